This is an optimization exercise on Yosys and OpenROAD, whose aim is small area, a short achievable clock period and few clock cycles per item, not a production implementation. Function was checked by simulation only, so behaviour that the tests miss may differ from the original. Runs are listed by start time; runs that overlapped did not see each other's results, and the first one shown may already differ from the original design. Not every run is shown, and edits may drop behaviour that the tests do not exercise. Power and IR drop assume default switching activity.

<file path="flow/config.mk">
export PLATFORM = sky130hd
export DESIGN_NAME = arp_cache_table_top
export DESIGN_NICKNAME = arp_cache_table_top
export VERILOG_FILES = /design/flow/design.v
export SDC_FILE = /design/flow/constraint.sdc
export NUM_CORES = 4
export LEC_CHECK = 0
export CAP_MARGIN = 20
export CORE_MARGIN = 2
export CORE_UTILIZATION = 40
export SLEW_MARGIN = 20
</file>
<file path="flow/constraint.sdc">
create_clock -name core_clock -period 7.0 [get_ports {clk}]
set_input_delay 1.4000 -clock core_clock [delete_from_list [all_inputs] [get_ports {clk}]]
set_output_delay 1.4000 -clock core_clock [all_outputs]
set_load 0.01 [all_outputs]
</file>
<file path="flow/design.v">
package act_pkg;
  typedef enum logic [1:0] {
    ACT_LOOKUP   = 2'd0,
    ACT_INS_RES  = 2'd1,
    ACT_INS_WAIT = 2'd2,
    ACT_TICK     = 2'd3
  } action_t;
  typedef enum logic [2:0] {
    KIND_LOOKUP = 3'd0,
    KIND_INSERT = 3'd1,
    KIND_RESEND = 3'd2,
    KIND_FREED  = 3'd3,
    KIND_TICK   = 3'd4
  } kind_t;
  localparam logic [1:0] ST_FREE = 2'd0;
  localparam logic [1:0] ST_WAIT = 2'd1;
  localparam logic [1:0] ST_RES  = 2'd2;
  localparam logic CFG_TIMEOUT = 1'b0;
  localparam logic CFG_RETRY   = 1'b1;
  typedef enum logic [2:0] {
    S_IDLE,
    S_SCAN,
    S_EMIT,
    S_DONE,
    S_OUT
  } fsm_t;
  typedef struct packed {
    logic start;
    logic step;
    logic apply;
    logic age;
    logic load_out;
    logic [2:0] out_kind;
    logic out_ok;
    logic out_slot;
    logic out_last;
  } cmd_t;
  typedef struct packed {
    logic scan_end;
    logic hit;
    logic act_tick;
  } sts_t;
endpackage
import act_pkg::*;
module act_ctrl (
  input  logic          clk,
  input  logic          rst,
  input  logic          in_fire,
  input  logic          out_busy,
  input  act_pkg::sts_t sts,
  output act_pkg::cmd_t cmd,
  output logic          idle
);
  act_pkg::fsm_t state, state_next;
  always_ff @(posedge clk) begin
    if (rst) begin
      state <= S_IDLE;
    end else begin
      state <= state_next;
    end
  end
  always_comb begin
    state_next   = state;
    cmd          = '0;
    idle         = 1'b0;
    unique case (state)
      S_IDLE: begin
        idle = 1'b1;
        if (in_fire) begin
          cmd.start  = 1'b1;
          state_next = S_SCAN;
        end
      end
      S_SCAN: begin
        if (sts.act_tick) begin
          if (sts.hit) begin
            state_next = S_EMIT;
          end else begin
            cmd.age = 1'b1;
            if (sts.scan_end) begin
              state_next = S_DONE;
            end else begin
              cmd.step = 1'b1;
            end
          end
        end else if (sts.hit || sts.scan_end) begin
          state_next = S_OUT;
        end else begin
          cmd.step = 1'b1;
        end
      end
      S_EMIT: begin
        if (!out_busy) begin
          cmd.load_out = 1'b1;
          cmd.out_slot = 1'b1;
          cmd.apply    = 1'b1;
          if (sts.scan_end) begin
            state_next = S_DONE;
          end else begin
            cmd.step   = 1'b1;
            state_next = S_SCAN;
          end
        end
      end
      S_DONE: begin
        if (!out_busy) begin
          cmd.load_out = 1'b1;
          cmd.out_kind = KIND_TICK;
          cmd.out_last = 1'b1;
          state_next   = S_IDLE;
        end
      end
      S_OUT: begin
        if (!out_busy) begin
          cmd.load_out = 1'b1;
          cmd.apply    = 1'b1;
          cmd.out_ok   = sts.hit;
          cmd.out_slot = sts.hit;
          cmd.out_last = 1'b1;
          state_next   = S_IDLE;
        end
      end
      default: state_next = S_IDLE;
    endcase
  end
endmodule
import act_pkg::*;
module act_dp #(
  parameter int ENTRIES = 16
) (
  input  logic          clk,
  input  logic          rst,
  input  act_pkg::cmd_t cmd,
  input  logic [117:0]  in_data,
  input  logic          cfg_fire,
  input  logic          cfg_index,
  input  logic [15:0]   cfg_data,
  input  logic          out_take,
  output act_pkg::sts_t sts,
  output logic          out_valid,
  output logic [109:0]  out_data,
  output logic          out_last
);
  localparam int IW = (ENTRIES > 1) ? $clog2(ENTRIES) : 1;
  logic [15:0] timeout_ticks;
  logic [3:0]  retry_limit;
  logic [1:0]  slot_state [ENTRIES];
  logic [17:0] slot_ttl [ENTRIES];
  logic [4:0]  slot_retries [ENTRIES];
  logic [15:0] slot_protocol [ENTRIES];
  logic [31:0] slot_ip [ENTRIES];
  logic [47:0] slot_hw [ENTRIES];
  logic [3:0]  slot_port [ENTRIES];
  logic [IW-1:0] alloc_pointer;
  logic [1:0]  act;
  logic [15:0] r_pro, r_elapsed;
  logic [31:0] r_ip;
  logic [47:0] r_hw;
  logic [3:0]  r_port;
  logic [IW-1:0] idx, cnt;
  logic [17:0] ttl_sub;
  logic        live, hit;
  assign live    = slot_state[idx] != ST_FREE;
  assign ttl_sub = (slot_ttl[idx] > {2'b0, r_elapsed}) ?
                   slot_ttl[idx] - {2'b0, r_elapsed} : 18'd0;
  always_comb begin
    unique case (act)
      ACT_LOOKUP: hit = live && slot_protocol[idx] == r_pro && slot_ip[idx] == r_ip;
      ACT_TICK:   hit = live && ttl_sub == 18'd0;
      default:    hit = !live;
    endcase
  end
  assign sts.hit      = hit;
  assign sts.scan_end = cnt == IW'(ENTRIES - 1);
  assign sts.act_tick = act == ACT_TICK;
  logic resend;
  assign resend = slot_state[idx] == ST_WAIT && slot_retries[idx] != 5'd0;
  always_ff @(posedge clk) begin
    if (rst) begin
      timeout_ticks <= 16'd600;
      retry_limit   <= 4'd4;
      alloc_pointer <= '0;
      out_valid     <= 1'b0;
      act           <= ACT_LOOKUP;
      idx           <= '0;
      cnt           <= '0;
      for (int i = 0; i < ENTRIES; i++) slot_state[i] <= ST_FREE;
    end else begin
      if (cfg_fire) begin
        if (cfg_index == CFG_TIMEOUT) timeout_ticks <= cfg_data;
        else retry_limit <= cfg_data[3:0];
      end
      if (cmd.load_out) out_valid <= 1'b1;
      else if (out_take) out_valid <= 1'b0;
      if (cmd.start) begin
        act       <= in_data[1:0];
        r_pro     <= in_data[17:2];
        r_ip      <= in_data[49:18];
        r_hw      <= in_data[97:50];
        r_port    <= in_data[101:98];
        r_elapsed <= in_data[117:102];
        cnt       <= '0;
        idx       <= (in_data[1:0] == ACT_INS_RES || in_data[1:0] == ACT_INS_WAIT) ?
                     alloc_pointer : '0;
      end
      if (cmd.age && live) begin
        slot_ttl[idx] <= ttl_sub;
      end
      if (cmd.step) begin
        cnt <= cnt + IW'(1);
        idx <= (idx == IW'(ENTRIES - 1)) ? '0 : idx + IW'(1);
      end
      if (cmd.load_out) begin
        out_last  <= cmd.out_last;
        if (cmd.out_kind == KIND_TICK) begin
          out_data <= {107'd0, KIND_TICK};
        end else if (!cmd.out_slot) begin
          out_data <= {106'd0, cmd.out_ok,
                       (act == ACT_LOOKUP) ? KIND_LOOKUP : KIND_INSERT};
        end else if (act == ACT_TICK) begin
          out_data <= {slot_port[idx], slot_hw[idx], slot_ip[idx], slot_protocol[idx],
                       slot_state[idx], 4'(idx), 1'b0,
                       resend ? KIND_RESEND : KIND_FREED};
        end else if (act == ACT_LOOKUP) begin
          out_data <= {slot_port[idx], slot_hw[idx], slot_ip[idx], slot_protocol[idx],
                       slot_state[idx], 4'(idx), cmd.out_ok, KIND_LOOKUP};
        end else begin
          out_data <= {r_port, (act == ACT_INS_RES) ? r_hw : 48'd0, r_ip, r_pro,
                       (act == ACT_INS_RES) ? ST_RES : ST_WAIT, 4'(idx), cmd.out_ok,
                       KIND_INSERT};
        end
      end
      if (cmd.apply && cmd.out_slot) begin
        if (act == ACT_TICK) begin
          if (resend) begin
            slot_retries[idx] <= slot_retries[idx] - 5'd1;
            slot_ttl[idx]     <= {2'b0, timeout_ticks};
          end else begin
            slot_state[idx] <= ST_FREE;
          end
        end else if (act != ACT_LOOKUP) begin
          slot_state[idx]    <= (act == ACT_INS_RES) ? ST_RES : ST_WAIT;
          slot_ttl[idx]      <= {2'b0, timeout_ticks};
          slot_retries[idx]  <= {1'b0, retry_limit};
          slot_protocol[idx] <= r_pro;
          slot_ip[idx]       <= r_ip;
          slot_hw[idx]       <= (act == ACT_INS_RES) ? r_hw : 48'd0;
          slot_port[idx]     <= r_port;
          alloc_pointer      <= (idx == IW'(ENTRIES - 1)) ? '0 : idx + IW'(1);
        end
      end
    end
  end
endmodule
import act_pkg::*;
module arp_cache_table_top #(
  parameter int ENTRIES = 16
) (
  input  logic         clk,
  input  logic         rst,
  input  logic         s_axis_tvalid,
  output logic         s_axis_tready,
  input  logic [119:0] s_axis_tdata,
  output logic         m_axis_tvalid,
  input  logic         m_axis_tready,
  output logic [111:0] m_axis_tdata,
  output logic         m_axis_tlast,
  input  logic         cfg_valid,
  output logic         cfg_ready,
  input  logic [1:0]   cfg_index,
  input  logic [15:0]  cfg_data
);
  act_pkg::cmd_t cmd;
  act_pkg::sts_t sts;
  logic idle, in_fire, out_busy;
  logic [109:0] od;
  assign s_axis_tready = idle;
  assign in_fire       = s_axis_tvalid && idle;
  assign cfg_ready     = 1'b1;
  assign out_busy      = m_axis_tvalid && !m_axis_tready;
  assign m_axis_tdata  = {2'b0, od};
  act_ctrl u_ctrl (
    .clk(clk), .rst(rst), .in_fire(in_fire), .out_busy(out_busy),
    .sts(sts), .cmd(cmd), .idle(idle)
  );
  act_dp #(.ENTRIES(ENTRIES)) u_dp (
    .clk(clk), .rst(rst), .cmd(cmd), .in_data(s_axis_tdata[117:0]),
    .cfg_fire(cfg_valid && cfg_index[1] == 1'b0), .cfg_index(cfg_index[0]),
    .cfg_data(cfg_data), .out_take(m_axis_tvalid && m_axis_tready),
    .sts(sts), .out_valid(m_axis_tvalid), .out_data(od), .out_last(m_axis_tlast)
  );
endmodule
</file>
<file path="flow/run.sh">
#!/bin/bash
# synth_recipe.tcl (not shown) runs the flow's synth.tcl, then flattens the netlist and writes it again
# the make line also repeats each setting of config.mk as NAME=value (left out here)
make -C /OpenROAD-flow-scripts/flow DESIGN_CONFIG=/design/flow/config.mk WORK_HOME=/design/flow/orfs CLKGATE_MAP_FILE= SYNTH_SCRIPT=/design/flow/synth_recipe.tcl finish
</file>
==> results of run 1 <==
==> state kept, by name (all words and copies together), names as in the netlist, named ones only <==
| signal | cells |
|---|---|
| u_dp.out_valid | 1 |
| u_dp.r_pro | 16 |
| u_dp.r_port | 4 |
| u_dp.timeout_ticks | 16 |
| u_dp.slot_state | 32 |
| u_dp.alloc_pointer | 4 |
| u_dp.r_ip | 32 |
| u_dp.r_elapsed | 16 |
| u_dp.slot_ip | 512 |
| u_dp.out_last | 1 |
| u_dp.cnt | 4 |
| u_ctrl.state | 3 |
| u_dp.slot_hw | 768 |
| u_dp.r_hw | 48 |
| u_dp.out_data | 110 |
| u_dp.slot_ttl | 288 |
| u_dp.idx | 4 |
| u_dp.retry_limit | 4 |
| u_dp.slot_port | 64 |
| u_dp.slot_retries | 80 |
| u_dp.act | 2 |
| u_dp.slot_protocol | 256 |
==> layout by cell type (no fill, tap or decap), types with 13 or more instances in the layout <==
master and n:
inv_1 43, a22oi_1 24, and2_1 62, clkbuf_1 56, a211oi_1 21, nand2b_1 17
nor4_1 16, buf_4 116, a221oi_1 13, xnor2_1 33, a21oi_1 153, xor2_1 26
nor3_1 44, mux2_2 32, nor2_4 18, clkbuf_16 232, clkinv_1 46, mux4_2 506
clkdlybuf4s50_1 252, o21ai_0 55, a21oi_2 14, o211ai_1 17, clkinv_2 45, buf_12 76
ha_1 25, nand2_1 285, o22ai_1 27, nand3_1 49, nor2_1 186, bufinv_16 20
dfxtp_1 38, edfxtp_1 2227, mux2i_1 158, nor2b_1 23
==> final cells by class <==
| class | instances | area share |
|---|---|---|
| flip-flops and latches | 2269 | 0.643 |
| multi-input cells | 2027 | 0.203 |
| clock buffers | 288 | 0.0571 |
| repair buffers | 445 | 0.0467 |
| well taps | 2992 | 0.0356 |
| clock inverters | 139 | 0.0128 |
| inverters | 46 | 0.00171 |
| diodes | 4 | 0.0000951 |
==> path summary, 6_finish.rpt <==
kind	startpoint	endpoint	slack [ns]	cells past startpoint
setup / recovery	flop	u_dp.slot_ttl[6][0]	0.48	18
hold / removal	u_dp.timeout_ticks[5]	u_dp.timeout_ticks[5]	0.46	2
setup reg to reg	flop	u_dp.slot_ttl[6][0]	0.48	18
hold reg to reg	u_dp.timeout_ticks[5]	u_dp.timeout_ticks[5]	0.46	2
==> routing by layer <==
metal / routed length, um / vias up / track usage
met5: 32 / - / 0
met4: 6290 / 4 / 0.0568
met1: 102000 / 25000 / 0.293
li1: - / 19600 / -
met2: 112000 / 1861 / 0.325
met3: 16500 / 320 / 0.0312
==> per-stage QoR <==
stage | instance area [sq um] | setup TNS [ns]
after floorplan | 90500 | -813.83
after global placement | 97900 | 0
final | 105000 | 0
after detailed placement | 97900 | 0
after global routing | 105000 | 0
after CTS | 105000 | 0
==> power by group through the flow <==
stage	logic (W)	clock network, W	registers [W]
2_1_floorplan	0.00170	0	0.0155
3_3_place_gp	0.00246	0	0.0155
3_5_place_dp	0.00250	0	0.0155
4_1_cts	0.00251	0.0123	0.0152
5_1_grt	0.00267	0.0128	0.0152
6_report	0.00249	0.0121	0.0152
==> worst max-delay path, stage by stage (launching register included) <==
cell,delay (ns)
dfxtp_4,0.56
mux4_2,0.56
mux4_2,0.50
inv_1,0.09
ha_1,0.18
inv_1,0.07
fa_1,0.43
a21o_1,0.20
a221oi_2,0.30
o22ai_1,0.19
o41ai_1,0.58
xor2_1,0.19
and2_1,0.18
a31o_2,0.26
and2_1,0.18
o211a_1,0.27
o21ai_4,0.60
buf_4,0.35
mux2_2,0.49
==> logic make-up (layout without fill, tap and decap cells) <==
group                    Yosys count  count (layout)  share of synthesized area
AO/OA/AOI/OAI                    438             438                     0.0312
buffers and inverters            300             918                     0.0176
adder cells (fa/ha/maj)           27              27                    0.00382
flip-flops                      2269            2269                      0.749
XOR/XNOR                          60              60                    0.00590
multiplexers                     717             717                      0.152
other                              2               7                  0.0000831
AND/OR/NAND/NOR                  782             782                     0.0403
==> results.cfg, run 1 <==
[outcome]
status = no timing/DRC/antenna violations

[route]
drt_iter0_markers = 5625
via_per_inst = 5.70
drt_pre_antenna_iters = 5
drc = 0
final_antenna_net_count = 0
vias = 46800
drt_wl_total_mm = 237
wl_per_cell_um = 28.8

[cells_and_area]
multiInputGateArea_sq_mm = 0.0213
fin_cells = 8210
area_growth_pct = 16.5
utilization = 0.469
layout.area.seq_sq_mm = 0.0677
drive_above_1_share = 0.218
fillers = 18800
nets = 5188

[clock_tree]
cts_tree = done
clock_path_buffers = 3
ctsHoldBuffers = 0
cts_setup_buffers = 0
insertion_delay_ns = 0.88
htree_num_levels = 4
clock-sinks = 2269
root_buffer = clkbuf_16
ctsResizeCount = 0
numCtsBuffers = 229
clk_pin_slew_ns = 0.06

[critical_path]
cp.required_ns = 7.55
cp-end-kind = flop
cp.arrival_ns = 7.07
crit_type = flop to flop
path_max_fanout = 16
cp-start-kind = flop

[grt]
antenna_found_initial = 5
globalRouteOverflowTotal = 0
groute.usage.overall = 0.204
grt_max_degree = 120
grt_pass1_wl_mm = 340
grt_pass1_vias = 47300

[sta]
final_hold_viol_count = 0
holdWs_ns = 0.458
clock.fmax_ghz = 0.153
worst_pin_slew_ns = 1.05
slew_violations = 0
max_slew_margin = 0.298
min_period_ns = 6.52
rsz0062_at_grt = no
layout_setup_ws_ns = 0.485
fin_crit_sh = 0.931
finalSetupViolCount = 0
fin_skew_ns = 0.0611

[synth]
avgSynthCellArea_sq_um = 19.7
ys_ff_latch = 2269
synthArstFlopShare = 0
yosysMostFrequentCell = edfxtp_1
syn_area_sq_mm = 0.0904
ys_types = 95
synth_edf_count = 2227
synth_top_area_share = 0.740
yosys-top-cells-count = edfxtp_1 (2227), mux4_2 (506), nand2_1 (285)
ys.flop_type = edfxtp_1
synth_top_area_cell = edfxtp_1
ys_seq_area_frac = 0.749
synth_area_leaders = edfxtp_1 (74%), mux4_2 (13%), mux2i_1 (1.7%)
synth_cells = 4595
ys_warn_count = 2

[place]
finalWeightedCongestion = 0.885
dp_cells = 7777
io_buffers = 253
hpwlAfterDp_mm = 133
post-place-ws_ns = 0.474

[power]
internal_power_w = 0.0230
power_switching_w = 0.00677
powerDensity_mw_per_mm2 = 283
power_frac_clock = 0.405
irDropWorstVdd_mv = 0.268
comb_power_share = 0.084
switching_share = 0.227
total_power_w = 0.0298
p_leak_nw = 33.6
p_seq_frac = 0.511

[floorplan]
start_util = 0.402
fp.dieW_um = 479
fp.dieH_um = 479
die-area_sq_mm = 0.230
core-area_sq_mm = 0.225
row_count = 174
num_io_pins = 259

[min_path]
hp-class = flop to flop

[flow_run]
cap_viol_max_count = 0
Testbench counts, summed over its fixed seeds: cycles 42,515, requests 3,200.
==> run 2: changes to the inputs <==
==> flow/design.v (replaced) <==
package act_pkg;
  typedef enum logic [1:0] {
    ACT_LOOKUP   = 2'd0,
    ACT_INS_RES  = 2'd1,
    ACT_INS_WAIT = 2'd2,
    ACT_TICK     = 2'd3
  } action_t;
  typedef enum logic [2:0] {
    KIND_LOOKUP = 3'd0,
    KIND_INSERT = 3'd1,
    KIND_RESEND = 3'd2,
    KIND_FREED  = 3'd3,
    KIND_TICK   = 3'd4
  } kind_t;
  localparam logic [1:0] ST_FREE = 2'd0;
  localparam logic [1:0] ST_WAIT = 2'd1;
  localparam logic [1:0] ST_RES  = 2'd2;
  localparam logic CFG_TIMEOUT = 1'b0;
  localparam logic CFG_RETRY   = 1'b1;
  typedef enum logic [2:0] {
    S_IDLE,
    S_SCAN,
    S_EMIT,
    S_DONE,
    S_OUT
  } fsm_t;
  typedef struct packed {
    logic start;
    logic step;
    logic apply;
    logic age;
    logic load_out;
    logic [2:0] out_kind;
    logic out_ok;
    logic out_slot;
    logic out_last;
  } cmd_t;
  typedef struct packed {
    logic scan_end;
    logic hit;
    logic act_tick;
  } sts_t;
endpackage
import act_pkg::*;
module arp_cache_table_top #(
  parameter int ENTRIES = 16
) (
  input  logic         clk,
  input  logic         rst,
  input  logic         s_axis_tvalid,
  output logic         s_axis_tready,
  input  logic [119:0] s_axis_tdata,
  output logic         m_axis_tvalid,
  input  logic         m_axis_tready,
  output logic [111:0] m_axis_tdata,
  output logic         m_axis_tlast,
  input  logic         cfg_valid,
  output logic         cfg_ready,
  input  logic [1:0]   cfg_index,
  input  logic [15:0]  cfg_data
);
  localparam int N = 16;
  logic [15:0] timeout_ticks;
  logic [3:0]  retry_limit;
  logic [16:0] tnow;
  logic [1:0]  st   [N];
  logic [16:0] expt [N];
  logic [3:0]  ret  [N];
  logic [15:0] pro  [N];
  logic [31:0] ip   [N];
  logic [47:0] hw   [N];
  logic [3:0]  prt  [N];
  logic [3:0]  alloc;
  logic         rv, sv;
  logic [117:0] sd;
  logic [101:0] rd;           
  logic         tmask_init;
  logic [N-1:0] tmask;
  logic [1:0]  r_act;
  logic [15:0] r_pro;
  logic [31:0] r_ip;
  logic [47:0] r_hw;
  logic [3:0]  r_port;
  assign r_act  = rd[1:0];
  assign r_pro  = rd[17:2];
  assign r_ip   = rd[49:18];
  assign r_hw   = rd[97:50];
  assign r_port = rd[101:98];
  logic is_lk, is_ins, is_tick;
  assign is_lk   = r_act == ACT_LOOKUP;
  assign is_tick = r_act == ACT_TICK;
  assign is_ins  = !is_lk && !is_tick;
  logic         ov, olast;
  logic [109:0] od;
  logic         out_free, proc;
  assign out_free = !ov || m_axis_tready;
  assign proc     = rv && out_free;
  assign m_axis_tvalid = ov;
  assign m_axis_tdata  = {2'b0, od};
  assign m_axis_tlast  = olast;
  assign cfg_ready     = 1'b1;
  assign s_axis_tready = !sv;
  logic [N-1:0] live, hit, ev, cand, sel, free_m, geq, hi, seli, resend_v;
  logic         any, anyi, anyhi;
  logic [16:0]  tload;
  assign tload = tnow + {1'b0, timeout_ticks};
  always_comb begin
    for (int i = 0; i < N; i++) begin
      logic [16:0] d;
      live[i]     = st[i] != ST_FREE;
      hit[i]      = live[i] && pro[i] == r_pro && ip[i] == r_ip;
      d           = expt[i] + ~tnow;
      ev[i]       = live[i] && d[16] && tmask[i];
      free_m[i]   = !live[i];
      geq[i]      = 4'(i) >= alloc;
      resend_v[i] = st[i] == ST_WAIT && ret[i] != 4'd0;
    end
  end
  assign cand = is_lk ? hit : (is_tick ? ev : '0);
  assign sel  = cand & ~(cand - 16'd1);
  assign any  = |cand;
  assign hi    = free_m & geq;
  assign anyhi = |hi;
  assign seli  = anyhi ? (hi & ~(hi - 16'd1)) : (free_m & ~(free_m - 16'd1));
  assign anyi  = is_ins && |free_m;
  logic [101:0] rdslot;
  logic         rs_resend;
  logic [3:0]   idx_s, idx_i;
  always_comb begin
    rdslot    = '0;
    rs_resend = 1'b0;
    idx_s     = '0;
    idx_i     = '0;
    for (int i = 0; i < N; i++) begin
      if (sel[i]) begin
        rdslot    = rdslot | {prt[i], hw[i], ip[i], pro[i], st[i]};
        rs_resend = rs_resend | resend_v[i];
        idx_s     = idx_s | 4'(i);
      end
      if (seli[i]) idx_i = idx_i | 4'(i);
    end
  end
  logic [1:0]   newst;
  logic [47:0]  w_hw;
  assign newst = (r_act == ACT_INS_RES) ? ST_RES : ST_WAIT;
  assign w_hw  = (r_act == ACT_INS_RES) ? r_hw : 48'd0;
  logic [109:0] res;
  logic [2:0]   kind;
  logic         ok, tick_ev, done;
  assign tick_ev = is_tick && any;
  always_comb begin
    if (is_lk)        kind = KIND_LOOKUP;
    else if (is_ins)  kind = KIND_INSERT;
    else if (any)     kind = rs_resend ? KIND_RESEND : KIND_FREED;
    else              kind = KIND_TICK;
    ok  = (is_lk && any) || anyi;
    res = {rdslot[101:2], rdslot[1:0], idx_s, ok, kind};
    if (anyi) res = res | {r_port, w_hw, r_ip, r_pro, newst, idx_i, 4'b0};
  end
  assign done = proc && !tick_ev;
  logic [117:0] in_d;
  logic         in_fire, r_load;
  assign in_fire = s_axis_tvalid && !sv;
  assign r_load  = !rv || done;
  assign in_d    = sv ? sd : s_axis_tdata[117:0];
  always_ff @(posedge clk) begin
    if (rst) begin
      timeout_ticks <= 16'd600;
      retry_limit   <= 4'd4;
      tnow          <= '0;
      alloc         <= '0;
      rv            <= 1'b0;
      sv            <= 1'b0;
      ov            <= 1'b0;
      tmask         <= '1;
      for (int i = 0; i < N; i++) st[i] <= ST_FREE;
    end else begin
      if (cfg_valid && cfg_index == 2'd0) timeout_ticks <= cfg_data;
      if (cfg_valid && cfg_index == 2'd1) retry_limit   <= cfg_data[3:0];
      if (r_load) begin
        rv <= sv || in_fire;
        if (sv || in_fire) begin
          rd <= in_d[101:0];
          if (in_d[1:0] == ACT_TICK) tnow <= tnow + {1'b0, in_d[117:102]};
        end
        sv <= 1'b0;
      end else if (in_fire) begin
        sv <= 1'b1;
        sd <= s_axis_tdata[117:0];
      end
      if (proc) begin
        ov    <= 1'b1;
        od    <= res;
        olast <= !tick_ev;
      end else if (m_axis_tready) begin
        ov <= 1'b0;
      end
      if (proc && is_tick) tmask <= any ? (ev & ~sel) : '1;
      if (proc && anyi) alloc <= idx_i + 4'd1;
      for (int i = 0; i < N; i++) begin
        if (proc && anyi && seli[i]) begin
          st[i]   <= newst;
          expt[i] <= tload;
          ret[i]  <= retry_limit;
          pro[i]  <= r_pro;
          ip[i]   <= r_ip;
          hw[i]   <= w_hw;
          prt[i]  <= r_port;
        end
        if (proc && is_tick && sel[i]) begin
          if (resend_v[i]) begin
            ret[i]  <= ret[i] - 4'd1;
            expt[i] <= tload;
          end else begin
            st[i] <= ST_FREE;
          end
        end
      end
    end
  end
endmodule
==> results.cfg, run 2 <==
[outcome]
status = no timing/DRC/antenna violations

[place]
post-place-ws_ns = 0.769
finalWeightedCongestion = 0.976
io_buffers = 253
hpwlAfterDp_mm = 234

[route]
drt_wl_total_mm = 353
wl_per_cell_um = 30.2
drc = 0
drt_pre_antenna_iters = 11
drt_iter0_markers = 10200
via_per_inst = 6.03
final_antenna_net_count = 0
vias = 70600

[floorplan]
fp.dieH_um = 519
num_io_pins = 259
fp.dieW_um = 519
start_util = 0.401
row_count = 189
die-area_sq_mm = 0.270
core-area_sq_mm = 0.265

[grt]
groute.usage.overall = 0.253
grt_pass1_vias = 67200
antenna_found_initial = 17
globalRouteOverflowTotal = 0
grt_pass1_wl_mm = 496
grt_max_degree = 137

[critical_path]
r2r-start = rd[43]
crit_chain = buf_4 > xor2_1 > nor4_1 > nand4_1 > nor4_1 > buf_4 > nor3_1 > clkbuf_2 > inv_2 > nor3b_1 > and4_4 > buf_4 > a22o_1 > a2111oi_0 > buf_4 > nand2_1
path_max_fanout = 22
reg2reg_setup_slack_ns = 0.41
rr_worst_depth = 16
reg2reg_to = od[10]
cp-end-kind = flop
max_stage_delay_ns = 1.03
cp.required_ns = 7.59
cp-start-kind = flop
cp.arrival_ns = 7.19
crit_type = flop to flop
crit_top_cell = buf_4
cp_slowest_cell = a2111oi_0

[clock_tree]
numCtsBuffers = 270
clk_pin_slew_ns = 0.06
ctsResizeCount = 0
ctsHoldBuffers = 0
cts_setup_buffers = 0
htree_num_levels = 5
clock-sinks = 2359
root_buffer = clkbuf_16
insertion_delay_ns = 0.91
cts_tree = done
clock_path_buffers = 4

[synth]
ys_ff_latch = 2359
ys_seq_area_frac = 0.658
avgSynthCellArea_sq_um = 14.1
synth_top_area_cell = edfxtp_1
yosysMostFrequentCell = edfxtp_1
ys_warn_count = 8
ys_types = 95
yosys-top-cells-count = edfxtp_1 (2267), xor2_1 (574), nand2_1 (539)
synth_top_area_share = 0.641
synth_cells = 7558
synth_edf_count = 2267
syn_area_sq_mm = 0.106
synth_area_leaders = edfxtp_1 (64%), xor2_1 (4.7%), ha_1 (3.5%)
ys.flop_type = edfxtp_1
synthArstFlopShare = 0

[sta]
fin_crit_sh = 0.942
min_period_ns = 6.59
rsz0062_at_grt = no
setup_tns_ns = 0
fin_skew_ns = 0.118
max_slew_margin = 0.0949
worst_pin_slew_ns = 1.32
clock.fmax_ghz = 0.152
finalSetupViolCount = 0
final_hold_viol_count = 0
layout_setup_ws_ns = 0.406
slew_violations = 0

[power]
p_leak_nw = 41.5
irDropWorstVdd_mv = 0.210
powerDensity_mw_per_mm2 = 253
total_power_w = 0.0313

[min_path]
holdPathEnd = timeout_ticks[0]
hp-class = flop to flop
min-delay-start = timeout_ticks[0]
worstHoldPathCells = 2

[cells_and_area]
final_common_cell = edfxtp_1
reg.largest.list = hw: 768 flops, ip: 512 flops, expt: 272 flops
area_growth_pct = 16.3
drive_above_1_share = 0.131
largest_register_ffs = 768
final_cell_mix = edfxtp_1 (2267), xor2_1 (571), nand2_1 (538)
top_register = hw
nets = 8401

[flow_run]
cap_viol_max_count = 0
==> run 2: cell types whose count changed after synthesis, moves of 117 or more <==
cell	before	now
a221oi_1	14	164
a222oi_1	1	152
a22oi_1	24	217
clkbuf_1	119	301
ha_1	26	293
inv_1	43	160
mux2_2	32	232
mux2i_1	158	17
mux4_2	506	0
nand2_1	285	539
nor4_1	16	156
o21ai_0	55	323
xnor2_1	33	257
xor2_1	26	574
==> run 2: cell type report <==
class,count,area [sq um]
Fill cell,22900,141000
Sequential cell,2359,69900
Multi-Input combinational cell,4568,34300
Clock buffer,337,7150
Timing Repair Buffer,603,5910
Tap cell,3533,4420
Clock inverter,133,1220
Inverter,161,616
Antenna cell,11,27.5
==> run 2: cell families after synthesis <==
group	share of synthesized area
AO/OA/AOI/OAI	0.112
XOR/XNOR	0.0685
adder cells (fa/ha/maj)	0.0349
buffers and inverters	0.0243
flip-flops	0.658
multiplexers	0.0267
other	0.0000707
AND/OR/NAND/NOR	0.0750
==> run 2: worst max-delay path by stage <==
stage          endpoint  cells after the start  slack (ns)  startpoint
2_1_floorplan     sd[0]                     14       0.002     tnow[1]
3_3_place_gp     od[15]                     15        0.74      rd[43]
3_5_place_dp    od[102]                     13        0.77     tnow[2]
4_1_cts         od[102]                     13        0.75     tnow[2]
5_1_grt          od[10]                     15        0.48      rd[43]
6_report         od[10]                     16        0.41      rd[43]
==> run 2: through the flow <==
stage | hold WS, ns | utilization | cells | cell area [sq um]
finish | 0.474 | 0.467 | 11700 | 124000
global route | 0.511 | 0.467 | 11700 | 124000
detailed placement | 0.467 | 0.435 | 11200 | 115000
CTS | 0.479 | 0.467 | 11700 | 124000
global placement | 0.458 | 0.435 | 11200 | 115000
floorplan | 0.441 | - | 7559 | 106000
==> run 2: report_power, final <==
group / leakage (nW) / internal [W] / switching [W]
clock network: 4.08 / 0.00789 / 0.00581
logic: 15.9 / 0.000642 / 0.00110
registers: 21.5 / 0.0157 / 0.000195
==> run 2: metal layers <==
layer  routed length, um  vias up  GRT usage  share of wire
met5                  34        -          0       0.000096
met4               17000        6      0.108          0.048
met3               33200      665     0.0452          0.094
met2              157000     3762      0.384           0.44
met1              146000    35700      0.356           0.41
li1                    -    30400          -              -
==> run 2: worst max-delay path, delay by kind of cell (launching register included) <==
| kind | cells | cell delay [ns] |
|---|---|---|
| buffers and inverters | 6 | 1.60 |
| XOR/XNOR | 1 | 0.13 |
| AND/OR/NAND/NOR | 7 | 2.54 |
| flip-flops | 1 | 0.74 |
| AO/OA/AOI/OAI | 2 | 1.27 |
Testbench counts for the RTL of run 2, summed over its fixed seeds: cycles 4,239, requests 3,200.
==> run 3: changes to the inputs <==
==> flow/design.v (replaced) <==
package act_pkg;
  typedef enum logic [1:0] {
    ACT_LOOKUP   = 2'd0,
    ACT_INS_RES  = 2'd1,
    ACT_INS_WAIT = 2'd2,
    ACT_TICK     = 2'd3
  } action_t;
  typedef enum logic [2:0] {
    KIND_LOOKUP = 3'd0,
    KIND_INSERT = 3'd1,
    KIND_RESEND = 3'd2,
    KIND_FREED  = 3'd3,
    KIND_TICK   = 3'd4
  } kind_t;
  localparam logic [1:0] ST_FREE = 2'd0;
  localparam logic [1:0] ST_WAIT = 2'd1;
  localparam logic [1:0] ST_RES  = 2'd2;
  localparam logic CFG_TIMEOUT = 1'b0;
  localparam logic CFG_RETRY   = 1'b1;
  typedef enum logic [2:0] {
    S_IDLE,
    S_SCAN,
    S_EMIT,
    S_DONE,
    S_OUT
  } fsm_t;
  typedef struct packed {
    logic start;
    logic step;
    logic apply;
    logic age;
    logic load_out;
    logic [2:0] out_kind;
    logic out_ok;
    logic out_slot;
    logic out_last;
  } cmd_t;
  typedef struct packed {
    logic scan_end;
    logic hit;
    logic act_tick;
  } sts_t;
endpackage
module act_lowest (
  input  logic [15:0] m,
  output logic [15:0] r
);
  logic [15:0] p0, p1, p2, p3;
  assign p0 = m | (m << 1);
  assign p1 = p0 | (p0 << 2);
  assign p2 = p1 | (p1 << 4);
  assign p3 = p2 | (p2 << 8);
  assign r  = m & ~(p3 << 1);
endmodule
module act_add17 (
  input  logic [16:0] a,
  input  logic [16:0] b,
  output logic [16:0] s
);
  assign s = a + b;
endmodule
module act_expired (
  input  logic [16:0] e,
  input  logic [16:0] t,
  output logic        x
);
  logic [15:0] g, p;
  logic [7:0]  g1, p1;
  logic [3:0]  g2, p2;
  logic [1:0]  g3, p3;
  logic        c;
  always_comb begin
    for (int k = 0; k < 16; k++) begin
      g[k] = e[k] && !t[k];
      p[k] = e[k] || !t[k];
    end
    for (int k = 0; k < 8; k++) begin
      g1[k] = g[2*k+1] || (p[2*k+1] && g[2*k]);
      p1[k] = p[2*k+1] && p[2*k];
    end
    for (int k = 0; k < 4; k++) begin
      g2[k] = g1[2*k+1] || (p1[2*k+1] && g1[2*k]);
      p2[k] = p1[2*k+1] && p1[2*k];
    end
    for (int k = 0; k < 2; k++) begin
      g3[k] = g2[2*k+1] || (p2[2*k+1] && g2[2*k]);
      p3[k] = p2[2*k+1] && p2[2*k];
    end
    c = g3[1] || (p3[1] && g3[0]);
  end
  assign x = e[16] ^ !t[16] ^ c;
endmodule
import act_pkg::*;
module arp_cache_table_top #(
  parameter int ENTRIES = 16
) (
  input  logic         clk,
  input  logic         rst,
  input  logic         s_axis_tvalid,
  output logic         s_axis_tready,
  input  logic [119:0] s_axis_tdata,
  output logic         m_axis_tvalid,
  input  logic         m_axis_tready,
  output logic [111:0] m_axis_tdata,
  output logic         m_axis_tlast,
  input  logic         cfg_valid,
  output logic         cfg_ready,
  input  logic [1:0]   cfg_index,
  input  logic [15:0]  cfg_data
);
  localparam int N = 16;
  function automatic logic [N-1:0] above(input logic [N-1:0] m);
    logic [N-1:0] p;
    p = m;
    p = p | (p << 1);
    p = p | (p << 2);
    p = p | (p << 4);
    p = p | (p << 8);
    above = p << 1;
  endfunction
  function automatic logic [3:0] encode(input logic [N-1:0] m);
    logic [3:0] r;
    r = '0;
    for (int i = 0; i < N; i++) if (m[i]) r = r | 4'(i);
    encode = r;
  endfunction
  logic [15:0] timeout_ticks;
  logic [3:0]  retry_limit;
  logic [16:0] tnow;
  logic [1:0]  st   [N];
  logic [16:0] expt [N];
  logic [3:0]  ret  [N];
  logic [15:0] pro  [N];
  logic [31:0] ip   [N];
  logic [47:0] hw   [N];
  logic [3:0]  prt  [N];
  logic [N-1:0] amask;        
  logic [N-1:0] nf;           
  logic         rv, sv;
  logic [117:0] sd;
  logic [101:0] rd;           
  logic [N-1:0] cand;          
  logic [N-1:0] tmask;         
  logic [16:0]  tld;           
  logic [1:0]  r_act;
  logic [15:0] r_pro;
  logic [31:0] r_ip;
  logic [47:0] r_hw;
  logic [3:0]  r_port;
  assign r_act  = rd[1:0];
  assign r_pro  = rd[17:2];
  assign r_ip   = rd[49:18];
  assign r_hw   = rd[97:50];
  assign r_port = rd[101:98];
  logic tact;                 
  logic is_lk, is_ins, is_tick, a_tick;
  assign is_lk   = !tact && r_act == ACT_LOOKUP;
  assign is_tick = r_act == ACT_TICK;
  assign is_ins  = !tact && r_act != ACT_LOOKUP && r_act != ACT_TICK;
  assign a_tick  = tact || (rv && is_tick);
  logic         adv, proc, r_done;
  logic         bv, blast, bok;
  logic         pend, pend_res;    
  logic [N-1:0] bsel;
  logic [2:0]   bkind;
  logic [3:0]   bidx;
  logic [1:0]   bst;
  logic         ov, olast;
  logic [109:0] od;
  assign adv  = !ov || m_axis_tready;
  assign proc   = adv && (rv || tact);
  assign r_done = adv && rv && !tact;
  assign m_axis_tvalid = ov;
  assign m_axis_tdata  = {2'b0, od};
  assign m_axis_tlast  = olast;
  assign cfg_ready     = 1'b1;
  assign s_axis_tready = !sv;
  logic [N-1:0] live, sel, free_m, seli, resend_v, ev, exp_t, cm;
  logic         any, anyi;
  logic [16:0]  tload;
  act_add17 u_tadd (.a(tnow), .b({1'b0, timeout_ticks}), .s(tload));
  always_comb begin
    for (int i = 0; i < N; i++) begin
      live[i]     = st[i] != ST_FREE;
      free_m[i]   = !live[i];
      resend_v[i] = st[i] == ST_WAIT && ret[i] != 4'd0;
    end
  end
  for (genvar gi = 0; gi < N; gi++) begin : g_exp
    act_expired u_exp (.e(expt[gi]), .t(tnow), .x(exp_t[gi]));
  end
  assign ev = tact ? tmask : (live & exp_t);
  assign cm = a_tick ? ev : (cand & live);
  act_lowest u_sel (.m(cm), .r(sel));
  assign any  = |cm;
  assign seli = is_ins ? nf : '0;
  assign anyi = |seli;
  logic [1:0] st_s, newst;
  logic       rs_resend;
  always_comb begin
    st_s      = '0;
    rs_resend = 1'b0;
    for (int i = 0; i < N; i++) begin
      if (sel[i]) begin
        st_s      = st_s | st[i];
        rs_resend = rs_resend | resend_v[i];
      end
    end
  end
  assign newst = (r_act == ACT_INS_RES) ? ST_RES : ST_WAIT;
  logic [2:0] a_kind;
  logic       tick_ev;
  assign tick_ev = a_tick && any;
  always_comb begin
    if (a_tick)      a_kind = any ? (rs_resend ? KIND_RESEND : KIND_FREED) : KIND_TICK;
    else if (is_lk)  a_kind = KIND_LOOKUP;
    else             a_kind = KIND_INSERT;
  end
  logic [99:0] rdslot;
  always_comb begin
    rdslot = '0;
    for (int i = 0; i < N; i++)
      if (bsel[i]) rdslot = rdslot | {prt[i], hw[i], ip[i], pro[i]};
  end
  logic [N-1:0] free_n, amask_n, hi_n, nf_n;
  logic [N-1:0] pfree;
  assign pfree  = {N{pend && !pend_res}} & bsel;
  assign free_n = (free_m & ~({N{proc}} & seli)) | pfree;
  assign amask_n = (proc && anyi) ? above(seli) : amask;
  assign hi_n    = free_n & amask_n;
  logic [N-1:0] nf_hi, nf_lo;
  act_lowest u_nfh (.m(hi_n), .r(nf_hi));
  act_lowest u_nfl (.m(free_n), .r(nf_lo));
  assign nf_n    = (|hi_n) ? nf_hi : nf_lo;
  logic [117:0] in_d;
  logic         in_fire, r_free, r_load;
  logic [47:0]  w_hw;
  assign in_fire = s_axis_tvalid && !sv;
  assign in_d    = sv ? sd : s_axis_tdata[117:0];
  assign r_free  = !rv || r_done;
  assign r_load  = r_free;
  assign w_hw    = (r_act == ACT_INS_RES) ? r_hw : 48'd0;
  logic [1:0]   x_act;
  logic [15:0]  x_pro, x_el;
  logic [31:0]  x_ip;
  logic [16:0]  x_tnow;
  logic         x_same;
  logic [N-1:0] x_cand;
  assign x_act  = in_d[1:0];
  assign x_pro  = in_d[17:2];
  assign x_ip   = in_d[49:18];
  assign x_el   = in_d[117:102];
  act_add17 u_xadd (.a(tnow), .b({1'b0, x_el}), .s(x_tnow));
  assign x_same = r_pro == x_pro && r_ip == x_ip;
  always_comb begin
    for (int i = 0; i < N; i++) begin
      if (x_act == ACT_LOOKUP)
        x_cand[i] = (proc && seli[i]) ? x_same :
                    (pro[i] == x_pro && ip[i] == x_ip);
      else
        x_cand[i] = 1'b0;
    end
  end
  always_ff @(posedge clk) begin
    if (rst) begin
      timeout_ticks <= 16'd600;
      retry_limit   <= 4'd4;
      tnow          <= '0;
      amask         <= '1;
      pend          <= 1'b0;
      tact          <= 1'b0;
      nf            <= 16'd1;
      rv            <= 1'b0;
      sv            <= 1'b0;
      bv            <= 1'b0;
      ov            <= 1'b0;
      for (int i = 0; i < N; i++) st[i] <= ST_FREE;
    end else begin
      if (cfg_valid && cfg_index == 2'd0) timeout_ticks <= cfg_data;
      if (cfg_valid && cfg_index == 2'd1) retry_limit   <= cfg_data[3:0];
      if (r_load) begin
        rv <= sv || in_fire;
        if (sv || in_fire) begin
          rd   <= in_d[101:0];
          cand <= x_cand;
          if (x_act == ACT_TICK) tnow <= x_tnow;
        end
        sv <= 1'b0;
      end else begin
        if (r_free) rv <= 1'b0;
        if (in_fire) begin
          sv <= 1'b1;
          sd <= s_axis_tdata[117:0];
        end
      end
      if (adv) begin
        bv <= proc;
        if (proc) begin
          bsel  <= is_ins ? seli : sel;
          bkind <= a_kind;
          bok   <= (is_lk && any) || anyi;
          bidx  <= encode(sel) | encode(seli);
          bst   <= is_ins ? (anyi ? newst : ST_FREE) : st_s;
          blast <= !tick_ev;
        end
        ov <= bv;
        if (bv) begin
          od    <= {rdslot, bst, bidx, bok, bkind};
          olast <= blast;
        end
      end
      if (adv && a_tick) begin
        tmask <= ev & ~sel;
        tact  <= any;
      end
      pend     <= adv && tick_ev;
      if (r_done && is_tick) tld <= tload;
      pend_res <= rs_resend;
      amask <= amask_n;
      nf    <= nf_n;
      for (int i = 0; i < N; i++) begin
        if (proc && seli[i]) begin
          st[i]   <= newst;
          expt[i] <= tload;
          ret[i]  <= retry_limit;
          pro[i]  <= r_pro;
          ip[i]   <= r_ip;
          hw[i]   <= w_hw;
          prt[i]  <= r_port;
        end
        if (pend && bsel[i]) begin
          if (pend_res) begin
            ret[i]  <= ret[i] - 4'd1;
            expt[i] <= tld;
          end else begin
            st[i] <= ST_FREE;
          end
        end
      end
    end
  end
endmodule
--- a/flow/config.mk
+++ b/flow/config.mk
@@ -7,5 +7,10 @@
 export LEC_CHECK = 0
 export CAP_MARGIN = 20
 export CORE_MARGIN = 2
-export CORE_UTILIZATION = 40
+export CORE_UTILIZATION = 55
+export CTS_CLUSTER_DIAMETER = 100
+export CTS_CLUSTER_SIZE = 22
+export SETUP_SLACK_MARGIN = 3.0
 export SLEW_MARGIN = 20
+export SYNTH_HIERARCHICAL = 1
+export SYNTH_MINIMUM_KEEP_SIZE = 0
==> results.cfg, run 3 <==
[power]
powerDensity_mw_per_mm2 = 217
irDropWorstVdd_mv = 0.252
power_switching_w = 0.00675
comb_power_share = 0.085
p_leak_nw = 42.7
p_seq_frac = 0.599
internal_power_w = 0.0207
power_frac_clock = 0.316
switching_share = 0.246

[route]
wl_per_cell_um = 37.4
drt_pre_antenna_iters = 7
drt_wl_total_mm = 423
drt_iter0_markers = 12500
final_antenna_net_count = 0
drc = 0
vias = 78800
via_per_inst = 6.98

[floorplan]
fp.dieW_um = 455
core-area_sq_mm = 0.202
row_count = 165
die-area_sq_mm = 0.207
start_util = 0.554
num_io_pins = 259
fp.dieH_um = 455

[sta]
setup_tns_ns = 0
max_slew_margin = 0.176
fin_crit_sh = 0.616
layout_setup_ws_ns = 2.69
slew_violations = 0
clock.fmax_ghz = 0.232
finalSetupViolCount = 0
final_hold_viol_count = 0
fin_skew_ns = 0.0387
rsz0062_at_grt = yes
min_period_ns = 4.31
worst_pin_slew_ns = 1.24

[synth]
ys_ff_latch = 2451
synth_edf_count = 2344
yosysMostFrequentCell = edfxtp_1
yosys-top-cells-count = edfxtp_1 (2344), xor2_1 (698), nand2_1 (541)
syn_area_sq_mm = 0.112
synth_top_area_share = 0.628
synth_area_leaders = edfxtp_1 (63%), xor2_1 (5.5%), a22o_1 (3.2%)
avgSynthCellArea_sq_um = 13.6
ys_seq_area_frac = 0.647
synthArstFlopShare = 0
ys_warn_count = 22
synth_cells = 8212
synth_top_area_cell = edfxtp_1
ys.flop_type = edfxtp_1
ys_types = 101

[min_path]
holdPathEnd = od[7]
min-delay-start = bidx[3]
hp-class = flop to flop
worstHoldPathCells = 0

[clock_tree]
insertion_delay_ns = 0.86
root_buffer = clkbuf_16
cts_tree = done
numCtsBuffers = 133
clk_pin_slew_ns = 0.10
ctsHoldBuffers = 0
clock-sinks = 2451
htree_num_levels = 4
clock_path_buffers = 3

[place]
post-place-ws_ns = 1.28
finalWeightedCongestion = 1.09
io_buffers = 253
hpwlAfterDp_mm = 267
dp_cells = 10900

[cells_and_area]
layout.area.seq_sq_mm = 0.0726
final_common_cell = edfxtp_1
reg.largest.list = hw: 768 flops, ip: 512 flops, expt: 272 flops
drive_above_1_share = 0.127
top_register = hw
largest_register_ffs = 768
nets = 8736
area_growth_pct = 12.7
multiInputGateArea_sq_mm = 0.0381
fillers = 15500
fin_cells = 11300
final_cell_mix = edfxtp_1 (2344), xor2_1 (683), nand2_1 (536)

[critical_path]
crit_type = flop to flop
cp.required_ns = 7.59
cp.arrival_ns = 4.90
cp-start-kind = flop
crit_chain = buf_12 > nor2b_4 > maj3_2 > maj3_2 > a21oi_2 > o2111ai_2 > xnor2_1 > buf_4 > a22oi_2 > o21ai_4 > or4_4 > buf_4 > nor4_4 > nand2_2 > nor3_4 > nor4_2 > nand4_1 > a211oi_1
rr_worst_depth = 18
cp-end-kind = flop
r2r-start = tnow[10]
max_stage_delay_ns = 0.62
cp_slowest_cell = or4_4
reg2reg_setup_slack_ns = 2.69
path_max_fanout = 8
reg2reg_to = bkind[0]

[flow_run]
cap_viol_max_count = 0

[grt]
groute.usage.overall = 0.400
grt_pass1_vias = 73500
grt_pass1_wl_mm = 579
gr-usage-met1 = 0.537
antenna_found_initial = 32
globalRouteOverflowTotal = 0
grt_max_degree = 137
busiest_layer = met2
grtUsageMet2 = 0.597
met3_usage = 0.108

[outcome]
status = no timing/DRC/antenna violations
[run 3: layout make-up]
class	instances	share of cell area
flip-flops and latches	2451	0.575
multi-input cells	4968	0.302
repair buffers	714	0.0579
clock buffers	172	0.0280
well taps	2672	0.0265
inverters	275	0.00827
clock inverters	26	0.00292
diodes	12	0.000238
[run 3: what timing repair did]
action | CTS | global route
cloned | 4 | 1
endpoints found under the hold margin | 0 | 0
setup buffers | 171 | 53
pin swaps | 49 | 25
gates resized for setup | 206 | 46
setup endpoints to repair | 1098 | 46
[run 3: critical path: cells and delay by family (launching register included)]
kind,cells,cell delay (ns)
xor+xnor,1,0.17
simple gates,7,1.52
compound gates,5,0.71
flops,1,0.50
fa+ha+maj,2,0.60
buf+inv,3,0.53
[run 3: how the worst max path moves through the flow]
stage                       start  endpoint  slack (ns)  depth (start not counted)
finish                   tnow[10]  bkind[0]        2.69                         18
global placement         tnow[11]    bst[1]        1.30                         19
floorplan           m_axis_tready     sd[0]        1.73                          4
detailed placement  m_axis_tready    nf[11]        1.28                          9
global route              tnow[9]    bst[1]        2.52                         20
CTS                      tnow[10]    bst[1]        2.68                         19
[run 3: logic make-up after synthesis]
logic type                 synth area share
muxes                                0.0375
xor gates and xnor gates             0.0685
AOI/OAI and AO/OA                     0.120
other                             0.0000670
DFF                                   0.647
adders and majority gates            0.0104
and+or+nand+nor                      0.0867
buffers and inverters                0.0293
[run 3: routing by layer]
layer,wire length (um),vias to the layer above
met5,307,-
met4,27800,28
met3,50000,1095
met2,185000,5296
met1,159000,39900
li1,-,32500
[run 3: per-module statistics from Yosys (local to each module, per instance)]
| module | cells inside | times used | flops+latches |
|---|---|---|---|
| act_lowest | 31 | 3 | 0 |
| act_add17 | 119 | 2 | 0 |
| arp_cache_table_top | 7097 | 1 | 2451 |
| act_expired | 49 | 16 | 0 |
[run 3: stage by stage]
step                      cell area (sq um)  hold slack, ns  total power (W)  utilization
after floorplan                      112000           0.400           0.0178            -
final                                126000           0.428           0.0274        0.624
after CTS                            126000           0.427           0.0273        0.620
after detailed placement             119000           0.406           0.0188        0.588
after global routing                 126000           0.437           0.0280        0.624
after global placement               119000           0.405           0.0188        0.588
[run 3: power groups by stage]
stage / sequential (W) / clock [W] / combinational (W)
2_1_floorplan: 0.0167 / 0 / 0.00113
3_3_place_gp: 0.0167 / 0 / 0.00201
3_5_place_dp: 0.0168 / 0 / 0.00203
4_1_cts: 0.0164 / 0.00869 / 0.00220
5_1_grt: 0.0164 / 0.00912 / 0.00240
6_report: 0.0164 / 0.00867 / 0.00234
Testbench counts for the RTL of run 3, summed over its fixed seeds: cycles 4,247, requests 3,200.
==> run 4: changes to the inputs <==
--- a/flow/design.v
+++ b/flow/design.v
@@ -136,8 +136,7 @@
   logic [3:0]  prt  [N];
   logic [N-1:0] amask;        
   logic [N-1:0] nf;           
-  logic         rv, sv;
-  logic [117:0] sd;
+  logic         rv;
   logic [101:0] rd;           
   logic [N-1:0] cand;          
   logic [N-1:0] tmask;         
@@ -160,11 +159,9 @@
   assign a_tick  = tact || (rv && is_tick);
   logic         adv, proc, r_done;
   logic         bv, blast, bok;
-  logic         pend, pend_res;    
+  logic         pend;              
+  logic         b_tick, b_lk, b_any;
   logic [N-1:0] bsel;
-  logic [2:0]   bkind;
-  logic [3:0]   bidx;
-  logic [1:0]   bst;
   logic         ov, olast;
   logic [109:0] od;
   assign adv  = !ov || m_axis_tready;
@@ -174,7 +171,6 @@
   assign m_axis_tdata  = {2'b0, od};
   assign m_axis_tlast  = olast;
   assign cfg_ready     = 1'b1;
-  assign s_axis_tready = !sv;
   logic [N-1:0] live, sel, free_m, seli, resend_v, ev, exp_t, cm;
   logic         any, anyi;
   logic [16:0]  tload;
@@ -195,50 +191,46 @@
   assign any  = |cm;
   assign seli = is_ins ? nf : '0;
   assign anyi = |seli;
-  logic [1:0] st_s, newst;
-  logic       rs_resend;
-  always_comb begin
-    st_s      = '0;
-    rs_resend = 1'b0;
-    for (int i = 0; i < N; i++) begin
-      if (sel[i]) begin
-        st_s      = st_s | st[i];
-        rs_resend = rs_resend | resend_v[i];
-      end
-    end
-  end
+  logic [1:0] newst;
   assign newst = (r_act == ACT_INS_RES) ? ST_RES : ST_WAIT;
-  logic [2:0] a_kind;
   logic       tick_ev;
   assign tick_ev = a_tick && any;
-  always_comb begin
-    if (a_tick)      a_kind = any ? (rs_resend ? KIND_RESEND : KIND_FREED) : KIND_TICK;
-    else if (is_lk)  a_kind = KIND_LOOKUP;
-    else             a_kind = KIND_INSERT;
-  end
   logic [99:0] rdslot;
+  logic [1:0]  st_b;
+  logic        resend_b;
+  logic [2:0]  kind_b;
   always_comb begin
-    rdslot = '0;
+    rdslot   = '0;
+    st_b     = '0;
+    resend_b = 1'b0;
     for (int i = 0; i < N; i++)
-      if (bsel[i]) rdslot = rdslot | {prt[i], hw[i], ip[i], pro[i]};
+      if (bsel[i]) begin
+        rdslot   = rdslot | {prt[i], hw[i], ip[i], pro[i]};
+        st_b     = st_b | st[i];
+        resend_b = resend_b | resend_v[i];
+      end
+    if (b_tick)    kind_b = b_any ? (resend_b ? KIND_RESEND : KIND_FREED) : KIND_TICK;
+    else if (b_lk) kind_b = KIND_LOOKUP;
+    else           kind_b = KIND_INSERT;
   end
   logic [N-1:0] free_n, amask_n, hi_n, nf_n;
-  logic [N-1:0] pfree;
-  assign pfree  = {N{pend && !pend_res}} & bsel;
-  assign free_n = (free_m & ~({N{proc}} & seli)) | pfree;
-  assign amask_n = (proc && anyi) ? above(seli) : amask;
+  logic [N-1:0] wr_i, pfree_a;
+  assign wr_i    = {N{rv}} & seli;
+  assign pfree_a = {N{pend}} & bsel & ~resend_v;
+  assign free_n  = (free_m & ~wr_i) | pfree_a;
+  assign amask_n = (|wr_i) ? above(seli) : amask;
   assign hi_n    = free_n & amask_n;
   logic [N-1:0] nf_hi, nf_lo;
   act_lowest u_nfh (.m(hi_n), .r(nf_hi));
   act_lowest u_nfl (.m(free_n), .r(nf_lo));
   assign nf_n    = (|hi_n) ? nf_hi : nf_lo;
   logic [117:0] in_d;
-  logic         in_fire, r_free, r_load;
+  logic         in_fire, r_free;
   logic [47:0]  w_hw;
-  assign in_fire = s_axis_tvalid && !sv;
-  assign in_d    = sv ? sd : s_axis_tdata[117:0];
-  assign r_free  = !rv || r_done;
-  assign r_load  = r_free;
+  assign r_free        = !rv || r_done;
+  assign s_axis_tready = r_free;
+  assign in_fire       = s_axis_tvalid && r_free;
+  assign in_d          = s_axis_tdata[117:0];
   assign w_hw    = (r_act == ACT_INS_RES) ? r_hw : 48'd0;
   logic [1:0]   x_act;
   logic [15:0]  x_pro, x_el;
@@ -255,7 +247,7 @@
   always_comb begin
     for (int i = 0; i < N; i++) begin
       if (x_act == ACT_LOOKUP)
-        x_cand[i] = (proc && seli[i]) ? x_same :
+        x_cand[i] = wr_i[i] ? x_same :
                     (pro[i] == x_pro && ip[i] == x_ip);
       else
         x_cand[i] = 1'b0;
@@ -271,41 +263,33 @@
       tact          <= 1'b0;
       nf            <= 16'd1;
       rv            <= 1'b0;
-      sv            <= 1'b0;
       bv            <= 1'b0;
       ov            <= 1'b0;
       for (int i = 0; i < N; i++) st[i] <= ST_FREE;
     end else begin
       if (cfg_valid && cfg_index == 2'd0) timeout_ticks <= cfg_data;
       if (cfg_valid && cfg_index == 2'd1) retry_limit   <= cfg_data[3:0];
-      if (r_load) begin
-        rv <= sv || in_fire;
-        if (sv || in_fire) begin
+      if (r_free) begin
+        rv <= in_fire;
+        if (in_fire) begin
           rd   <= in_d[101:0];
           cand <= x_cand;
           if (x_act == ACT_TICK) tnow <= x_tnow;
         end
-        sv <= 1'b0;
-      end else begin
-        if (r_free) rv <= 1'b0;
-        if (in_fire) begin
-          sv <= 1'b1;
-          sd <= s_axis_tdata[117:0];
-        end
       end
       if (adv) begin
         bv <= proc;
         if (proc) begin
           bsel  <= is_ins ? seli : sel;
-          bkind <= a_kind;
-          bok   <= (is_lk && any) || anyi;
-          bidx  <= encode(sel) | encode(seli);
-          bst   <= is_ins ? (anyi ? newst : ST_FREE) : st_s;
-          blast <= !tick_ev;
+          bok    <= (is_lk && any) || anyi;
+          blast  <= !tick_ev;
+          b_tick <= a_tick;
+          b_lk   <= is_lk;
+          b_any  <= any;
         end
         ov <= bv;
         if (bv) begin
-          od    <= {rdslot, bst, bidx, bok, bkind};
+          od    <= {rdslot, st_b, encode(bsel), bok, kind_b};
           olast <= blast;
         end
       end
@@ -313,11 +297,12 @@
         tmask <= ev & ~sel;
         tact  <= any;
       end
-      pend     <= adv && tick_ev;
+      if (adv) pend <= tick_ev;
       if (r_done && is_tick) tld <= tload;
-      pend_res <= rs_resend;
-      amask <= amask_n;
-      nf    <= nf_n;
+      if (adv) begin
+        amask <= amask_n;
+        nf    <= nf_n;
+      end
       for (int i = 0; i < N; i++) begin
         if (proc && seli[i]) begin
           st[i]   <= newst;
@@ -328,8 +313,8 @@
           hw[i]   <= w_hw;
           prt[i]  <= r_port;
         end
-        if (pend && bsel[i]) begin
-          if (pend_res) begin
+        if (pend && adv && bsel[i]) begin
+          if (resend_v[i]) begin
             ret[i]  <= ret[i] - 4'd1;
             expt[i] <= tld;
           end else begin
==> flow/flow/run.sh (new file) <==
#!/bin/bash
# Layout flow: the standard ORFS layout (standard.sh), with two changes
# to how cells are chosen: ports are buffered with buf_4 cells instead of
# the slow delay cell the standard flow picks, and timing repair may resize
# a cell to one of another footprint. Everything else, synthesis included,
# is the standard flow's.
set -euo pipefail
cd "$(dirname "$0")/.."
sed 's|"\${@:-finish}"|MATCH_CELL_FOOTPRINT=0 "BUFFER_PORTS_ARGS=-buffer_cell sky130_fd_sc_hd__buf_4" "${@:-finish}"|' \
  standard.sh > standard_mod.sh
grep -q 'MATCH_CELL_FOOTPRINT=0' standard_mod.sh
bash standard_mod.sh > flow_make.log 2>&1
==> flow/standard.sh (new file) <==
#!/bin/bash
# synth_recipe.tcl (not shown) runs the flow's synth.tcl, then flattens the netlist and writes it again
# the make line also repeats each setting of config.mk as NAME=value (left out here)
make -C /OpenROAD-flow-scripts/flow DESIGN_CONFIG=/design/flow/config.mk WORK_HOME=/design/flow/orfs CLKGATE_MAP_FILE= SYNTH_SCRIPT=/design/flow/synth_recipe.tcl "${@:-finish}"
--- a/flow/config.mk
+++ b/flow/config.mk
@@ -10,7 +10,7 @@
 export CORE_UTILIZATION = 55
 export CTS_CLUSTER_DIAMETER = 100
 export CTS_CLUSTER_SIZE = 22
-export SETUP_SLACK_MARGIN = 3.0
+export SETUP_SLACK_MARGIN = 3.6
 export SLEW_MARGIN = 20
 export SYNTH_HIERARCHICAL = 1
 export SYNTH_MINIMUM_KEEP_SIZE = 0
removed: flow/run.sh
==> results.cfg, run 4 <==
[sta]
max_slew_margin = 0.0910
fin_skew_ns = 0.0998
final_hold_viol_count = 0
setup_tns_ns = 0
clock.fmax_ghz = 0.267
layout_setup_ws_ns = 3.25
finalSetupViolCount = 0
worst_pin_slew_ns = 1.36
fin_crit_sh = 0.536
holdWs_ns = 0.481
slew_violations = 0
rsz0062_at_grt = yes
min_period_ns = 3.75

[critical_path]
reg2reg_setup_slack_ns = 3.25
rr_worst_depth = 16
crit_type = flop to flop
max_stage_delay_ns = 0.56
cp.required_ns = 7.59
cp-end-kind = flop
crit_chain = buf_12 > buf_12 > nor2b_4 > maj3_2 > maj3_2 > a21oi_4 > o2111ai_4 > xnor2_4 > a22oi_2 > o21ai_1 > buf_4 > or4_4 > buf_12 > buf_12 > nor4_4 > a21oi_1
cp.arrival_ns = 4.34
r2r-start = tnow[10]
reg2reg_to = tmask[14]
startpoint = tnow[10]
crit_end = tmask[14]
crit_top_cell = buf_12
cp_slowest_cell = or4_4
path_max_fanout = 7
cp-start-kind = flop

[synth]
synth_top_area_cell = edfxtp_1
synth_cells = 7948
ys_seq_area_frac = 0.644
synthArstFlopShare = 0
synth_edf_count = 2219
synth_top_area_share = 0.624
ys_ff_latch = 2325
ys.flop_type = edfxtp_1
yosys-top-cells-count = edfxtp_1 (2219), xnor2_1 (659), nand2_1 (532)
syn_area_sq_mm = 0.107
ys_warn_count = 22
yosysMostFrequentCell = edfxtp_1
ys_types = 88
synth_area_leaders = edfxtp_1 (62%), xnor2_1 (5.4%), a221oi_1 (3.4%)
avgSynthCellArea_sq_um = 13.4

[clock_tree]
cts_tree = done
numCtsBuffers = 119
htree_num_levels = 3
clock-sinks = 2325
root_buffer = clkbuf_16
clk_pin_slew_ns = 0.10
clock_path_buffers = 3
insertion_delay_ns = 0.90

[route]
wl_per_cell_um = 38.6
vias = 75700
final_antenna_net_count = 0
drt_wl_total_mm = 414
drt_pre_antenna_iters = 9
drt_iter0_markers = 12000
via_per_inst = 7.06
drc = 0

[floorplan]
core-area_sq_mm = 0.193
fp.dieW_um = 445
row_count = 161
fp.dieH_um = 445
num_io_pins = 259
start_util = 0.554
die-area_sq_mm = 0.198

[grt]
grt_pass1_wl_mm = 563
antenna_found_initial = 30
grt_pass1_vias = 69800
grt_max_degree = 141
groute.usage.overall = 0.407
globalRouteOverflowTotal = 0

[cells_and_area]
largest_register_ffs = 768
top_register = hw
drive_above_1_share = 0.133
area_growth_pct = 11.3
nets = 8321
fillers = 14900
reg.largest.list = hw: 768 flops, ip: 512 flops, expt: 272 flops
utilization = 0.617
fin_cells = 10700
final_cell_mix = edfxtp_1 (2219), xnor2_1 (624), nand2_1 (520)
final_common_cell = edfxtp_1

[power]
powerDensity_mw_per_mm2 = 217
irDropWorstVdd_mv = 0.230
p_leak_nw = 39.4

[place]
finalWeightedCongestion = 1.09
post-place-ws_ns = 2.32
io_buffers = 253
hpwlAfterDp_mm = 253
dp_cells = 10400

[min_path]
hp-class = flop to flop

[outcome]
status = no timing/DRC/antenna violations

[flow_run]
cap_viol_max_count = 0
==> run 4: timing repair <==
| item | in CTS | in global routing |
|---|---|---|
| hold buffers | 0 | 0 |
| setup endpoints to repair | 2137 | 1000 |
| resized for setup | 226 | 78 |
| cloned | 17 | 8 |
| setup buffers | 103 | 25 |
| pin swaps | 85 | 30 |
==> run 4: how the worst min path moves through the flow <==
stage / end / startpoint / depth (start not counted)
6_report: amask[0] / amask[0] / 2
3_5_place_dp: amask[0] / amask[0] / 2
5_1_grt: amask[0] / amask[0] / 2
2_1_floorplan: od[3] / bok / 0
3_3_place_gp: amask[0] / amask[0] / 2
4_1_cts: amask[0] / amask[0] / 2
==> run 4: final cells by class <==
class	instances	area, sq um	share of cell area
tap	2526	3160	0.0266
antenna	21	52.6	0.000442
multi-input combinational	4796	36200	0.305
inverter	282	1070	0.00904
clock inverter	16	274	0.00230
timing repair buffer	604	6180	0.0520
sequential	2325	68800	0.579
clock buffer	152	3120	0.0263
==> run 4: kinds of logic after synthesis <==
family,after synthesis,share of synthesized area
AO/OA/AOI/OAI,1885,0.131
XOR/XNOR,872,0.0716
adder cells (fa/ha/maj),98,0.0109
buffers and inverters,831,0.0308
flip-flops,2325,0.644
multiplexers,296,0.0277
other,2,0.0000703
AND/OR/NAND/NOR,1639,0.0837
==> run 4: Yosys stat by module, one instance, submodules excluded <==
module               cell area (sq um)  cells  flip-flops and latches
act_add17                          900    117                       0
act_lowest                         236     31                       0
arp_cache_table_top              99000   6837                    2325
act_expired                        333     49                       0
==> run 4: critical path: cells and delay by family (launching register included) <==
| family | cells | cell delay, ns |
|---|---|---|
| AOI/OAI and AO/OA | 5 | 0.67 |
| xor gates and xnor gates | 1 | 0.25 |
| adders and majority gates | 2 | 0.65 |
| buffers and inverters | 5 | 0.73 |
| DFF | 1 | 0.38 |
| and+or+nand+nor | 3 | 0.80 |
==> run 4: metal layers <==
layer | GRT usage | wire, um
met1 | 0.533 | 149000
met2 | 0.621 | 185000
met3 | 0.0956 | 48500
met4 | 0.245 | 31700
met5 | 0 | 127
==> run 4: through the flow <==
step           area, sq um  power, W
2_1_floorplan       107000    0.0170
3_3_place_gp        112000    0.0180
3_5_place_dp        112000    0.0180
4_1_cts             118000    0.0256
5_1_grt             119000    0.0263
6_report            119000    0.0257
==> run 4: report_power, final <==
part / leakage, nW / internal (W) / switching [W]
Clock: 1.64 / 0.00319 / 0.00463
Combinational: 16.6 / 0.000746 / 0.00155
Sequential: 21.1 / 0.0154 / 0.000243
Testbench counts for the RTL of run 4, summed over its fixed seeds: cycles 4,247, requests 3,200.
==> run 5: changes to the inputs <==
--- a/flow/config.mk
+++ b/flow/config.mk
@@ -5,12 +5,12 @@
 export SDC_FILE = /design/flow/constraint.sdc
 export NUM_CORES = 4
 export LEC_CHECK = 0
-export CAP_MARGIN = 20
+export CAP_MARGIN = 30
 export CORE_MARGIN = 2
 export CORE_UTILIZATION = 55
 export CTS_CLUSTER_DIAMETER = 100
 export CTS_CLUSTER_SIZE = 22
 export SETUP_SLACK_MARGIN = 3.6
-export SLEW_MARGIN = 20
+export SLEW_MARGIN = 40
 export SYNTH_HIERARCHICAL = 1
 export SYNTH_MINIMUM_KEEP_SIZE = 0
==> results.cfg, run 5 <==
[grt]
groute.usage.overall = 0.408
grt_pass1_wl_mm = 563
globalRouteOverflowTotal = 0
grt_pass1_vias = 69800
antenna_found_initial = 29
grt_max_degree = 141

[floorplan]
start_util = 0.554
fp.dieH_um = 445
core-area_sq_mm = 0.193
die-area_sq_mm = 0.198
fp.dieW_um = 445
num_io_pins = 259
row_count = 161

[critical_path]
cp-start-kind = flop
path_max_fanout = 9
rr_worst_depth = 15
cp.required_ns = 7.60
cp-end-kind = flop
r2r-start = tnow[10]
reg2reg_to = tmask[6]
cp.arrival_ns = 4.35
crit_type = flop to flop
reg2reg_setup_slack_ns = 3.25

[synth]
synth_xor_area_frac = 0.0716
synth_top_area_cell = edfxtp_1
synth_edf_count = 2219
synth_area_leaders = edfxtp_1 (62%), xnor2_1 (5.4%), a221oi_1 (3.4%)
ys_warn_count = 22
synth_cells = 7948
synth_compound_area_frac = 0.131
synth_top_area_share = 0.624
synthAdderAreaFrac = 0.0109
ys_ff_latch = 2325
synthSimpleGateAreaFrac = 0.0837
synthArstFlopShare = 0
synth_comb_area_leader = compound AO/OA/AOI/OAI gates
avgSynthCellArea_sq_um = 13.4
ys_types = 88
ys_seq_area_frac = 0.644
yosysMostFrequentCell = edfxtp_1
syn_area_sq_mm = 0.107
ys.flop_type = edfxtp_1
yosys-top-cells-count = edfxtp_1 (2219), xnor2_1 (659), nand2_1 (532)
synthMuxAreaShare = 0.0277

[cells_and_area]
largest_register_ffs = 768
final_cell_mix = edfxtp_1 (2219), xnor2_1 (615), nand2_1 (521)
fin_area_sq_mm = 0.119
final_common_cell = edfxtp_1
top_register = hw
nets = 8333
multiInputGateArea_sq_mm = 0.0364
reg.largest.list = hw: 768 flops, ip: 512 flops, expt: 272 flops
layout.area.seq_sq_mm = 0.0688
fillers = 14900
area_growth_pct = 11.7
drive_above_1_share = 0.138

[power]
p_leak_nw = 39.6
total_power_w = 0.0257
irDropWorstVdd_mv = 0.227
powerDensity_mw_per_mm2 = 216

[flow_run]
cap_viol_max_count = 0

[clock_tree]
numCtsBuffers = 118
insertion_delay_ns = 0.90
root_buffer = clkbuf_16
htree_num_levels = 3
clock-sinks = 2325
cts_tree = done
clk_pin_slew_ns = 0.10
ctsHoldBuffers = 0
clock_path_buffers = 3

[sta]
min_period_ns = 3.75
rsz0062_at_grt = yes
final_hold_viol_count = 0
clock.fmax_ghz = 0.267
worst_pin_slew_ns = 0.980
fin_skew_ns = 0.0948
fin_crit_sh = 0.535
setup_tns_ns = 0
slew_violations = 0
max_slew_margin = 0.342
finalSetupViolCount = 0

[place]
io_buffers = 253
hpwlAfterDp_mm = 260
place_area_sq_mm = 0.113
finalWeightedCongestion = 1.09

[outcome]
status = no timing/DRC/antenna violations

[route]
via_per_inst = 7.06
drt_iter0_markers = 11800
vias = 75800
wl_per_cell_um = 38.4
final_antenna_net_count = 0
drt_wl_total_mm = 413
drt_pre_antenna_iters = 6
drc = 0

[min_path]
hp-class = flop to flop
worstHoldPathCells = 2
min-delay-start = amask[0]
holdPathEnd = amask[0]
## run 5: per-module statistics from Yosys (local to each module, per instance)
| module | cells inside | cell area, sq um | flops+latches |
|---|---|---|---|
| act_add17 | 117 | 900 | 0 |
| act_expired | 49 | 333 | 0 |
| act_lowest | 31 | 236 | 0 |
| arp_cache_table_top | 6837 | 99000 | 2325 |
## run 5: timing repair
item | 4_1_cts | 5_1_grt
gates resized for setup | 175 | 97
setup buffers | 78 | 33
endpoints found under the setup margin | 1926 | 1061
endpoints found under the hold margin | 0 | 0
pin swaps | 53 | 16
cloned | 18 | 7
## run 5: worst max-delay path, cell delays in order, from the launching register on
cell	delay (ns)
dfxtp_4	0.37
buf_12	0.18
buf_4	0.16
nor2b_4	0.03
maj3_2	0.31
maj3_2	0.34
a21oi_4	0.15
o2111ai_4	0.19
xnor2_4	0.22
a22oi_2	0.19
o21ai_2	0.14
or4_4	0.60
buf_12	0.17
buf_4	0.14
nor4b_4	0.24
a21oi_1	0.07
## run 5: layout make-up
| type | instances | area share |
|---|---|---|
| clock inverter | 13 | 0.00211 |
| clock buffer | 153 | 0.0260 |
| timing repair buffer | 618 | 0.0543 |
| inverter | 282 | 0.00897 |
| multi-input combinational | 4795 | 0.305 |
| tap | 2526 | 0.0265 |
| antenna | 22 | 0.000461 |
| sequential | 2325 | 0.577 |
## run 5: cells by family (layout without fill, tap and decap cells)
group,count (synthesis),in the layout
muxes,296,296
DFF,2325,2325
buffers and inverters,831,1066
and+or+nand+nor,1639,1639
xor gates and xnor gates,872,872
other,2,27
AOI/OAI and AO/OA,1885,1885
adders and majority gates,98,98
## run 5: per-layer routing
layer / up-vias / GRT usage / wire length (um)
li1: 31200 / - / -
met1: 38300 / 0.532 / 149000
met2: 5217 / 0.622 / 185000
met3: 1101 / 0.0931 / 46700
met4: 14 / 0.250 / 32000
met5: - / 0 / 78
## run 5: metrics by stage
step                cells  hold WS (ns)  setup slack (ns)  utilization
floorplan            7951         0.400              2.83            -
global placement    10400         0.441              2.30        0.582
detailed placement  10400         0.459              2.42        0.586
CTS                 10700         0.474              3.31        0.613
global route        10700         0.492              3.20        0.619
finish              10700         0.483              3.25        0.619
## run 5: where the power goes
group | internal [W] | total [W] | switching, W
registers | 0.0154 | 0.0156 | 0.000239
clock network | 0.00315 | 0.00778 | 0.00462
logic | 0.000754 | 0.00231 | 0.00156
total | 0.0193 | 0.0257 | 0.00642
## run 5: worst max path at each step
stage                      to  slack, ns  cells after the start        startpoint
global route         tmask[6]       3.20                     15          tnow[15]
finish               tmask[6]       3.25                     15          tnow[10]
global placement     cand[14]       2.30                      7  s_axis_tdata[33]
detailed placement      nf[4]       2.42                     11              tact
floorplan           hw[10][0]       2.83                      7     m_axis_tready
CTS                  tmask[6]       3.31                     15          tnow[10]
==> run 6: changes to the inputs <==
--- a/flow/design.v
+++ b/flow/design.v
@@ -171,7 +171,7 @@
   assign m_axis_tdata  = {2'b0, od};
   assign m_axis_tlast  = olast;
   assign cfg_ready     = 1'b1;
-  logic [N-1:0] live, sel, free_m, seli, resend_v, ev, exp_t, cm;
+  logic [N-1:0] live, sel, free_m, seli, resend_v, exp_t, cm, cm_early;
   logic         any, anyi;
   logic [16:0]  tload;
   act_add17 u_tadd (.a(tnow), .b({1'b0, timeout_ticks}), .s(tload));
@@ -185,8 +185,10 @@
   for (genvar gi = 0; gi < N; gi++) begin : g_exp
     act_expired u_exp (.e(expt[gi]), .t(tnow), .x(exp_t[gi]));
   end
-  assign ev = tact ? tmask : (live & exp_t);
-  assign cm = a_tick ? ev : (cand & live);
+  logic first_tick;
+  assign first_tick = rv && !tact && is_tick;
+  assign cm_early   = tact ? tmask : (is_tick ? '0 : (cand & live));
+  assign cm         = cm_early | ({N{first_tick}} & live & exp_t);
   act_lowest u_sel (.m(cm), .r(sel));
   assign any  = |cm;
   assign seli = is_ins ? nf : '0;
@@ -294,7 +296,7 @@
         end
       end
       if (adv && a_tick) begin
-        tmask <= ev & ~sel;
+        tmask <= cm & ~sel;
         tact  <= any;
       end
       if (adv) pend <= tick_ev;
--- a/flow/config.mk
+++ b/flow/config.mk
@@ -10,7 +10,7 @@
 export CORE_UTILIZATION = 55
 export CTS_CLUSTER_DIAMETER = 100
 export CTS_CLUSTER_SIZE = 22
-export SETUP_SLACK_MARGIN = 3.6
+export SETUP_SLACK_MARGIN = 3.8
 export SLEW_MARGIN = 40
 export SYNTH_HIERARCHICAL = 1
 export SYNTH_MINIMUM_KEEP_SIZE = 0
==> results.cfg, run 6 <==
[floorplan]
fp.dieW_um = 444
num_io_pins = 259
start_util = 0.554
fp.dieH_um = 444
core-area_sq_mm = 0.193
row_count = 161
die-area_sq_mm = 0.197

[synth]
synth_top_area_cell = edfxtp_1
avgSynthCellArea_sq_um = 13.4
syn_area_sq_mm = 0.107
synth_top_area_share = 0.625
yosys-top-cells-count = edfxtp_1 (2219), xnor2_1 (706), nand2_1 (539)
synthArstFlopShare = 0
ys.flop_type = edfxtp_1
synth_area_leaders = edfxtp_1 (62%), xnor2_1 (5.8%), a221oi_1 (3.4%)
ys_seq_area_frac = 0.645
synth_edf_count = 2219
ys_types = 88
ys_ff_latch = 2325
synth_cells = 7953
yosysMostFrequentCell = edfxtp_1
ys_warn_count = 22

[sta]
min_period_ns = 3.61
layout_setup_ws_ns = 3.39
setup_tns_ns = 0
finalSetupViolCount = 0
slew_violations = 0
worst_pin_slew_ns = 1.10
fin_crit_sh = 0.516
fin_skew_ns = 0.0526
max_slew_margin = 0.261
clock.fmax_ghz = 0.277
rsz0062_at_grt = yes
final_hold_viol_count = 0

[critical_path]
reg2reg_setup_slack_ns = 3.39
crit_chain = buf_12 > buf_12 > nor2b_4 > maj3_2 > maj3_2 > a21oi_2 > o2111ai_2 > xnor2_2 > a22oi_2 > o21ai_4 > or4_4 > buf_4 > nor4_4 > nor2b_1
r2r-start = tnow[10]
reg2reg_to = tmask[12]
cp_slowest_cell = or4_4
path_max_fanout = 7
critPathTopFamily = simple AND/OR/NAND/NOR gates
cp-end-kind = flop
cp.required_ns = 7.60
cp.arrival_ns = 4.21
rr_worst_depth = 14
crit_type = flop to flop
critical_path_buf_inv_count = 3
cp-start-kind = flop
max_stage_delay_ns = 0.61

[cells_and_area]
drive_above_1_share = 0.158
area_growth_pct = 13.5
final_common_cell = edfxtp_1
top_register = hw
fin_area_sq_mm = 0.121
reg.largest.list = hw: 768 flops, ip: 512 flops, expt: 272 flops
nets = 8440
fin_cells = 10800
largest_register_ffs = 768
utilization = 0.629
final_cell_mix = edfxtp_1 (2219), xnor2_1 (656), buf_4 (524)

[grt]
grt_pass1_vias = 69900
globalRouteOverflowTotal = 0
groute.usage.overall = 0.412
grt_pass1_wl_mm = 567
grt_max_degree = 103
antenna_found_initial = 27

[clock_tree]
cts_tree = done
clock_path_buffers = 3
insertion_delay_ns = 0.86
numCtsBuffers = 117
root_buffer = clkbuf_16
clock-sinks = 2325
htree_num_levels = 3
clk_pin_slew_ns = 0.10
ctsHoldBuffers = 0

[outcome]
status = no timing/DRC/antenna violations

[power]
irDropWorstVdd_mv = 0.227
powerDensity_mw_per_mm2 = 214
p_leak_nw = 40.3

[place]
finalWeightedCongestion = 1.07
io_buffers = 253
dp_cells = 10400
place_area_sq_mm = 0.113
hpwlAfterDp_mm = 262
post-place-ws_ns = 2.17

[flow_run]
cap_viol_max_count = 0

[route]
drt_pre_antenna_iters = 6
drt_iter0_markers = 12000
drt_wl_total_mm = 419
via_per_inst = 7.05
drc = 0
vias = 76500
wl_per_cell_um = 38.6
final_antenna_net_count = 0

[min_path]
holdPathEnd = od[3]
hp-class = flop to flop
min-delay-start = bok
worstHoldPathCells = 0
## run 6: layer usage
metal,share of wire,up-vias,global-route usage
met3,0.12,1298,0.0968
met2,0.44,5381,0.621
li1,-,31300,-
met1,0.36,38500,0.537
met4,0.083,20,0.271
met5,0.00030,-,0
## run 6: logic make-up after synthesis
family                   count (synthesis)  share of synthesized area
adder cells (fa/ha/maj)                 98                     0.0109
flip-flops                            2325                      0.645
AO/OA/AOI/OAI                         1828                      0.129
other                                    2                  0.0000704
multiplexers                           284                     0.0267
buffers and inverters                  832                     0.0305
XOR/XNOR                               871                     0.0715
AND/OR/NAND/NOR                       1713                     0.0866
## run 6: how the worst max path moves through the flow
stage / from / end / slack [ns] / cells past startpoint
final: tnow[10] / tmask[12] / 3.39 / 14
after global routing: tnow[10] / tmask[12] / 3.33 / 14
after CTS: tnow[10] / tmask[12] / 3.45 / 13
after detailed placement: m_axis_tready / hw[0][26] / 2.17 / 8
after global placement: m_axis_tready / hw[3][18] / 2.07 / 8
after floorplan: m_axis_tready / hw[4][0] / 2.86 / 7
## run 6: per-module statistics from Yosys, one instance, submodules excluded
module / flip-flops and latches / cells
arp_cache_table_top: 2325 / 6842
act_add17: 0 / 117
act_expired: 0 / 49
act_lowest: 0 / 31
## run 6: cell type report
cell class                 count  area (sq um)
sequential                  2325         68800
antenna                       13          32.5
multi-input combinational   4804         37000
fill                       14600         71500
tap                         2526          3160
clock inverter                13           216
inverter                     285          1090
clock buffer                 164          3160
timing repair buffer         714          7590
## run 6: power breakdown
part | switching, W | internal, W
Clock | 0.00461 | 0.00322
Combinational | 0.00162 | 0.000819
Sequential | 0.000215 | 0.0154
## run 6: through the flow
step / power (W) / hold WS (ns)
after global routing: 0.0264 / 0.435
after detailed placement: 0.0180 / 0.407
final: 0.0259 / 0.434
after global placement: 0.0180 / 0.430
after floorplan: 0.0170 / 0.400
after CTS: 0.0257 / 0.431
## run 6: what timing repair did
item	in CTS	in global routing
resized for setup	272	179
gates cloned	28	7
setup buffers	104	74
setup endpoints to repair	2029	1084
pin swaps	81	85
Testbench counts for the RTL of run 6, summed over its fixed seeds: cycles 4,247, requests 3,200.
==> run 7: changes to the inputs <==
--- a/flow/config.mk
+++ b/flow/config.mk
@@ -10,7 +10,7 @@
 export CORE_UTILIZATION = 55
 export CTS_CLUSTER_DIAMETER = 100
 export CTS_CLUSTER_SIZE = 22
-export SETUP_SLACK_MARGIN = 3.8
+export SETUP_SLACK_MARGIN = 3.6
 export SLEW_MARGIN = 40
 export SYNTH_HIERARCHICAL = 1
 export SYNTH_MINIMUM_KEEP_SIZE = 0
==> results.cfg, run 7 <==
[outcome]
status = no timing/DRC/antenna violations

[power]
p_leak_nw = 39.6
irDropWorstVdd_mv = 0.226
powerDensity_mw_per_mm2 = 215
comb_power_share = 0.091
power_frac_clock = 0.303
total_power_w = 0.0258
p_seq_frac = 0.605
switching_share = 0.249
internal_power_w = 0.0194
power_switching_w = 0.00642

[floorplan]
fp.dieW_um = 444
start_util = 0.554
num_io_pins = 259
core-area_sq_mm = 0.193
die-area_sq_mm = 0.197
row_count = 161
fp.dieH_um = 444

[sta]
fin_crit_sh = 0.517
clock.fmax_ghz = 0.277
worst_pin_slew_ns = 1.11
max_slew_margin = 0.261
final_hold_viol_count = 0
rsz0062_at_grt = yes
min_period_ns = 3.62
finalSetupViolCount = 0
slew_violations = 0
setup_tns_ns = 0
fin_skew_ns = 0.0548

[route]
via_per_inst = 7.04
final_antenna_net_count = 0
drt_iter0_markers = 11900
vias = 75700
drc = 0
drt_wl_total_mm = 414
drt_pre_antenna_iters = 6
wl_per_cell_um = 38.5

[cells_and_area]
multiInputGateArea_sq_mm = 0.0366
fillers = 14700
reg.largest.list = hw: 768 flops, ip: 512 flops, expt: 272 flops
final_cell_mix = edfxtp_1 (2219), xnor2_1 (659), nand2_1 (517)
drive_above_1_share = 0.143
final_common_cell = edfxtp_1
area_growth_pct = 12.3
top_register = hw
layout.area.seq_sq_mm = 0.0688
largest_register_ffs = 768
fin_cells = 10800
nets = 8364

[critical_path]
cp.required_ns = 7.60
max_stage_delay_ns = 0.61
crit_top_cell = maj3_2
cp.arrival_ns = 4.22
cp-end-kind = flop
cp_slowest_cell = or4_4
path_max_fanout = 7
crit_chain = buf_12 > buf_4 > nor2b_4 > maj3_2 > maj3_2 > a21oi_2 > o2111ai_4 > xnor2_4 > a22oi_2 > o21ai_2 > or4_4 > nor4_4 > nor2b_1
crit_type = flop to flop
reg2reg_setup_slack_ns = 3.38
cp-start-kind = flop
critPathTopFamily = simple AND/OR/NAND/NOR gates
critical_path_buf_inv_count = 2

[synth]
synth_top_area_share = 0.625
synth_top_area_cell = edfxtp_1
synth_edf_count = 2219
yosysMostFrequentCell = edfxtp_1
ys_ff_latch = 2325
synth_area_leaders = edfxtp_1 (62%), xnor2_1 (5.8%), a221oi_1 (3.4%)
ys_types = 88
ys.flop_type = edfxtp_1
yosys-top-cells-count = edfxtp_1 (2219), xnor2_1 (706), nand2_1 (539)
avgSynthCellArea_sq_um = 13.4
synth_cells = 7953
ys_seq_area_frac = 0.645
syn_area_sq_mm = 0.107
ys_warn_count = 22
synthArstFlopShare = 0

[place]
hpwlAfterDp_mm = 262
io_buffers = 253
finalWeightedCongestion = 1.07
dp_cells = 10400

[grt]
groute.usage.overall = 0.410
grt_pass1_wl_mm = 565
grt_pass1_vias = 69600
globalRouteOverflowTotal = 0
grt_max_degree = 103
antenna_found_initial = 26

[clock_tree]
clock-sinks = 2325
clk_pin_slew_ns = 0.09
numCtsBuffers = 117
root_buffer = clkbuf_16
htree_num_levels = 3
clock_path_buffers = 3
insertion_delay_ns = 0.87
cts_tree = done
ctsHoldBuffers = 0

[flow_run]
cap_viol_max_count = 0

[min_path]
hp-class = flop to flop
[run 7: cell counts after synthesis]
No cell type changed its count.
[run 7: worst paths after layout]
| path | from | end | cells after the start |
|---|---|---|---|
| worst max-delay path | tnow[10] | tmask[12] | 13 |
| worst min-delay path | bok | od[3] | 0 |
| worst min register to register | bok | od[3] | 0 |
| worst max register to register | tnow[10] | tmask[12] | 13 |
[run 7: area by class of cell]
type                    instances  area share
diodes                         11    0.000230
repair buffers                640      0.0562
well taps                    2526      0.0264
flip-flops and latches       2325       0.574
inverters                     285     0.00899
clock buffers                 164      0.0264
clock inverters                13     0.00181
multi-input cells            4802       0.306
[run 7: cells by family after synthesis]
group,after synthesis,share of synthesized area
AOI/OAI and AO/OA,1828,0.129
xor gates and xnor gates,871,0.0715
adders and majority gates,98,0.0109
buffers and inverters,832,0.0305
DFF,2325,0.645
muxes,284,0.0267
other,2,0.0000704
and+or+nand+nor,1713,0.0866
[run 7: timing repair]
item | 4_1_cts | 5_1_grt
pin swaps | 68 | 53
setup buffers | 73 | 40
resized for setup | 216 | 109
endpoints found under the setup margin | 1937 | 591
gates cloned | 22 | 2
[run 7: per-module statistics from Yosys (local to each module, per instance)]
module,copies in the design,area [sq um]
arp_cache_table_top,1,98800
act_add17,2,900
act_lowest,3,236
act_expired,16,333
[run 7: layer usage]
layer | vias up | wire length, um | global-route usage
met4 | 12 | 32900 | 0.261
li1 | 31200 | - | -
met3 | 1237 | 47600 | 0.100
met2 | 5256 | 185000 | 0.622
met5 | - | 65 | 0
met1 | 38100 | 149000 | 0.532
[run 7: metrics by stage]
stage / utilization / worst slack, ns / hold slack [ns] / cell area [sq um]
after CTS: 0.616 / 3.45 / 0.431 / 119000
after global placement: 0.583 / 2.07 / 0.430 / 112000
final: 0.622 / 3.38 / 0.433 / 120000
after detailed placement: 0.587 / 2.17 / 0.407 / 113000
after floorplan: - / 2.86 / 0.400 / 107000
after global routing: 0.622 / 3.34 / 0.435 / 120000
[run 7: power by group through the flow]
stage | logic (W) | clock network, W | registers, W
after floorplan | 0.00118 | 0 | 0.0159
after global placement | 0.00202 | 0 | 0.0159
after detailed placement | 0.00207 | 0 | 0.0160
after CTS | 0.00221 | 0.00784 | 0.0156
after global routing | 0.00241 | 0.00828 | 0.0156
final | 0.00236 | 0.00782 | 0.0156

afterwards: timing with drivers on the ports:
The flow's constraints put no driver on any port. The routed layouts listed below were extracted and timed again, unchanged, in two steps. Step 1 assumes that a clkbuf_16 drives the clock port and a buf_2 every other input. Step 2 times the ports against the registers' clock, not the clock port: input delays grow and output delays shrink by t, the midpoint of the rising clock arrivals with the driver on. Slacks: no drivers / after step 1 / after step 2; pairs: no drivers / after step 1.
| run | shift t [ns] | setup WS [ns] | worst hold slack (ns) | latest minus earliest clock arrival (ns) | slew at the worst register clock pin (ns) |
|---|---|---|---|---|---|
| run 1 | 0.935 | 0.485 / 0.485 / 0.485 | 0.458 / 0.458 / 0.458 | 0.061 / 0.061 | 0.07 / 0.07 |
| run 2 | 0.953 | 0.406 / 0.406 / 0.406 | 0.474 / 0.474 / 0.474 | 0.117 / 0.118 | 0.06 / 0.06 |
| run 3 | 0.939 | 2.690 / 2.690 / 2.000 | 0.428 / 0.428 / 0.428 | 0.045 / 0.045 | 0.11 / 0.11 |
| run 4 | 0.944 | 3.251 / 3.251 / 2.444 | 0.481 / 0.481 / 0.481 | 0.110 / 0.111 | 0.11 / 0.11 |
| run 5 | 0.942 | 3.255 / 3.255 / 2.384 | 0.483 / 0.483 / 0.483 | 0.105 / 0.105 | 0.11 / 0.11 |
| run 6 | 0.927 | 3.388 / 3.388 / 2.602 | 0.434 / 0.434 / 0.434 | 0.053 / 0.053 | 0.11 / 0.11 |
| run 7 | 0.936 | 3.384 / 3.384 / 2.571 | 0.433 / 0.433 / 0.433 | 0.056 / 0.056 | 0.11 / 0.11 |
After both steps every run listed still meets setup and hold. The setup slack of run 5, which loses most, moves by 0.000 ns with the drivers and by -0.871 ns with both steps.
